Context: an optimization exercise on an open-source flow, tuned for small area. The choices shown serve that exercise and are no tape-out recipe.
The RTL was checked by simulation tests, not by an equivalence proof against the original design.
Runs are listed by start time; runs that overlapped did not see each other's results, and the first one shown may already differ from the original design.
Some runs may be left out. An edit can pass the tests and still lose a function that they never use.
The flow treats the clock pin as an ideal source, which a real chip does not have.
Power figures rest on the tool's default switching activity, not on a simulated workload.

File: flow/config.mk
export PLATFORM = sky130hd
export DESIGN_NAME = reg_file
export DESIGN_NICKNAME = reg_file
export VERILOG_FILES = /design/flow/design.v
export SDC_FILE = /design/flow/constraint.sdc
export NUM_CORES = 4
export LEC_CHECK = 0
export CAP_MARGIN = 20
export CORE_MARGIN = 2
export CORE_UTILIZATION = 40
export SLEW_MARGIN = 20
File: flow/constraint.sdc
create_clock -name core_clock -period 8.0 [get_ports {clk}]
set_input_delay 1.6000 -clock core_clock [delete_from_list [all_inputs] [get_ports {clk}]]
set_output_delay 1.6000 -clock core_clock [all_outputs]
set_load 0.01 [all_outputs]
File: flow/design.v
module reg_file #(
   parameter int DATA_WIDTH = 32,
   parameter int ADDR_WIDTH = 5
) (
   input  logic                  clk,
   input  logic                  rst_n,
   input  logic [DATA_WIDTH-1:0] sbus_in,
   input  logic [ADDR_WIDTH-1:0] write_select,
   input  logic [ADDR_WIDTH-1:0] sbus_select,
   input  logic [ADDR_WIDTH-1:0] alu_select,
   output logic [DATA_WIDTH-1:0] sbus_out,
   output logic [DATA_WIDTH-1:0] alu_out
);
   localparam int N = 2 ** ADDR_WIDTH;
   logic [N-1:1][DATA_WIDTH-1:0] regs;
   always_ff @(posedge clk) begin
      if (!rst_n) begin
         for (int i = 1; i < N; i++) regs[i] <= '0;
      end else if (write_select != '0) begin
         regs[write_select] <= sbus_in;
      end
   end
   always_comb begin
      sbus_out = (sbus_select == '0) ? '0 : regs[sbus_select];
      alu_out  = (alu_select  == '0) ? '0 : regs[alu_select];
   end
endmodule
File: flow/run.sh
#!/bin/bash
# synth_recipe.tcl (not shown) runs the flow's synth.tcl, then flattens the netlist and writes it again
# the make line also repeats each setting of config.mk as NAME=value (left out here)
make -C /OpenROAD-flow-scripts/flow DESIGN_CONFIG=/design/flow/config.mk WORK_HOME=/design/flow/orfs CLKGATE_MAP_FILE= SYNTH_SCRIPT=/design/flow/synth_recipe.tcl finish
==> qor.txt, run 1 <==
clk latency of the worst-skew pair: 690 ps
clock tree from TritonCTS: done
Critical Path RT: 6400 ps
# nets final: 4556
Async SR Flop Fraction: 0%
Cell Pwr Density: 199 nW/um^2
adder and majority gate portion of the synthesized area: 0.313%
Max Buffers Root-to-Sink: 3
antenna violations before repair: 1
ys flop type: dfxtp_1
yosys warns: 1
sequential element share of the synthesized area: 38.2%
WP data arrival: 5220 ps
EDFF count, synth: 0
post-CTS resize count: 0
largest net degree at the start of global routing: 172
post-synthesis cell count: 4650
multiplexer area fraction after synthesis: 43.8%
setup TNS: 0 ps
largest family of logic cells by synthesized area: multiplexers
Comb power frac: 10.9%
Critical Path Fanout Max: 34
Clk pwr share: 45.7%
VDD IR-drop max: 0.196 mV
outcome: complete, no violations
vias in the first global route: 37200
Final Cycle Share: 85.2%
Setup Crit Path Kind: in2out
global-route wire length before repair: 246000 um
final wirelength: 165000 um
share of layout cells above drive strength 1: 19.7%
max FFs per register: 992
synth-to-layout area growth: 12.2%
DR pass1 iterations: 5
Synth cell types: 60
cell with the most instances after synthesis: nand2_1
final std cells w/o fill: 6328
Setup Skew: 0 ps
Mapped Nets: 4712
Post-CTS Setup Inserts: 0
Post-Syn Area: 52000 um^2
Tot Pwr: 11.6 mW
worst hold-check path type: reg2reg
Leak: 23.5 nW
overall die area: 133000 um^2
Max Slew Vio Count: 0
total gr overflow: 0
top cells by count, synth: nand2_1 (1224), mux2i_1 (1053), dfxtp_1 (992), mux4_2 (542), clkbuf_1 (331)
total CTS buffers: 107
Period minus WS final: 6820 ps
RSZ-0062 raised after global routing: no
Worst-path clk slew: 60 ps
dpl cells: 6125
num ports: 113
CTS Hold Bufs: 0
DRC: 0
DIE HEIGHT: 365 um
vias per std cell: 5.89
final setup vio count: 0
DRC marker count from the first detailed-route iteration: 3262
slowest stage delay, CP: 610 ps
Worst slew margin: 27.7%
Placer Congestion: 0.807
# diodes: 0
Initial Util: 40.2%
sw frac: 26.2%
Biggest register: regs
htree depth: 3
Sequential Power Share: 43.4%
Port-buffer cells: 112
net switching power: 3.04 mW
crit-path cells: clkdlybuf4s50_1, inv_1, ha_4, buf_4, mux4_2, mux4_2, a22o_1, clkdlybuf4s50_1
core area: 129000 um^2
critical path endpoint category: output pin
number of max-cap violations: 0
final hold viol count: 0
Startpoint Class: primary input
routed len/inst: 26.1 um
cell taking the most area after synthesis: dfxtp_1
Util after Layout: 45.2%
die width: 365 um
Root Driver: clkbuf_16
Detail Route Antenna Nets: 0
filler cell count: 11700
DR vias: 37200
biggest regs: regs: 992 flops
Crit-path slowest cell: ha_4
top cell type's share of synthesized area: 38.2%
Max Fclk: 0.147 GHz
simple-gate share of the synthesized area: 10.7%
GRT Total Usage: 24.6%
post-synthesis xor/xnor area fraction: 0.183%
Pint: 8.57 mW
#FFs+latches synth: 992
hpwl dp: 92900 um
compound-cell area share of the yosys netlist: 2.66%
Std-Cell Rows: 132
syn avg cell area: 11.2 um^2
synth top area cells: dfxtp_1 (38%), mux4_2 (23%), mux2i_1 (20%)
worst-margin pin slew: 1070 ps
# clock sinks: 992
cell families after synthesis:
group | Yosys count
compound gates | 178
fa+ha+maj | 13
xor+xnor | 10
simple gates | 1361
buf+inv | 500
flops | 992
mux | 1596
final cells by class:
type / count / area (um^2) / share of cell area (%)
clock buffers: 156 / 3190 / 5.47
clock inverters: 45 / 599 / 1.03
repair buffers: 224 / 2310 / 3.95
inverters: 11 / 41.3 / 0.0707
multi-input cells: 3158 / 30200 / 51.7
well taps: 1742 / 2180 / 3.73
flip-flops and latches: 992 / 19900 / 34.0
power by group through the flow:
| stage | Combinational [mW] | Sequential (mW) | Clock, mW |
|---|---|---|---|
| 3_3_place_gp | 1.26 | 5.15 | 0 |
| 6_report | 1.27 | 5.04 | 5.31 |
| 2_1_floorplan | 0.812 | 5.14 | 0 |
| 4_1_cts | 1.26 | 5.04 | 5.38 |
| 5_1_grt | 1.32 | 5.05 | 5.57 |
| 3_5_place_dp | 1.26 | 5.15 | 0 |
through the flow:
stage / setup WS, ps / area (um^2) / hold slack (ps)
2_1_floorplan: 2220 / 52000 / 441
6_report: 1180 / 58400 / 467
3_5_place_dp: 1200 / 54500 / 456
4_1_cts: 1200 / 58300 / 468
5_1_grt: 1040 / 58400 / 482
3_3_place_gp: 1190 / 54500 / 448
layout by cell type, fill, tap and decap left out, types with 23 or more instances in the layout:
master,Yosys,routed
buf_4,14,85
nand3_1,36,36
o21ai_0,68,68
a22o_1,33,33
nand3b_1,31,31
clkbuf_16,0,107
nand2_1,1224,1212
dfxtp_1,992,992
buf_12,0,23
mux2i_1,1053,1053
a32o_1,31,31
mux4_2,542,542
clkbuf_8,0,33
clkdlybuf4s50_1,0,109
final timing paths:
check / start / endpoint / slack (ps) / cells after the start
setup / recovery: alu_select[1] / alu_out[1] / 1180 / 8
hold / removal: regs[444] / regs[444] / 470 / 2
setup reg to reg: regs[927] / regs[927] / 7220 / 2
hold reg to reg: regs[444] / regs[444] / 470 / 2
per-layer routing:
layer | routed length [um] | GRT usage (%) | up-vias
li1 | - | - | 16500
met1 | 70200 | 32.7 | 19200
met2 | 80000 | 41.3 | 1216
met3 | 9630 | 3.30 | 249
met4 | 5200 | 8.23 | 2
met5 | 13 | 0 | -
critical path: cells and delay by family:
| kind | cells | cell delay (ps) |
|---|---|---|
| buffers and inverters | 4 | 1760 |
| multiplexers | 2 | 940 |
| adder cells (fa/ha/maj) | 1 | 610 |
| AO/OA/AOI/OAI | 1 | 260 |
==> run 2: changes to the inputs <==
==> flow/design.v (replaced) <==
module reg_file #(
   parameter int DATA_WIDTH = 32,
   parameter int ADDR_WIDTH = 5
) (
   input  logic                  clk,
   input  logic                  rst_n,
   input  logic [DATA_WIDTH-1:0] sbus_in,
   input  logic [ADDR_WIDTH-1:0] write_select,
   input  logic [ADDR_WIDTH-1:0] sbus_select,
   input  logic [ADDR_WIDTH-1:0] alu_select,
   output logic [DATA_WIDTH-1:0] sbus_out,
   output logic [DATA_WIDTH-1:0] alu_out
);
   localparam int N = 2 ** ADDR_WIDTH;
   logic [N-1:1][DATA_WIDTH-1:0] regs;
   logic [N-1:1][DATA_WIDTH-1:0] regs_d;
   logic [DATA_WIDTH-1:0] wdata;
   logic [N-1:1] wen, wen_n, rs, ra;
   assign wdata = sbus_in & {DATA_WIDTH{rst_n}};
   always_comb begin
      for (int i = 1; i < N; i++) begin
         wen_n[i] = (write_select != ADDR_WIDTH'(i)) & rst_n;
         wen[i]   = ~wen_n[i];
         rs[i]    = (sbus_select == ADDR_WIDTH'(i));
         ra[i]    = (alu_select == ADDR_WIDTH'(i));
      end
   end
   for (genvar i = 1; i < N; i++) begin : g_row
      for (genvar b = 0; b < DATA_WIDTH; b++) begin : g_bit
         rf_ao22 u_next (.a1(regs[i][b]), .a2(wen_n[i]), .b1(wdata[b]), .b2(wen[i]), .y(regs_d[i][b]));
      end
   end
   always_ff @(posedge clk) regs <= regs_d;
   for (genvar b = 0; b < DATA_WIDTH; b++) begin : g_rd
      logic [N-1:1] col;
      for (genvar i = 1; i < N; i++) begin : g_col
         assign col[i] = regs[i][b];
      end
      rf_read u_s (.q(col), .s(rs), .y(sbus_out[b]));
      rf_read u_a (.q(col), .s(ra), .y(alu_out[b]));
   end
endmodule
module rf_read (
   input  logic [31:1] q,
   input  logic [31:1] s,
   output logic        y
);
   logic [10:0] g;
   logic [2:0]  h;
   for (genvar k = 0; k < 10; k++) begin : g_aoi
      rf_aoi222 u (.a1(q[3*k+1]), .a2(s[3*k+1]), .b1(q[3*k+2]), .b2(s[3*k+2]),
                   .c1(q[3*k+3]), .c2(s[3*k+3]), .y(g[k]));
   end
   rf_nand2 u_n31 (.a(q[31]), .b(s[31]), .y(g[10]));
   rf_nand4 u_h0 (.a(g[0]), .b(g[1]), .c(g[2]), .d(g[3]), .y(h[0]));
   rf_nand4 u_h1 (.a(g[4]), .b(g[5]), .c(g[6]), .d(g[7]), .y(h[1]));
   rf_nand3 u_h2 (.a(g[8]), .b(g[9]), .c(g[10]), .y(h[2]));
   rf_or3   u_o  (.a(h[0]), .b(h[1]), .c(h[2]), .y(y));
endmodule
module rf_ao22 (input logic a1, a2, b1, b2, output logic y);
   assign y = (a1 & a2) | (b1 & b2);
endmodule
module rf_aoi222 (input logic a1, a2, b1, b2, c1, c2, output logic y);
   assign y = ~((a1 & a2) | (b1 & b2) | (c1 & c2));
endmodule
module rf_nand2 (input logic a, b, output logic y);
   assign y = ~(a & b);
endmodule
module rf_nand3 (input logic a, b, c, output logic y);
   assign y = ~(a & b & c);
endmodule
module rf_nand4 (input logic a, b, c, d, output logic y);
   assign y = ~(a & b & c & d);
endmodule
module rf_or3 (input logic a, b, c, output logic y);
   assign y = a | b | c;
endmodule
==> flow/flow/run.sh (new file) <==
#!/bin/bash
# The standard layout (standard.sh) with a few settings that ORFS reads from the environment:
# small port buffers, no large buffers in repair, and a clock tree of small buffers without
# dummy loads. Synthesis is the standard one, run unchanged.
set -euo pipefail
W=$(pwd)
F=$W/flow
bash standard.sh synth > $W/synth.log 2>&1
export PRE_GLOBAL_PLACE_TCL=$F/dont_use.tcl
export PRE_RESIZE_TCL=$F/dont_use.tcl
export PRE_CTS_TCL=$F/dont_use.tcl
export PRE_GLOBAL_ROUTE_TCL=$F/dont_use.tcl
export BUFFER_PORTS_ARGS="-buffer_cell sky130_fd_sc_hd__buf_1"
export CTS_ARGS="-sink_clustering_enable -repair_clock_nets -dont_use_dummy_load -buf_list {sky130_fd_sc_hd__clkbuf_4} -sink_clustering_size 10 -sink_clustering_max_diameter 40"
bash standard.sh finish > $W/layout.log 2>&1
==> flow/flow/dont_use.tcl (new file) <==
set_dont_use {sky130_fd_sc_hd__buf_6 sky130_fd_sc_hd__buf_8 sky130_fd_sc_hd__buf_12 sky130_fd_sc_hd__buf_16 sky130_fd_sc_hd__bufbuf_8 sky130_fd_sc_hd__bufbuf_16 sky130_fd_sc_hd__clkdlybuf4s*}
==> flow/standard.sh (new file) <==
#!/bin/bash
# synth_recipe.tcl (not shown) runs the flow's synth.tcl, then flattens the netlist and writes it again
# the make line also repeats each setting of config.mk as NAME=value (left out here)
make -C /OpenROAD-flow-scripts/flow DESIGN_CONFIG=/design/flow/config.mk WORK_HOME=/design/flow/orfs CLKGATE_MAP_FILE= SYNTH_SCRIPT=/design/flow/synth_recipe.tcl "${@:-finish}"
--- a/flow/config.mk
+++ b/flow/config.mk
@@ -6,6 +6,10 @@
 export NUM_CORES = 4
 export LEC_CHECK = 0
 export CAP_MARGIN = 20
+export CELL_PAD_IN_SITES_DETAIL_PLACEMENT = 1
+export CELL_PAD_IN_SITES_GLOBAL_PLACEMENT = 2
 export CORE_MARGIN = 2
-export CORE_UTILIZATION = 40
+export CORE_UTILIZATION = 35
+export GPL_TIMING_DRIVEN = 0
 export SLEW_MARGIN = 20
+export SYNTH_HIERARCHICAL = 1
removed: flow/run.sh
==> run 2 against run 1 <==
  * Still clean on timing, DRC and antenna
  * Die area fell by 17%
  * Global-route usage rose by 14 points
  * Total power fell by 14%
  * Cell area fell by 25%
  * Worst hold slack improved by 44 ps
  * Sequential share of layout area rose by 12 points
  * Via count rose by 4.6%
  * Count of clock-buffer cells in the layout rose by 14
  * Critical path type unchanged
==> qor.txt, run 2 <==
Max Fclk: 0.149 GHz (was 0.147 GHz)
Max Slew Vio Count: 0 (unchanged)
Crit-path slowest cell: clkbuf_1 (was ha_4)
outcome: complete, no violations (unchanged)
antenna violations before repair: 6 (was 1)
top cells by count, synth: a22o_1 (992), dfxtp_1 (992), a222oi_1 (640), nand4_1 (128) (was nand2_1 (1224), mux2i_1 (1053), dfxtp_1 (992), mux4_2 (542), clkbuf_1 (331))
hpwl dp: 143000 um (was 92900 um)
core area: 107000 um^2 (was 129000 um^2)
Period minus WS final: 6720 ps (was 6820 ps)
#FFs+latches synth: 992 (unchanged)
Port-buffer cells: 111 (was 112)
final setup vio count: 0 (unchanged)
DR vias: 39000 (was 37200)
DRC: 0 (unchanged)
Setup Skew: 0 ps (unchanged)
routed len/inst: 44.0 um (was 26.1 um)
cell taking the most area after synthesis: dfxtp_1 (unchanged)
GRT Total Usage: 38.3% (was 24.6%)
Worst slew margin: 24.7% (was 27.7%)
CP top delay family: simple AND/OR/NAND/NOR gates (was buffers and inverters)
setup TNS: 0 ps (unchanged)
overall die area: 111000 um^2 (was 133000 um^2)
Critical Path RT: 6400 ps (about the same)
Worst Path Buf+Inv: 4 (unchanged)
critical path endpoint category: output pin (unchanged)
sequential element share of the synthesized area: 52.4% (was 38.2%)
worst hold-check path type: reg2reg (unchanged)
RSZ-0062 raised after global routing: no (unchanged)
Initial Util: 35.4% (was 40.2%)
Post-Syn Area: 37900 um^2 (was 52000 um^2)
clock tree from TritonCTS: done (unchanged)
synth top area cells: dfxtp_1 (52%), a22o_1 (23%), a222oi_1 (17%) (was dfxtp_1 (38%), mux4_2 (23%), mux2i_1 (20%))
synth-to-layout area growth: 15.1% (was 12.2%)
Startpoint Class: primary input (unchanged)
final wirelength: 221000 um (was 165000 um)
DRC marker count from the first detailed-route iteration: 6831 (was 3262)
num ports: 113 (unchanged)
WP data arrival: 5120 ps (was 5220 ps)
Setup Crit Path Kind: in2out (unchanged)
ys flop type: dfxtp_1 (unchanged)
Post-CTS Setup Inserts: 0 (unchanged)
commonest non-fill, non-tap cells in the layout: a22o_1 (992), dfxtp_1 (992), a222oi_1 (640) (was nand2_1 (1212), mux2i_1 (1053), dfxtp_1 (992))
global-route wire length before repair: 306000 um (was 246000 um)
final hold viol count: 0 (unchanged)
yosys warns: 7 (was 1)
largest net degree at the start of global routing: 33 (was 172)
max FFs per register: 992 (unchanged)
Placer Congestion: 0.852 (was 0.807)
crit-path cells: buf_1, nand2b_1, clkbuf_1, nor2_4, buf_4, a222oi_1, nand4_1, or3_1, buf_1 (was clkdlybuf4s50_1, inv_1, ha_4, buf_4, mux4_2, mux4_2, a22o_1, clkdlybuf4s50_1)
die width: 333 um (was 365 um)
Biggest register: regs (unchanged)
biggest regs: regs: 992 flops (unchanged)
share of layout cells above drive strength 1: 13.9% (was 19.7%)
cell repeated most along the worst path: buf_1
Final WS setup: 1280 ps (was 1180 ps)
total CTS buffers: 170 (was 107)
clk latency of the worst-skew pair: 1150 ps (was 690 ps)
Async SR Flop Fraction: 0% (unchanged)
pre-CTS WS: 1470 ps (was 1200 ps)
Final Cycle Share: 84.1% (was 85.2%)
CTS Hold Bufs: 0 (unchanged)
slowest stage delay, CP: 740 ps (was 610 ps)
vias per std cell: 7.77 (was 5.89)
dpl cells: 4839 (was 6125)
number of max-cap violations: 0 (unchanged)
# clock sinks: 992 (unchanged)
Worst-path clk slew: 60 ps (about the same)
top cell type's share of synthesized area: 52.4% (was 38.2%)
Synth cell types: 20 (was 60)
# nets final: 3657 (was 4556)
EDFF count, synth: 0 (unchanged)
DIE HEIGHT: 333 um (was 365 um)
Cell Pwr Density: 228 nW/um^2 (was 199 nW/um^2)
Mapped Nets: 3208 (was 4712)
Critical Path Fanout Max: 17 (was 34)
syn avg cell area: 12.0 um^2 (was 11.2 um^2)
post-synthesis cell count: 3159 (was 4650)
VDD IR-drop max: 0.0991 mV (was 0.196 mV)
filler cell count: 11500 (was 11700)
post-CTS resize count: 0 (unchanged)
worst-margin pin slew: 1130 ps (was 1070 ps)
Std-Cell Rows: 120 (was 132)
DR pass1 iterations: 11 (was 5)
Leak: 16.4 nW (was 23.5 nW)
r2r setup slk: 7280 ps (was 7220 ps)
total gr overflow: 0 (unchanged)
final std cells w/o fill: 5018 (was 6328)
vias in the first global route: 39400 (was 37200)
Detail Route Antenna Nets: 0 (unchanged)
-- run 2: cell types whose count changed after synthesis, moves of 62 or more --
cell      change
a222oi_1    +640
nand2_1    -1157
a22o_1      +959
nand4_1     +118
clkbuf_1    -314
buf_2        -79
mux4_2      -542
mux2i_1    -1053
or3_1        +62
-- run 2: layer usage --
layer,routed length (um),vias up,GRT usage [%]
met5,32,-,0
met4,15100,6,24.8
met3,22200,748,9.90
met2,98900,2703,59.6
met1,84500,20000,46.9
li1,-,15500,-
-- run 2: cell families (layout without fill, tap and decap cells) --
family,count (synthesis),after routing,synth area share [%]
flops,992,992,52.4
other cells,0,9,0
simple gates,450,450,6.44
buf+inv,23,470,0.297
compound gates,1694,1694,40.9
-- run 2: worst paths after layout --
kind	endpoint	start	cells after the start
min	regs[986]	regs[986]	1
max	alu_out[8]	alu_select[4]	9
max reg2reg	regs[472]	regs[472]	1
min reg2reg	regs[986]	regs[986]	1
-- run 2: layout make-up --
cell class              count  area, um^2  area share, %
multi-input cells        2144       18900           43.4
flip-flops and latches    992       19900           45.5
well taps                1403        1760           4.03
plain buffers              23         116          0.267
diodes                      9        22.5         0.0516
clock buffers             170        1280           2.93
repair buffers            277        1660           3.81
-- run 2: stage by stage --
stage	util (%)	instance area [um^2]	power (mW)	hold slack [ps]
after floorplan	-	37900	6.45	477
after global placement	37.4	40100	7.05	487
after detailed placement	39.5	42300	7.19	498
after CTS	40.7	43600	9.93	511
after global routing	40.7	43600	10.3	530
final	40.7	43600	9.95	510
-- run 2: Yosys stat by module (local to each module, per instance), a selection --
module     flip-flops and latches  copies in the design
reg_file                      992                     1
rf_aoi222                       0                   640
rf_ao22                         0                   992
rf_nand4                        0                   128
rf_or3                          0                    64
rf_nand3                        0                    64
rf_nand2                        0                    64
-- run 2: report_power, final --
part	switching, mW	internal (mW)	total [mW]	leakage [nW]
Combinational	0.937	0.490	1.43	7.36
Clock	1.83	0.969	2.80	0.782
Sequential	0.351	5.37	5.72	8.25
==> run 3: changes to the inputs <==
--- a/flow/design.v
+++ b/flow/design.v
@@ -14,20 +14,18 @@
    localparam int N = 2 ** ADDR_WIDTH;
    logic [N-1:1][DATA_WIDTH-1:0] regs;
    logic [N-1:1][DATA_WIDTH-1:0] regs_d;
-   logic [DATA_WIDTH-1:0] wdata;
    logic [N-1:1] wen, wen_n, rs, ra;
-   assign wdata = sbus_in & {DATA_WIDTH{rst_n}};
    always_comb begin
       for (int i = 1; i < N; i++) begin
+         wen[i]   = (write_select == ADDR_WIDTH'(i)) & rst_n;
          wen_n[i] = (write_select != ADDR_WIDTH'(i)) & rst_n;
-         wen[i]   = ~wen_n[i];
          rs[i]    = (sbus_select == ADDR_WIDTH'(i));
          ra[i]    = (alu_select == ADDR_WIDTH'(i));
       end
    end
    for (genvar i = 1; i < N; i++) begin : g_row
       for (genvar b = 0; b < DATA_WIDTH; b++) begin : g_bit
-         rf_ao22 u_next (.a1(regs[i][b]), .a2(wen_n[i]), .b1(wdata[b]), .b2(wen[i]), .y(regs_d[i][b]));
+         rf_ao22 u_next (.a1(regs[i][b]), .a2(wen_n[i]), .b1(sbus_in[b]), .b2(wen[i]), .y(regs_d[i][b]));
       end
    end
    always_ff @(posedge clk) regs <= regs_d;
@@ -53,8 +51,8 @@
    end
    rf_nand2 u_n31 (.a(q[31]), .b(s[31]), .y(g[10]));
    rf_nand4 u_h0 (.a(g[0]), .b(g[1]), .c(g[2]), .d(g[3]), .y(h[0]));
-   rf_nand4 u_h1 (.a(g[4]), .b(g[5]), .c(g[6]), .d(g[7]), .y(h[1]));
-   rf_nand3 u_h2 (.a(g[8]), .b(g[9]), .c(g[10]), .y(h[2]));
+   rf_nand3 u_h1 (.a(g[4]), .b(g[10]), .c(g[5]), .y(h[1]));
+   rf_nand4 u_h2 (.a(g[6]), .b(g[7]), .c(g[8]), .d(g[9]), .y(h[2]));
    rf_or3   u_o  (.a(h[0]), .b(h[1]), .c(h[2]), .y(y));
 endmodule
 module rf_ao22 (input logic a1, a2, b1, b2, output logic y);
==> flow/flow/run.sh (replaced) <==
#!/bin/bash
# The standard layout (standard.sh) with settings that ORFS reads from the environment:
#  - the register bits placed as a regular array around global placement (place_array.tcl),
#  - small port buffers, and no large buffers in repair (dont_use.tcl),
#  - a clock tree of clkbuf_8 without dummy loads.
# Synthesis is the standard one, run unchanged.
set -euo pipefail
W=$(pwd)
F=$W/flow
bash standard.sh synth > $W/synth.log 2>&1
export PRE_GLOBAL_PLACE_SKIP_IO_TCL=$F/array_fix.tcl
export PRE_GLOBAL_PLACE_TCL=$F/array_fix_du.tcl
export POST_GLOBAL_PLACE_TCL=$F/array_release.tcl
export PRE_RESIZE_TCL=$F/dont_use.tcl
export PRE_CTS_TCL=$F/dont_use.tcl
export PRE_GLOBAL_ROUTE_TCL=$F/dont_use.tcl
export BUFFER_PORTS_ARGS="-buffer_cell sky130_fd_sc_hd__buf_1"
export CTS_ARGS="-sink_clustering_enable -repair_clock_nets -dont_use_dummy_load -buf_list {sky130_fd_sc_hd__clkbuf_8} -sink_clustering_size 14 -sink_clustering_max_diameter 50"
bash standard.sh finish > $W/layout.log 2>&1
==> flow/flow/array_fix.tcl (new file) <==
# hook: place the bit-cell array and hold it while the global placer places the rest
set ::ARRAY_MODE fix
source [file join [file dirname [info script]] place_array.tcl]
==> flow/flow/array_fix_du.tcl (new file) <==
# hook: as array_fix.tcl, and keep the resizer off the large buffers
source [file join [file dirname [info script]] dont_use.tcl]
set ::ARRAY_MODE fix
source [file join [file dirname [info script]] place_array.tcl]
==> flow/flow/array_release.tcl (new file) <==
# hook: let detailed placement legalize the array cells
set ::ARRAY_MODE release
source [file join [file dirname [info script]] place_array.tcl]
==> flow/flow/place_array.tcl (new file) <==
# place_array.tcl: place the register file's bit cells as a regular array.
#
# Sourced by run.sh's hooks around global placement. It finds, by connectivity from the
# flip-flops regs[k] (register k/32+1, bit k%32), each register bit's next-state gate and the
# read gates and read-tree gates of each bit, and places them in bands: one band of three rows
# per data bit, one tile per group of three registers. Everything else (decoders, write data,
# port buffers, repair buffers) is left to the global placer.
#
# ARRAY_MODE fix: place the array cells and mark them FIRM so global placement works around them.
# ARRAY_MODE release: mark them PLACED again so detailed placement may legalize them.

set blk [ord::get_db_block]
set site_w 460
set row_h 2720

proc arr_driver {net} {
  foreach it [$net getITerms] {
    if {[$it isOutputSignal]} { return [$it getInst] }
  }
  return ""
}

proc arr_loads {net} {
  set l {}
  foreach it [$net getITerms] {
    if {[$it isInputSignal]} { lappend l [$it getInst] }
  }
  return $l
}

proc arr_out_net {inst} {
  foreach it [$inst getITerms] {
    if {[$it isOutputSignal]} { return [$it getNet] }
  }
  return ""
}

# the output port a read gate feeds, following up to four gates or buffers
proc arr_port_of {inst} {
  set cur $inst
  for {set d 0} {$d < 5} {incr d} {
    set n [arr_out_net $cur]
    if {$n eq ""} { return "" }
    foreach bt [$n getBTerms] { return [$bt getName] }
    set l [arr_loads $n]
    if {[llength $l] != 1} { return "" }
    set cur [lindex $l 0]
  }
  return ""
}

set flop {}
foreach inst [$blk getInsts] {
  if {[regexp {^regs\\?\[(\d+)\\?\]} [$inst getName] -> k]} {
    dict set flop $k $inst
  }
}

if {[dict size $flop] != 992} {
  puts "place_array: found [dict size $flop] flip-flops, expected 992; leaving placement alone"
  return
}

# cells: list of {inst band tile row site}
set cells {}
set tree_done {}
set read_done {}
dict for {k f} $flop {
  set i [expr {$k / 32 + 1}]
  set b [expr {$k % 32}]
  set g [expr {($i - 1) / 3}]
  set r [expr {($i - 1) % 3}]
  # tiles left to right: groups 0-4, register 31 with the read trees' last gates, groups 5-9
  set t [expr {$g < 5 ? $g : ($g == 10 ? 5 : $g + 1)}]
  lappend cells [list $f $b $t $r 0]
  set d [arr_driver [[$f findITerm D] getNet]]
  if {$d ne ""} { lappend cells [list $d $b $t $r 18] }
  foreach rg [arr_loads [[$f findITerm Q] getNet]] {
    if {$rg eq $d || [dict exists $read_done [$rg getName]]} { continue }
    dict set read_done [$rg getName] 1
    set port [arr_port_of $rg]
    set pi [expr {[string match "alu_out*" $port] ? 1 : 0}]
    if {$g == 10} {
      lappend cells [list $rg $b 5 0 [expr {27 + 5 * $pi}]]
    } else {
      lappend cells [list $rg $b $t $pi 27]
    }
    # the read tree: first gate after the read gate, and the final gate after it
    set l1 [arr_loads [arr_out_net $rg]]
    if {[llength $l1] != 1} { continue }
    set n1 [lindex $l1 0]
    if {![dict exists $tree_done [$n1 getName]]} {
      dict set tree_done [$n1 getName] 1
      # first-level tree gates: groups 0-3 in tile 2 and groups 6-9 in tile 8 (row 2),
      # groups 4, 5 and register 31 in the middle tile (row 1)
      if {$g <= 3} {
        lappend cells [list $n1 $b 2 2 [expr {27 + 7 * $pi}]]
      } elseif {$g >= 6 && $g <= 9} {
        lappend cells [list $n1 $b 8 2 [expr {27 + 7 * $pi}]]
      } else {
        lappend cells [list $n1 $b 5 1 [expr {14 + 6 * $pi}]]
      }
      set l2 [arr_loads [arr_out_net $n1]]
      if {[llength $l2] == 1} {
        set n2 [lindex $l2 0]
        if {![dict exists $tree_done [$n2 getName]]} {
          dict set tree_done [$n2 getName] 1
          lappend cells [list $n2 $b 5 1 [expr {7 * $pi}]]
        }
      }
    }
  }
}

# geometry: bands of 3 rows, a 4-row channel after band 15; tiles of TW sites
set TW 40
set CH 4
set core [$blk getCoreArea]
set rows [$blk getRows]
set nrows [llength $rows]
set need_rows [expr {32 * 3 + $CH}]
set row0 [expr {($nrows - $need_rows) / 2}]
if {$row0 < 0} { set row0 0 }
set row_list {}
foreach row $rows { lappend row_list [list [lindex [$row getOrigin] 1] [$row getOrient] [lindex [$row getOrigin] 0]] }
set row_list [lsort -integer -index 0 $row_list]
set core_w [expr {[$core xMax] - [$core xMin]}]
set arr_w [expr {11 * $TW * $site_w}]
set x0 [expr {[lindex [lindex $row_list 0] 2] + (($core_w - $arr_w) / 2 / $site_w) * $site_w}]
if {$x0 < [$core xMin]} { set x0 [lindex [lindex $row_list 0] 2] }

set mode fix
if {[info exists ::env(ARRAY_MODE)]} { set mode $::env(ARRAY_MODE) }
if {[info exists ::ARRAY_MODE]} { set mode $::ARRAY_MODE }

set n 0
foreach c $cells {
  lassign $c inst b t r s
  if {$mode eq "release"} {
    $inst setPlacementStatus PLACED
    continue
  }
  set ri [expr {$row0 + 3 * $b + $r + ($b >= 16 ? $CH : 0)}]
  if {$ri >= $nrows} { set ri [expr {$nrows - 1}] }
  lassign [lindex $row_list $ri] y orient
  set x [expr {$x0 + ($t * $TW + $s) * $site_w}]
  $inst setOrient $orient
  $inst setLocation $x $y
  $inst setPlacementStatus FIRM
  incr n
}
puts "place_array: $mode [llength $cells] cells"
--- a/flow/config.mk
+++ b/flow/config.mk
@@ -9,7 +9,7 @@
 export CELL_PAD_IN_SITES_DETAIL_PLACEMENT = 1
 export CELL_PAD_IN_SITES_GLOBAL_PLACEMENT = 2
 export CORE_MARGIN = 2
-export CORE_UTILIZATION = 35
+export CORE_UTILIZATION = 40
 export GPL_TIMING_DRIVEN = 0
 export SLEW_MARGIN = 20
 export SYNTH_HIERARCHICAL = 1
==> run 3 against run 2 <==
  * Maximum frequency up 3.9%
  * Combinational power down 65%
  * Via count down 5.3%
  * Count of clock-buffer cells in the layout down 88
  * Clock skew unchanged
==> qor.txt, run 3 <==
outcome: complete, no violations (unchanged)
Startpoint Class: primary input (unchanged)
setup TNS: 0 ps (unchanged)
Async SR Flop Fraction: 0% (unchanged)
vias in the first global route: 35000 (was 39400)
CP top delay family: simple AND/OR/NAND/NOR gates (unchanged)
DRC marker count from the first detailed-route iteration: 8119 (was 6831)
Setup Skew: 0 ps (unchanged)
Worst slew margin: 24.4% (was 24.7%)
Critical Path Fanout Max: 32 (was 17)
Worst-path clk slew: 80 ps (was 60 ps)
# nets final: 3394 (was 3657)
worst-margin pin slew: 1130 ps (about the same)
num ports: 113 (unchanged)
Max Slew Vio Count: 0 (unchanged)
Sequential Power Share: 62.7% (was 57.5%)
Worst Path Buf+Inv: 3 (was 4)
slowest stage delay, CP: 810 ps (was 740 ps)
ys flop type: dfxtp_1 (unchanged)
top cells by count, synth: a22o_1 (992), dfxtp_1 (992), a222oi_1 (640), nand4_1 (129), nor2_1 (94) (was a22o_1 (992), dfxtp_1 (992), a222oi_1 (640), nand4_1 (128))
Initial Util: 40.4% (was 35.4%)
Synth cell types: 23 (was 20)
Critical Path RT: 6400 ps (about the same)
sw frac: 25.4% (was 31.4%)
Mapped Nets: 3182 (was 3208)
max FFs per register: 992 (unchanged)
DIE HEIGHT: 311 um (was 333 um)
net switching power: 2.05 mW (was 3.12 mW)
Cell Pwr Density: 192 nW/um^2 (was 228 nW/um^2)
global-route wire length before repair: 230000 um (was 306000 um)
Biggest register: regs (unchanged)
# clock sinks: 992 (unchanged)
routed len/inst: 32.8 um (was 44.0 um)
yosys warns: 7 (unchanged)
overall die area: 96800 um^2 (was 111000 um^2)
total CTS buffers: 82 (was 170)
sequential element share of the synthesized area: 52.7% (was 52.4%)
DR pass1 iterations: 14 (was 11)
#FFs+latches synth: 992 (unchanged)
Period minus WS final: 6470 ps (was 6720 ps)
Post-CTS Setup Inserts: 0 (unchanged)
core area: 93300 um^2 (was 107000 um^2)
Std-Cell Rows: 112 (was 120)
Post-Syn Area: 37700 um^2 (was 37900 um^2)
Pint: 6.02 mW (was 6.83 mW)
r2r setup slk: 7220 ps (was 7280 ps)
die width: 311 um (was 333 um)
share of layout cells above drive strength 1: 8.14% (was 13.9%)
final wirelength: 151000 um (was 221000 um)
Crit-path slowest cell: a222oi_1 (was clkbuf_1)
GRT Total Usage: 29.4% (was 38.3%)
DRC: 0 (unchanged)
hold path depth: 1 (unchanged)
Worst R2R End: regs[212] (was regs[472])
worst hold-check path type: reg2reg (unchanged)
reg2reg path depth: 1 (unchanged)
post-synthesis cell count: 3133 (was 3159)
hpwl dp: 108000 um (was 143000 um)
cell repeated most along the worst path: buf_1 (unchanged)
DR vias: 36900 (was 39000)
synth-to-layout area growth: 11.2% (was 15.1%)
crit-path cells: buf_1, nand2b_1, clkbuf_1, nor2_4, a222oi_1, nand4_1, or3_1, buf_1 (was buf_1, nand2b_1, clkbuf_1, nor2_4, buf_4, a222oi_1, nand4_1, or3_1, buf_1)
critical path endpoint category: output pin (unchanged)
WP data arrival: 4870 ps (was 5120 ps)
final hold viol count: 0 (unchanged)
syn avg cell area: 12.0 um^2 (about the same)
post-CTS resize count: 0 (unchanged)
pre-CTS WS: 1790 ps (was 1470 ps)
Hold Path Sink: regs[479] (was regs[986])
Final WS setup: 1530 ps (was 1280 ps)
Setup Crit Path Kind: in2out (unchanged)
number of max-cap violations: 0 (unchanged)
RSZ-0062 raised after global routing: no (unchanged)
Leak: 14.5 nW (was 16.4 nW)
final setup vio count: 0 (unchanged)
largest net degree at the start of global routing: 33 (unchanged)
vias per std cell: 8.02 (was 7.77)
Max Fclk: 0.155 GHz (was 0.149 GHz)
VDD IR-drop max: 0.106 mV (was 0.0991 mV)
CTS Hold Bufs: 0 (unchanged)
clk latency of the worst-skew pair: 700 ps (was 1150 ps)
Comb power frac: 6.3% (was 14.3%)
antenna violations before repair: 27 (was 6)
HP Start: regs[479] (was regs[986])
Final Cycle Share: 80.9% (was 84.1%)
EDFF count, synth: 0 (unchanged)
Clk pwr share: 31.1% (was 28.2%)
synth top area cells: dfxtp_1 (53%), a22o_1 (23%), a222oi_1 (17%) (was dfxtp_1 (52%), a22o_1 (23%), a222oi_1 (17%))
total gr overflow: 0 (unchanged)
clock tree from TritonCTS: done (unchanged)
Detail Route Antenna Nets: 0 (unchanged)
cell taking the most area after synthesis: dfxtp_1 (unchanged)
Port-buffer cells: 112 (was 111)
worst r2r src: regs[212] (was regs[472])
commonest non-fill, non-tap cells in the layout: a22o_1 (992), dfxtp_1 (992), a222oi_1 (640) (unchanged)
biggest regs: regs: 992 flops (unchanged)
top cell type's share of synthesized area: 52.7% (was 52.4%)
run 3: changes by cell type after synthesis, moves of 6 or more:
| cell | before | now |
|---|---|---|
| o21a_1 | 31 | 16 |
| o21ai_1 | 12 | 0 |
| o21ai_0 | 19 | 0 |
| nor2_1 | 62 | 94 |
| buf_2 | 3 | 9 |
| a21boi_0 | 0 | 15 |
| and2_1 | 32 | 1 |
| clkbuf_1 | 17 | 8 |
run 3: power groups by stage:
stage                     sequential [mW]  clock (mW)  combinational [mW]
after floorplan                      5.15           0               0.203
after global placement               5.16           0               0.392
after detailed placement             5.17           0               0.463
after CTS                            5.05        2.50               0.470
after global routing                 5.06        2.69               0.510
final                                5.06        2.51               0.504
run 3: area by class of cell:
type / count / area [um^2]
Fill cell: 9702 / 51400
Antenna cell: 9 / 22.5
Multi-Input combinational cell: 2124 / 18700
Buffer: 17 / 76.3
Sequential cell: 992 / 19900
Tap cell: 1254 / 1570
Timing Repair Buffer: 128 / 598
Clock buffer: 82 / 1130
run 3: worst max path at each step:
| stage | to | from | slack [ps] | cells after the start |
|---|---|---|---|---|
| after detailed placement | sbus_out[15] | sbus_select[1] | 1790 | 8 |
| after global placement | alu_out[14] | alu_select[0] | 1220 | 7 |
| after floorplan | alu_out[0] | alu_select[4] | 2850 | 6 |
| final | alu_out[6] | alu_select[4] | 1530 | 8 |
| after global routing | alu_out[16] | alu_select[1] | 1460 | 8 |
| after CTS | sbus_out[15] | sbus_select[1] | 1770 | 8 |
run 3: kinds of logic after synthesis:
kind of cell | after synthesis | share of synthesized area, %
flip-flops | 992 | 52.7
AO/OA/AOI/OAI | 1663 | 40.6
AND/OR/NAND/NOR | 461 | 6.51
buffers and inverters | 17 | 0.199
run 3: per-stage QoR:
stage          area [um^2]  power, mW  hold WS [ps]  instances  utilization, %
3_3_place_gp         39700       5.55           506       4499            42.5
2_1_floorplan        37700       5.35           477       3133               -
6_report             41900       8.07           519       4606            44.9
5_1_grt              41900       8.27           535       4605            44.9
3_5_place_dp         40700       5.63           497       4514            43.7
4_1_cts              41900       8.02           520       4596            44.9
run 3: per-module statistics from Yosys (local to each module, per instance), a selection:
module	copies in the design	flip-flops and latches	cells
rf_ao22	992	0	1
rf_aoi222	640	0	1
rf_nand2	64	0	1
rf_nand3	64	0	1
rf_nand4	128	0	1
rf_or3	64	0	1
run 3: metal layers:
layer / GRT usage (%) / vias up / wire length (um)
met2: 47.2 / 3405 / 67800
li1: - / 14900 / -
met1: 37.6 / 17900 / 56300
met4: 11.1 / 28 / 6320
met5: 0 / - / 161
met3: 8.26 / 639 / 20600
==> run 4: changes to the inputs <==
--- a/flow/design.v
+++ b/flow/design.v
@@ -15,13 +15,13 @@
    logic [N-1:1][DATA_WIDTH-1:0] regs;
    logic [N-1:1][DATA_WIDTH-1:0] regs_d;
    logic [N-1:1] wen, wen_n, rs, ra;
-   always_comb begin
-      for (int i = 1; i < N; i++) begin
-         wen[i]   = (write_select == ADDR_WIDTH'(i)) & rst_n;
-         wen_n[i] = (write_select != ADDR_WIDTH'(i)) & rst_n;
-         rs[i]    = (sbus_select == ADDR_WIDTH'(i));
-         ra[i]    = (alu_select == ADDR_WIDTH'(i));
-      end
+   logic rst;
+   rf_inv u_rst (.a(rst_n), .y(rst));
+   rf_dec_en u_dws (.s(write_select), .en(rst_n), .y(wen));
+   rf_dec u_dss (.s(sbus_select), .y(rs));
+   rf_dec u_das (.s(alu_select), .y(ra));
+   for (genvar i = 1; i < N; i++) begin : g_hold
+      rf_nor2 u (.a(wen[i]), .b(rst), .y(wen_n[i]));
    end
    for (genvar i = 1; i < N; i++) begin : g_row
       for (genvar b = 0; b < DATA_WIDTH; b++) begin : g_bit
@@ -36,6 +36,49 @@
       end
       rf_read u_s (.q(col), .s(rs), .y(sbus_out[b]));
       rf_read u_a (.q(col), .s(ra), .y(alu_out[b]));
+   end
+endmodule
+module rf_dec (
+   input  logic [4:0]  s,
+   output logic [31:1] y
+);
+   logic [4:0] sn;
+   logic [3:0] lo_n;
+   logic [7:0] hi_n;
+   for (genvar j = 0; j < 5; j++) begin : g_inv
+      rf_inv u (.a(s[j]), .y(sn[j]));
+   end
+   for (genvar j = 0; j < 4; j++) begin : g_lo
+      rf_nand2 u (.a(j[0] ? s[0] : sn[0]), .b(j[1] ? s[1] : sn[1]), .y(lo_n[j]));
+   end
+   for (genvar k = 0; k < 8; k++) begin : g_hi
+      rf_nand3 u (.a(k[0] ? s[2] : sn[2]), .b(k[1] ? s[3] : sn[3]), .c(k[2] ? s[4] : sn[4]),
+                  .y(hi_n[k]));
+   end
+   for (genvar i = 1; i < 32; i++) begin : g_out
+      rf_nor2 u (.a(lo_n[i % 4]), .b(hi_n[i / 4]), .y(y[i]));
+   end
+endmodule
+module rf_dec_en (
+   input  logic [4:0]  s,
+   input  logic        en,
+   output logic [31:1] y
+);
+   logic [4:0] sn;
+   logic [3:0] lo_n;
+   logic [7:0] hi_n;
+   for (genvar j = 0; j < 5; j++) begin : g_inv
+      rf_inv u (.a(s[j]), .y(sn[j]));
+   end
+   for (genvar j = 0; j < 4; j++) begin : g_lo
+      rf_nand2 u (.a(j[0] ? s[0] : sn[0]), .b(j[1] ? s[1] : sn[1]), .y(lo_n[j]));
+   end
+   for (genvar k = 0; k < 8; k++) begin : g_hi
+      rf_nand4 u (.a(k[0] ? s[2] : sn[2]), .b(k[1] ? s[3] : sn[3]), .c(k[2] ? s[4] : sn[4]),
+                  .d(en), .y(hi_n[k]));
+   end
+   for (genvar i = 1; i < 32; i++) begin : g_out
+      rf_nor2 u (.a(lo_n[i % 4]), .b(hi_n[i / 4]), .y(y[i]));
    end
 endmodule
 module rf_read (
@@ -61,6 +104,12 @@
 module rf_aoi222 (input logic a1, a2, b1, b2, c1, c2, output logic y);
    assign y = ~((a1 & a2) | (b1 & b2) | (c1 & c2));
 endmodule
+module rf_inv (input logic a, output logic y);
+   assign y = ~a;
+endmodule
+module rf_nor2 (input logic a, b, output logic y);
+   assign y = ~(a | b);
+endmodule
 module rf_nand2 (input logic a, b, output logic y);
    assign y = ~(a & b);
 endmodule
==> run 4 against run 3 <==
  * Still clean on timing, DRC and antenna
  * Cell area decreased by 0.39%
  * Clock power about the same
  * Via count fell by 2.0%
  * Sequential share of layout area increased by 0.18 points
  * Synthesized cell count shrank 0.41%
  * Area after synthesis shrank 0.80%
  * Total power down 0.33%
  * Sequential power about the same
  * Global-route usage grew 0.29 points
  * Worst hold slack about the same
  * Maximum frequency grew 4.4%
  * Combinational power shrank 6.5%
  * Critical path type unchanged
  * Largest power group unchanged
==> qor.txt, run 4 <==
outcome: complete, no violations (unchanged)
cell repeated most along the worst path: buf_1 (unchanged)
final hold slack: 519 ps (about the same)
max FFs per register: 992 (unchanged)
GRT Total Usage: 29.7% (was 29.4%)
Hold Path Sink: regs[868] (was regs[479])
CP top delay family: simple AND/OR/NAND/NOR gates (unchanged)
# clock sinks: 992 (unchanged)
Cell Pwr Density: 192 nW/um^2 (about the same)
DIE HEIGHT: 310 um (was 311 um)
yosys warns: 7 (unchanged)
adder and majority gate portion of the synthesized area: 0% (unchanged)
share of layout cells above drive strength 1: 8.10% (was 8.14%)
HP Start: regs[868] (was regs[479])
sw frac: 25.1% (was 25.4%)
hpwl dp: 108000 um (about the same)
core area: 93000 um^2 (was 93300 um^2)
Final Cycle Share: 77.5% (was 80.9%)
WP data arrival: 4600 ps (was 4870 ps)
Clk pwr share: 31.3% (was 31.1%)
DRC: 0 (unchanged)
Tot Pwr: 8.04 mW (was 8.07 mW)
synth top area cells: dfxtp_1 (53%), a22o_1 (23%), a222oi_1 (17%) (unchanged)
net switching power: 2.02 mW (was 2.05 mW)
Critical Path RT: 6400 ps (about the same)
Period minus WS final: 6200 ps (was 6470 ps)
r2r setup slk: 7220 ps (about the same)
top cells by count, synth: a22o_1 (992), dfxtp_1 (992), a222oi_1 (640), nand4_1 (136), nor2_1 (124) (was a22o_1 (992), dfxtp_1 (992), a222oi_1 (640), nand4_1 (129), nor2_1 (94))
Max Fclk: 0.161 GHz (was 0.155 GHz)
Comb power frac: 5.9% (was 6.3%)
Setup Crit Path Kind: in2out (unchanged)
EDFF count, synth: 0 (unchanged)
Util after Layout: 44.9% (about the same)
final setup vio count: 0 (unchanged)
Sequential Power Share: 62.9% (was 62.7%)
top cell type's share of synthesized area: 53.1% (was 52.7%)
worst-margin pin slew: 1120 ps (was 1130 ps)
slowest stage delay, CP: 760 ps (was 810 ps)
Port-buffer cells: 112 (unchanged)
cell taking the most area after synthesis: dfxtp_1 (unchanged)
antenna violations before repair: 22 (was 27)
post-synthesis cell count: 3120 (was 3133)
sequential element share of the synthesized area: 53.1% (was 52.7%)
ys flop type: dfxtp_1 (unchanged)
Crit-path slowest cell: nand2_1 (was a222oi_1)
clock tree from TritonCTS: done (unchanged)
Worst slew margin: 25.2% (was 24.4%)
die width: 310 um (was 311 um)
Initial Util: 40.2% (was 40.4%)
Worst R2R End: regs[698] (was regs[212])
vias in the first global route: 35100 (was 35000)
Pint: 6.02 mW (about the same)
Worst-path clk slew: 90 ps (was 80 ps)
Biggest register: regs (unchanged)
global-route wire length before repair: 227000 um (was 230000 um)
synth-to-layout area growth: 11.7% (was 11.2%)
vias per std cell: 7.85 (was 8.02)
Leak: 14.5 nW (about the same)
Std-Cell Rows: 112 (unchanged)
critical path endpoint category: output pin (unchanged)
multiplexer area fraction after synthesis: 0% (unchanged)
biggest regs: regs: 992 flops (unchanged)
commonest non-fill, non-tap cells in the layout: a22o_1 (992), dfxtp_1 (992), a222oi_1 (640) (unchanged)
Mapped Nets: 3169 (was 3182)
worst r2r src: regs[698] (was regs[212])
routed len/inst: 32.4 um (was 32.8 um)
setup TNS: 0 ps (unchanged)
Startpoint Class: primary input (unchanged)
Async SR Flop Fraction: 0% (unchanged)
num ports: 113 (unchanged)
filler cell count: 9742 (was 9702)
Post-CTS Setup Inserts: 0 (unchanged)
syn avg cell area: 12.0 um^2 (about the same)
Max Slew Vio Count: 0 (unchanged)
#FFs+latches synth: 992 (unchanged)
crit-path cells: buf_1, inv_1, nand2_1, nor2_4, a222oi_1, nand4_1, or3_1, buf_1 (was buf_1, nand2b_1, clkbuf_1, nor2_4, a222oi_1, nand4_1, or3_1, buf_1)
final wirelength: 149000 um (was 151000 um)
post-CTS resize count: 0 (unchanged)
final hold viol count: 0 (unchanged)
compound-cell area share of the yosys netlist: 40.3% (was 40.6%)
Post-Syn Area: 37400 um^2 (was 37700 um^2)
post-synthesis xor/xnor area fraction: 0% (unchanged)
total gr overflow: 0 (unchanged)
reg2reg path depth: 1 (unchanged)
Worst Path Buf+Inv: 3 (unchanged)
RSZ-0062 raised after global routing: no (unchanged)
VDD IR-drop max: 0.127 mV (was 0.106 mV)
Critical Path Fanout Max: 32 (unchanged)
largest family of logic cells by synthesized area: compound AO/OA/AOI/OAI gates (unchanged)
number of max-cap violations: 0 (unchanged)
largest net degree at the start of global routing: 33 (unchanged)
# nets final: 3397 (was 3394)
Setup Skew: 0 ps (unchanged)
Synth cell types: 9 (was 23)
hold path depth: 1 (unchanged)
CTS Hold Bufs: 0 (unchanged)
clk latency of the worst-skew pair: 710 ps (was 700 ps)
simple-gate share of the synthesized area: 6.42% (was 6.51%)
DRC marker count from the first detailed-route iteration: 7673 (was 8119)
worst hold-check path type: reg2reg (unchanged)
total CTS buffers: 83 (was 82)
DR vias: 36200 (was 36900)
DR pass1 iterations: 12 (was 14)
Detail Route Antenna Nets: 0 (unchanged)
overall die area: 96000 um^2 (was 96800 um^2)
==> run 4: area by class of cell <==
| cell class | instances | area, um^2 | area share, % |
|---|---|---|---|
| antenna | 11 | 27.5 | 0.0659 |
| clock buffer | 83 | 1140 | 2.73 |
| inverter | 16 | 62.6 | 0.150 |
| multi-input combinational | 2112 | 18400 | 44.1 |
| sequential | 992 | 19900 | 47.5 |
| tap | 1254 | 1570 | 3.76 |
| timing repair buffer | 143 | 693 | 1.66 |
==> run 4: worst max path at each step <==
stage,from,endpoint,slack [ps],cells after the start
6_report,alu_select[1],alu_out[27],1800,8
3_3_place_gp,sbus_select[2],sbus_out[13],1460,7
5_1_grt,alu_select[1],alu_out[13],1760,8
2_1_floorplan,alu_select[4],alu_out[0],3050,6
3_5_place_dp,alu_select[1],alu_out[7],1980,8
4_1_cts,alu_select[1],alu_out[7],2010,8
==> run 4: kinds of logic after synthesis <==
logic type | count (synthesis)
AO/OA/AOI/OAI | 1632
flip-flops | 992
AND/OR/NAND/NOR | 480
buffers and inverters | 16
==> run 4: modules after synthesis, one instance, submodules excluded, excerpt <==
module / flops+latches / cell area, um^2 / copies in the design
reg_file: 992 / 19900 / 1
rf_ao22: 0 / 8.76 / 992
rf_aoi222: 0 / 10.0 / 640
rf_inv: 0 / 3.75 / 16
rf_nand2: 0 / 3.75 / 76
rf_nand3: 0 / 5.00 / 80
rf_nand4: 0 / 6.26 / 136
rf_nor2: 0 / 3.75 / 124
rf_or3: 0 / 6.26 / 64
==> run 4: metal layers <==
metal	wire length [um]	up-vias	global-route usage (%)	share of wire (%)
met1	57200	17800	38.1	38
met3	18400	502	7.57	12
met2	68200	2934	48.0	46
met5	141	-	0	0.094
li1	-	14900	-	-
met4	5450	28	11.3	3.6
==> run 4: power by group through the flow <==
| stage | Sequential (mW) | Clock [mW] | Combinational [mW] |
|---|---|---|---|
| 2_1_floorplan | 5.15 | 0 | 0.191 |
| 3_3_place_gp | 5.16 | 0 | 0.375 |
| 3_5_place_dp | 5.17 | 0 | 0.445 |
| 4_1_cts | 5.05 | 2.53 | 0.448 |
| 5_1_grt | 5.06 | 2.71 | 0.484 |
| 6_report | 5.06 | 2.51 | 0.471 |
==> run 4: stage by stage <==
stage	cell area [um^2]	worst slack [ps]	instances
global route	41800	1760	4606
global placement	39400	1460	4486
detailed placement	40600	1980	4517
finish	41800	1800	4611
floorplan	37400	3050	3120
CTS	41800	2010	4600
==> run 5: changes to the inputs <==
--- a/flow/design.v
+++ b/flow/design.v
@@ -14,14 +14,16 @@
    localparam int N = 2 ** ADDR_WIDTH;
    logic [N-1:1][DATA_WIDTH-1:0] regs;
    logic [N-1:1][DATA_WIDTH-1:0] regs_d;
-   logic [N-1:1] wen, wen_n, rs, ra;
+   logic [N-1:1] wen, wen_n, rs, ra, wdec_n, hold_n;
    logic rst;
    rf_inv u_rst (.a(rst_n), .y(rst));
-   rf_dec_en u_dws (.s(write_select), .en(rst_n), .y(wen));
+   rf_dec_en u_dws (.s(write_select), .en_n(rst), .y_n(wdec_n));
    rf_dec u_dss (.s(sbus_select), .y(rs));
    rf_dec u_das (.s(alu_select), .y(ra));
-   for (genvar i = 1; i < N; i++) begin : g_hold
-      rf_nor2 u (.a(wen[i]), .b(rst), .y(wen_n[i]));
+   for (genvar i = 1; i < N; i++) begin : g_wl
+      rf_inv   u_w (.a(wdec_n[i]), .y(wen[i]));
+      rf_nand2 u_h (.a(rst_n), .b(wdec_n[i]), .y(hold_n[i]));
+      rf_inv   u_n (.a(hold_n[i]), .y(wen_n[i]));
    end
    for (genvar i = 1; i < N; i++) begin : g_row
       for (genvar b = 0; b < DATA_WIDTH; b++) begin : g_bit
@@ -38,47 +40,49 @@
       rf_read u_a (.q(col), .s(ra), .y(alu_out[b]));
    end
 endmodule
+module rf_dec_en (
+   input  logic [4:0]  s,
+   input  logic        en_n,
+   output logic [31:1] y_n
+);
+   logic [4:0] sn;
+   logic [3:0] lo;
+   logic [7:0] hi;
+   for (genvar j = 0; j < 5; j++) begin : g_inv
+      rf_inv u (.a(s[j]), .y(sn[j]));
+   end
+   for (genvar j = 0; j < 4; j++) begin : g_lo
+      rf_nor2 u (.a(j[0] ? sn[0] : s[0]), .b(j[1] ? sn[1] : s[1]), .y(lo[j]));
+   end
+   for (genvar k = 0; k < 8; k++) begin : g_hi
+      rf_nor4 u (.a(k[0] ? sn[2] : s[2]), .b(k[1] ? sn[3] : s[3]), .c(k[2] ? sn[4] : s[4]),
+                 .d(en_n), .y(hi[k]));
+   end
+   for (genvar i = 1; i < 32; i++) begin : g_out
+      rf_nand2 u (.a(lo[i % 4]), .b(hi[i / 4]), .y(y_n[i]));
+   end
+endmodule
 module rf_dec (
    input  logic [4:0]  s,
    output logic [31:1] y
 );
    logic [4:0] sn;
-   logic [3:0] lo_n;
-   logic [7:0] hi_n;
+   logic [3:0] lo;
+   logic [7:0] hi;
+   logic [31:1] y_n;
    for (genvar j = 0; j < 5; j++) begin : g_inv
       rf_inv u (.a(s[j]), .y(sn[j]));
    end
    for (genvar j = 0; j < 4; j++) begin : g_lo
-      rf_nand2 u (.a(j[0] ? s[0] : sn[0]), .b(j[1] ? s[1] : sn[1]), .y(lo_n[j]));
+      rf_nor2 u (.a(j[0] ? sn[0] : s[0]), .b(j[1] ? sn[1] : s[1]), .y(lo[j]));
    end
    for (genvar k = 0; k < 8; k++) begin : g_hi
-      rf_nand3 u (.a(k[0] ? s[2] : sn[2]), .b(k[1] ? s[3] : sn[3]), .c(k[2] ? s[4] : sn[4]),
-                  .y(hi_n[k]));
+      rf_nor3 u (.a(k[0] ? sn[2] : s[2]), .b(k[1] ? sn[3] : s[3]), .c(k[2] ? sn[4] : s[4]),
+                 .y(hi[k]));
    end
    for (genvar i = 1; i < 32; i++) begin : g_out
-      rf_nor2 u (.a(lo_n[i % 4]), .b(hi_n[i / 4]), .y(y[i]));
-   end
-endmodule
-module rf_dec_en (
-   input  logic [4:0]  s,
-   input  logic        en,
-   output logic [31:1] y
-);
-   logic [4:0] sn;
-   logic [3:0] lo_n;
-   logic [7:0] hi_n;
-   for (genvar j = 0; j < 5; j++) begin : g_inv
-      rf_inv u (.a(s[j]), .y(sn[j]));
-   end
-   for (genvar j = 0; j < 4; j++) begin : g_lo
-      rf_nand2 u (.a(j[0] ? s[0] : sn[0]), .b(j[1] ? s[1] : sn[1]), .y(lo_n[j]));
-   end
-   for (genvar k = 0; k < 8; k++) begin : g_hi
-      rf_nand4 u (.a(k[0] ? s[2] : sn[2]), .b(k[1] ? s[3] : sn[3]), .c(k[2] ? s[4] : sn[4]),
-                  .d(en), .y(hi_n[k]));
-   end
-   for (genvar i = 1; i < 32; i++) begin : g_out
-      rf_nor2 u (.a(lo_n[i % 4]), .b(hi_n[i / 4]), .y(y[i]));
+      rf_nand2 u_n (.a(lo[i % 4]), .b(hi[i / 4]), .y(y_n[i]));
+      rf_inv   u_i (.a(y_n[i]), .y(y[i]));
    end
 endmodule
 module rf_read (
@@ -110,6 +114,12 @@
 module rf_nor2 (input logic a, b, output logic y);
    assign y = ~(a | b);
 endmodule
+module rf_nor3 (input logic a, b, c, output logic y);
+   assign y = ~(a | b | c);
+endmodule
+module rf_nor4 (input logic a, b, c, d, output logic y);
+   assign y = ~(a | b | c | d);
+endmodule
 module rf_nand2 (input logic a, b, output logic y);
    assign y = ~(a & b);
 endmodule
==> run 5 against run 4 <==
  * Critical path type unchanged
  * Combinational power decreased by 3%
  * Routed wire length grew 0.38%
  * Sequential share of layout area is 0.29 points higher
  * Maximum frequency is 4.7% lower
  * Count of clock-buffer cells in the layout is 1 lower
  * Largest power group unchanged
  * Clock power about the same
  * Critical path depth up 1
  * Largest cell class unchanged
  * Still clean
  * First-iteration DRC count rose by 5.4%
  * Sequential cell count stayed put
  * Sequential power about the same
  * Area after synthesis is 1.6% higher
  * Highest routed layer unchanged
==> qor.txt, run 5 <==
DRC marker count from the first detailed-route iteration: 8090 (was 7673)
Biggest register: regs (unchanged)
Setup Skew: 0 ps (unchanged)
Startpoint Class: primary input (unchanged)
# nets final: 3513 (was 3397)
Std-Cell Rows: 113 (was 112)
Detail Route Antenna Nets: 0 (unchanged)
routed len/inst: 31.7 um (was 32.4 um)
max FFs per register: 992 (unchanged)
Post-Syn Area: 38000 um^2 (was 37400 um^2)
fin area: 41500 um^2 (was 41800 um^2)
worst hold-check path type: reg2reg (unchanged)
top cell type's share of synthesized area: 52.2% (was 53.1%)
Setup Crit Path Kind: in2out (unchanged)
top cells by count, synth: a22o_1 (992), dfxtp_1 (992), a222oi_1 (640), nand2_1 (188), inv_1 (140) (was a22o_1 (992), dfxtp_1 (992), a222oi_1 (640), nand4_1 (136), nor2_1 (124))
num ports: 113 (unchanged)
Synth cell types: 11 (was 9)
commonest non-fill, non-tap cells in the layout: a22o_1 (992), dfxtp_1 (992), a222oi_1 (640) (unchanged)
synth-to-layout area growth: 9.26% (was 11.7%)
post-CTS resize count: 0 (unchanged)
CP Launch Point: sbus_select[3] (was alu_select[1])
# clock sinks: 992 (unchanged)
total CTS buffers: 82 (was 83)
share of layout cells above drive strength 1: 6.18% (was 8.10%)
Cell Pwr Density: 193 nW/um^2 (was 192 nW/um^2)
Port-buffer cells: 112 (unchanged)
post-synthesis cell count: 3244 (was 3120)
Critical Path Fanout Max: 32 (unchanged)
die width: 312 um (was 310 um)
final hold viol count: 0 (unchanged)
critical path endpoint category: output pin (unchanged)
biggest regs: regs: 992 flops (unchanged)
Final Cycle Share: 81.3% (was 77.5%)
CTS Hold Bufs: 0 (unchanged)
syn avg cell area: 11.7 um^2 (was 12.0 um^2)
DR vias: 36700 (was 36200)
setup TNS: 0 ps (unchanged)
sequential element share of the synthesized area: 52.2% (was 53.1%)
Tot Pwr: 8.02 mW (was 8.04 mW)
Initial Util: 40.2% (about the same)
Critical Path RT: 6400 ps (about the same)
final wirelength: 150000 um (was 149000 um)
core area: 94600 um^2 (was 93000 um^2)
Async SR Flop Fraction: 0% (unchanged)
clk latency of the worst-skew pair: 720 ps (was 710 ps)
antenna violations before repair: 25 (was 22)
Worst-path clk slew: 90 ps (about the same)
vias per std cell: 7.74 (was 7.85)
worst r2r src: regs[261] (was regs[698])
number of max-cap violations: 0 (unchanged)
yosys warns: 7 (unchanged)
GRT Total Usage: 28.7% (was 29.7%)
overall die area: 97500 um^2 (was 96000 um^2)
clock tree from TritonCTS: done (unchanged)
Leak: 15.2 nW (was 14.5 nW)
VDD IR-drop max: 0.120 mV (was 0.127 mV)
outcome: complete, no violations (unchanged)
hpwl dp: 105000 um (was 108000 um)
placed cell area: 40100 um^2 (was 40600 um^2)
Worst slew margin: 19.0% (was 25.2%)
Max Slew Vio Count: 0 (unchanged)
Mapped Nets: 3293 (was 3169)
ys flop type: dfxtp_1 (unchanged)
HP Start: regs[977] (was regs[868])
Post-CTS Setup Inserts: 0 (unchanged)
DRC: 0 (unchanged)
Max Fclk: 0.154 GHz (was 0.161 GHz)
synth top area cells: dfxtp_1 (52%), a22o_1 (23%), a222oi_1 (17%) (was dfxtp_1 (53%), a22o_1 (23%), a222oi_1 (17%))
final setup vio count: 0 (unchanged)
EDFF count, synth: 0 (unchanged)
RSZ-0062 raised after global routing: no (unchanged)
total gr overflow: 0 (unchanged)
cell taking the most area after synthesis: dfxtp_1 (unchanged)
DIE HEIGHT: 312 um (was 310 um)
DR pass1 iterations: 14 (was 12)
Period minus WS final: 6500 ps (was 6200 ps)
vias in the first global route: 35300 (was 35100)
worst-margin pin slew: 1210 ps (was 1120 ps)
largest net degree at the start of global routing: 33 (unchanged)
global-route wire length before repair: 226000 um (was 227000 um)
WP data arrival: 4900 ps (was 4600 ps)
#FFs+latches synth: 992 (unchanged)
run 5: final cells by class:
| type | count | area, um^2 |
|---|---|---|
| Inverter | 140 | 526 |
| Tap cell | 1265 | 1580 |
| Sequential cell | 992 | 19900 |
| Fill cell | 10100 | 53100 |
| Clock buffer | 82 | 1130 |
| Antenna cell | 10 | 25.0 |
| Timing Repair Buffer | 136 | 783 |
| Multi-Input combinational cell | 2112 | 17600 |
run 5: final timing paths:
path                                      to  slack (ps)  cells after the start
worst min-delay path               regs[977]         520                      1
worst max-delay path            sbus_out[19]        1500                      9
worst min register to register     regs[977]         520                      1
worst max register to register     regs[261]        7180                      1
run 5: power by group:
group	internal [mW]	total, mW	leakage (nW)	switching (mW)
clock network	0.917	2.51	0.590	1.59
registers	5.00	5.06	8.01	0.0586
logic	0.0911	0.456	6.64	0.365
run 5: worst max-delay path, cell delays in order:
cell and delay [ps]:
buf_1 160, inv_1 210, nor3_2 140, nand2_1 90, clkinv_1 830, a222oi_1 840
nand4_1 320, or3_1 400, buf_1 260
run 5: through the flow:
step	hold WS (ps)	worst slack [ps]	util, %	std cells
after global placement	506	1950	42.3	4621
after floorplan	477	3380	-	3244
after global routing	536	1400	43.9	4734
final	517	1500	43.9	4737
after CTS	519	1780	43.5	4703
after detailed placement	497	1800	42.3	4621
run 5: per-layer routing:
| layer | share of wire, % | global-route usage [%] | up-vias |
|---|---|---|---|
| met5 | 0.13 | 0 | - |
| met4 | 4.2 | 11.1 | 28 |
| met3 | 12 | 7.23 | 595 |
| met2 | 45 | 46.2 | 3193 |
| met1 | 38 | 37.1 | 17700 |
| li1 | - | - | 15100 |
run 5: kinds of logic after synthesis:
logic type	Yosys count	share of synthesized area [%]
AO/OA/AOI/OAI	1632	39.7
flip-flops	992	52.2
AND/OR/NAND/NOR	480	6.66
buffers and inverters	140	1.38
run 5: per-module statistics from Yosys (local to each module, per instance), excerpt:
| module | cells inside | flops+latches |
|---|---|---|
| reg_file | 992 | 992 |
| rf_nor4 | 1 | 0 |
| rf_aoi222 | 1 | 0 |
| rf_or3 | 1 | 0 |
| rf_nand4 | 1 | 0 |
| rf_nand3 | 1 | 0 |
| rf_inv | 1 | 0 |
| rf_nor2 | 1 | 0 |
| rf_nand2 | 1 | 0 |
==> run 6: changes to the inputs <==
==> flow/flow/run.sh (replaced) <==
#!/bin/bash
# The standard layout (standard.sh) with settings that ORFS reads from the environment:
#  - the register bits placed as a regular array around global placement (place_array.tcl),
#  - small port buffers, and no large buffers in repair (dont_use.tcl, dont_use_late.tcl),
#  - a clock tree of clkbuf_4 without dummy loads.
# Synthesis is the standard one, run unchanged.
set -euo pipefail
W=$(pwd)
F=$W/flow
bash standard.sh synth > $W/synth.log 2>&1
export PRE_GLOBAL_PLACE_SKIP_IO_TCL=$F/array_fix.tcl
export PRE_GLOBAL_PLACE_TCL=$F/array_fix_du.tcl
export POST_GLOBAL_PLACE_TCL=$F/array_release.tcl
export PRE_RESIZE_TCL=$F/dont_use.tcl
export PRE_CTS_TCL=$F/dont_use.tcl
export PRE_GLOBAL_ROUTE_TCL=$F/dont_use_late.tcl
export BUFFER_PORTS_ARGS="-buffer_cell sky130_fd_sc_hd__buf_1"
export CTS_ARGS="-sink_clustering_enable -repair_clock_nets -dont_use_dummy_load -buf_list {sky130_fd_sc_hd__clkbuf_4} -sink_clustering_size 9 -sink_clustering_max_diameter 40"
bash standard.sh finish > $W/layout.log 2>&1
==> flow/flow/dont_use_late.tcl (new file) <==
# After clock tree synthesis: as dont_use.tcl, and keep repair off the clock buffers as well
# (the resizer otherwise picks clkbuf_8/16 as plain buffers).
source [file join [file dirname [info script]] dont_use.tcl]
set_dont_use {sky130_fd_sc_hd__clkbuf_8 sky130_fd_sc_hd__clkbuf_16}
==> run 6 against run 5 <==
  * Final cell count increased by 1.3%
  * Global-route usage down 0.72 points
  * Highest routed layer unchanged
  * First-iteration DRC count is 4.2% lower
  * Register-to-register slack barely moved
  * Cell area down 0.49%
  * Critical endpoint is now alu_out[14]
  * Setup slack lost 53 ps
  * Largest cell class unchanged
  * Worst hold slack got worse by 2.4 ps
  * Combinational power fell by 1%
  * Via count shrank 0.42%
  * Clock power down 5%
  * Sequential power barely moved
==> qor.txt, run 6 <==
Setup Crit Path Kind: in2out (unchanged)
Post-CTS Setup Inserts: 0 (unchanged)
total gr overflow: 0 (unchanged)
ys flop type: dfxtp_1 (unchanged)
share of layout cells above drive strength 1: 7.55% (was 6.18%)
post-synthesis cell count: 3244 (unchanged)
Synth cell types: 11 (unchanged)
VDD IR-drop max: 0.139 mV (was 0.120 mV)
worst hold-check path type: reg2reg (unchanged)
core area: 94600 um^2 (unchanged)
#FFs+latches synth: 992 (unchanged)
vias in the first global route: 34900 (was 35300)
Final Cycle Share: 82.0% (was 81.3%)
syn avg cell area: 11.7 um^2 (unchanged)
GRT Total Usage: 28.0% (was 28.7%)
largest net degree at the start of global routing: 33 (unchanged)
antenna violations before repair: 24 (was 25)
clk latency of the worst-skew pair: 1060 ps (was 720 ps)
Worst-path clk slew: 80 ps (was 90 ps)
DR pass1 iterations: 15 (was 14)
overall die area: 97500 um^2 (unchanged)
Max Fclk: 0.153 GHz (was 0.154 GHz)
global-route wire length before repair: 220000 um (was 226000 um)
Clk pwr share: 30.2% (was 31.3%)
commonest non-fill, non-tap cells in the layout: a22o_1 (992), dfxtp_1 (992), a222oi_1 (640) (unchanged)
EDFF count, synth: 0 (unchanged)
Period minus WS final: 6560 ps (was 6500 ps)
final setup vio count: 0 (unchanged)
net switching power: 2.02 mW (was 2.01 mW)
CTS Hold Bufs: 0 (unchanged)
Worst slew margin: 16.1% (was 19.0%)
# nets final: 3572 (was 3513)
critical path endpoint category: output pin (unchanged)
outcome: complete, no violations (unchanged)
Cell Pwr Density: 191 nW/um^2 (was 193 nW/um^2)
synth top area cells: dfxtp_1 (52%), a22o_1 (23%), a222oi_1 (17%) (unchanged)
Pint: 5.86 mW (was 6.01 mW)
max FFs per register: 992 (unchanged)
worst-margin pin slew: 1250 ps (was 1210 ps)
Crit-path slowest cell: a222oi_1 (unchanged)
Startpoint Class: primary input (unchanged)
Async SR Flop Fraction: 0% (unchanged)
final wirelength: 147000 um (was 150000 um)
# clock sinks: 992 (unchanged)
sw frac: 25.7% (was 25.1%)
synth-to-layout area growth: 8.73% (was 9.26%)
number of max-cap violations: 0 (unchanged)
top cell type's share of synthesized area: 52.2% (unchanged)
Sequential Power Share: 64.1% (was 63.1%)
die width: 312 um (unchanged)
setup TNS: 0 ps (unchanged)
clock tree from TritonCTS: done (unchanged)
top cells by count, synth: a22o_1 (992), dfxtp_1 (992), a222oi_1 (640), nand2_1 (188), inv_1 (140) (unchanged)
Detail Route Antenna Nets: 0 (unchanged)
Initial Util: 40.2% (unchanged)
post-CTS resize count: 0 (unchanged)
hpwl dp: 105000 um (unchanged)
Final WS setup: 1440 ps (was 1500 ps)
biggest regs: regs: 992 flops (unchanged)
r2r setup slk: 7180 ps (about the same)
RSZ-0062 raised after global routing: no (unchanged)
Biggest register: regs (unchanged)
sequential element share of the synthesized area: 52.2% (unchanged)
cell repeated most along the worst path: buf_1 (unchanged)
pre-CTS WS: 1800 ps (unchanged)
DIE HEIGHT: 312 um (unchanged)
crit-path cells: buf_1, inv_1, nor3_2, nand2_1, clkinv_1, a222oi_1, nand4_1, or3_1, buf_1 (unchanged)
total CTS buffers: 134 (was 82)
vias per std cell: 7.61 (was 7.74)
DRC: 0 (unchanged)
Leak: 15.3 nW (was 15.2 nW)
cell taking the most area after synthesis: dfxtp_1 (unchanged)
Critical Path RT: 6400 ps (about the same)
filler cell count: 10200 (was 10100)
num ports: 113 (unchanged)
Mapped Nets: 3293 (unchanged)
Post-Syn Area: 38000 um^2 (unchanged)
Port-buffer cells: 112 (unchanged)
slowest stage delay, CP: 910 ps (was 840 ps)
Max Slew Vio Count: 0 (unchanged)
DRC marker count from the first detailed-route iteration: 7747 (was 8090)
yosys warns: 7 (unchanged)
final hold viol count: 0 (unchanged)
Critical Path Fanout Max: 32 (unchanged)
Setup Skew: 0 ps (unchanged)
routed len/inst: 30.7 um (was 31.7 um)
Worst Path Buf+Inv: 4 (unchanged)
Std-Cell Rows: 113 (unchanged)
DR vias: 36500 (was 36700)
WP data arrival: 4960 ps (was 4900 ps)
Comb power frac: 5.7% (about the same)
CP top delay family: buffers and inverters (unchanged)
## run 6: final timing paths
path | start | to | cells after the start
worst min-delay path | regs[977] | regs[977] | 1
worst min register to register | regs[977] | regs[977] | 1
worst max register to register | regs[197] | regs[197] | 1
worst max-delay path | alu_select[3] | alu_out[14] | 9
## run 6: cells by family after synthesis
| group | Yosys count | share of synthesized area (%) |
|---|---|---|
| AO/OA/AOI/OAI | 1632 | 39.7 |
| buffers and inverters | 140 | 1.38 |
| flip-flops | 992 | 52.2 |
| AND/OR/NAND/NOR | 480 | 6.66 |
## run 6: through the flow
| step | total power, mW | util (%) | area [um^2] | cells | hold WS [ps] |
|---|---|---|---|---|---|
| floorplan | 5.35 | - | 38000 | 3244 | 477 |
| global placement | 5.54 | 42.3 | 40000 | 4621 | 506 |
| detailed placement | 5.58 | 42.3 | 40100 | 4621 | 497 |
| CTS | 7.85 | 43.4 | 41100 | 4755 | 517 |
| global route | 8.13 | 43.7 | 41300 | 4797 | 539 |
| finish | 7.89 | 43.7 | 41300 | 4800 | 515 |
## run 6: power by group through the flow
stage / sequential, mW / clock [mW] / combinational (mW)
floorplan: 5.15 / 0 / 0.196
global placement: 5.16 / 0 / 0.381
detailed placement: 5.17 / 0 / 0.414
CTS: 5.05 / 2.38 / 0.417
global route: 5.07 / 2.60 / 0.461
finish: 5.06 / 2.38 / 0.450
## run 6: per-module statistics from Yosys (local to each module, per instance), a selection
module     flip-flops and latches  times used  cells  area [um^2]
rf_nor3                         0          16      1         10.0
reg_file                      992           1    992        19900
rf_nor4                         0           8      1         12.5
rf_aoi222                       0         640      1         10.0
rf_inv                          0         140      1         3.75
rf_nand4                        0         128      1         6.26
rf_ao22                         0         992      1         8.76
rf_or3                          0          64      1         6.26
rf_nand2                        0         188      1         3.75
rf_nor2                         0          12      1         3.75
rf_nand3                        0          64      1         5.00
## run 6: final cells by class
type / count / area [um^2] / area share, %
repair buffers: 143 / 694 / 1.68
multi-input cells: 2112 / 17600 / 42.6
clock buffers: 134 / 1010 / 2.43
diodes: 14 / 35.0 / 0.0848
well taps: 1265 / 1580 / 3.83
flip-flops and latches: 992 / 19900 / 48.1
inverters: 140 / 526 / 1.27
## run 6: routing by layer
metal  part of all wire (%)  global-route usage (%)  up-vias
li1                       -                       -    15300
met1                     38                    36.4    17700
met2                     45                    44.5     3008
met3                     13                    7.25      530
met4                    3.9                    10.8       22
met5                  0.084                       0        -
==> run 7: changes to the inputs <==
==> flow/flow/run.sh (replaced) <==
#!/bin/bash
# The standard layout (standard.sh) with settings that ORFS reads from the environment:
#  - the register bits placed as a regular array around global placement (place_array.tcl),
#  - small port buffers, and no large buffers in repair (dont_use.tcl, dont_use_late.tcl),
#  - a clock tree of clkbuf_8 without dummy loads.
# Synthesis is the standard one, run unchanged.
set -euo pipefail
W=$(pwd)
F=$W/flow
bash standard.sh synth > $W/synth.log 2>&1
export PRE_GLOBAL_PLACE_SKIP_IO_TCL=$F/array_fix.tcl
export PRE_GLOBAL_PLACE_TCL=$F/array_fix_du.tcl
export POST_GLOBAL_PLACE_TCL=$F/array_release.tcl
export PRE_RESIZE_TCL=$F/dont_use.tcl
export PRE_CTS_TCL=$F/dont_use.tcl
export PRE_GLOBAL_ROUTE_TCL=$F/dont_use_late.tcl
export BUFFER_PORTS_ARGS="-buffer_cell sky130_fd_sc_hd__buf_1"
export CTS_ARGS="-sink_clustering_enable -repair_clock_nets -dont_use_dummy_load -buf_list {sky130_fd_sc_hd__clkbuf_8} -sink_clustering_size 14 -sink_clustering_max_diameter 50"
bash standard.sh finish > $W/layout.log 2>&1
==> run 7 against run 6 <==
  * Critical endpoint is now sbus_out[19]
  * Via count rose by 0.27%
  * First-iteration DRC count rose by 2.9%
  * Setup slack better by 68 ps
  * Sequential cell count did not move
  * Routed wire length is 1.5% higher
  * Clock power is 5% higher
  * Maximum frequency rose by 1.0%
  * Cell area is 0.17% higher
  * Sequential share of layout area is 0.081 points lower
  * Die area is the same
  * Critical path depth is the same
  * Clock skew did not move
==> qor.txt, run 7 <==
sw frac: 25.1% (was 25.7%)
hpwl dp: 105000 um (unchanged)
routed len/inst: 31.5 um (was 30.7 um)
pre-CTS WS: 1800 ps (unchanged)
post-CTS resize count: 0 (unchanged)
Startpoint Class: primary input (unchanged)
Detail Route Antenna Nets: 0 (unchanged)
share of layout cells above drive strength 1: 6.18% (was 7.55%)
slowest stage delay, CP: 840 ps (was 910 ps)
Clk pwr share: 31.3% (was 30.2%)
#FFs+latches synth: 992 (unchanged)
num ports: 113 (unchanged)
setup TNS: 0 ps (unchanged)
Final Cycle Share: 81.1% (was 82.0%)
Std-Cell Rows: 113 (unchanged)
yosys warns: 7 (unchanged)
max FFs per register: 992 (unchanged)
largest net degree at the start of global routing: 33 (unchanged)
worst r2r src: regs[261] (was regs[197])
DR vias: 36600 (was 36500)
sequential element share of the synthesized area: 52.2% (unchanged)
DIE HEIGHT: 312 um (unchanged)
Setup Skew: 0 ps (unchanged)
# clock sinks: 992 (unchanged)
Critical Path Fanout Max: 32 (unchanged)
core area: 94600 um^2 (unchanged)
Worst Path Buf+Inv: 4 (unchanged)
clk latency of the worst-skew pair: 730 ps (was 1060 ps)
outcome: complete, no violations (unchanged)
Async SR Flop Fraction: 0% (unchanged)
Post-CTS Setup Inserts: 0 (unchanged)
final hold viol count: 0 (unchanged)
synth top area cells: dfxtp_1 (52%), a22o_1 (23%), a222oi_1 (17%) (unchanged)
CTS Hold Bufs: 0 (unchanged)
DRC marker count from the first detailed-route iteration: 7968 (was 7747)
# nets final: 3513 (was 3572)
Post-Syn Area: 38000 um^2 (unchanged)
Sequential Power Share: 63.1% (was 64.1%)
clock tree from TritonCTS: done (unchanged)
synth-to-layout area growth: 8.91% (was 8.73%)
biggest regs: regs: 992 flops (unchanged)
Leak: 15.2 nW (was 15.3 nW)
Critical Path RT: 6400 ps (about the same)
Tot Pwr: 8.02 mW (was 7.89 mW)
HP Start: regs[977] (unchanged)
Cell Pwr Density: 194 nW/um^2 (was 191 nW/um^2)
fin area: 41400 um^2 (was 41300 um^2)
cell taking the most area after synthesis: dfxtp_1 (unchanged)
CP top delay family: buffers and inverters (unchanged)
placed cell area: 40100 um^2 (unchanged)
VDD IR-drop max: 0.119 mV (was 0.139 mV)
critical path endpoint category: output pin (unchanged)
CP Launch Point: sbus_select[3] (was alu_select[3])
vias per std cell: 7.72 (was 7.61)
DR pass1 iterations: 13 (was 15)
Setup Crit Path Kind: in2out (unchanged)
Mapped Nets: 3293 (unchanged)
total CTS buffers: 82 (was 134)
crit-path cells: buf_1, inv_1, nor3_2, nand2_1, clkinv_1, a222oi_1, nand4_1, or3_1, buf_1 (unchanged)
antenna violations before repair: 24 (unchanged)
Max Fclk: 0.154 GHz (was 0.153 GHz)
Util after Layout: 43.8% (was 43.7%)
Final WS setup: 1510 ps (was 1440 ps)
Period minus WS final: 6490 ps (was 6560 ps)
ys flop type: dfxtp_1 (unchanged)
Max Slew Vio Count: 0 (unchanged)
Biggest register: regs (unchanged)
Port-buffer cells: 112 (unchanged)
final wirelength: 149000 um (was 147000 um)
die width: 312 um (unchanged)
cell repeated most along the worst path: buf_1 (unchanged)
WP data arrival: 4890 ps (was 4960 ps)
r2r setup slk: 7180 ps (about the same)
overall die area: 97500 um^2 (unchanged)
worst-margin pin slew: 1190 ps (was 1250 ps)
Worst-path clk slew: 90 ps (was 80 ps)
GRT Total Usage: 28.7% (was 28.0%)
commonest non-fill, non-tap cells in the layout: a22o_1 (992), dfxtp_1 (992), a222oi_1 (640) (unchanged)
net switching power: 2.01 mW (was 2.02 mW)
Comb power frac: 5.6% (was 5.7%)
top cells by count, synth: a22o_1 (992), dfxtp_1 (992), a222oi_1 (640), nand2_1 (188), inv_1 (140) (unchanged)
syn avg cell area: 11.7 um^2 (unchanged)
RSZ-0062 raised after global routing: no (unchanged)
Worst slew margin: 19.9% (was 16.1%)
global-route wire length before repair: 226000 um (was 220000 um)
Pint: 6.00 mW (was 5.86 mW)
Synth cell types: 11 (unchanged)
worst hold-check path type: reg2reg (unchanged)
total gr overflow: 0 (unchanged)
final setup vio count: 0 (unchanged)
Initial Util: 40.2% (unchanged)
Crit-path slowest cell: clkinv_1 (was a222oi_1)
top cell type's share of synthesized area: 52.2% (unchanged)
post-synthesis cell count: 3244 (unchanged)
vias in the first global route: 35300 (was 34900)
number of max-cap violations: 0 (unchanged)
DRC: 0 (unchanged)
EDFF count, synth: 0 (unchanged)
## run 7: cell counts after synthesis
Identical to the previous run, type by type.
## run 7: cells by family (layout without fill, tap and decap cells)
kind of cell	Yosys count	count (layout)	synth area share (%)
compound gates	1632	1632	39.7
flops	992	992	52.2
simple gates	480	480	6.66
buf+inv	140	358	1.38
other cells	0	14	0
## run 7: power by group through the flow
stage               registers (mW)  clock network, mW  logic, mW
finish                        5.06               2.51      0.453
global placement              5.16                  0      0.381
detailed placement            5.17                  0      0.414
global route                  5.06               2.69      0.461
floorplan                     5.15                  0      0.196
CTS                           5.05               2.50      0.420
## run 7: area by class of cell
class	instances	area (um^2)
Fill cell	10100	53200
Sequential cell	992	19900
Multi-Input combinational cell	2112	17600
Tap cell	1265	1580
Clock buffer	82	1130
Timing Repair Buffer	136	642
Inverter	140	526
Antenna cell	14	35.0
## run 7: worst paths after layout
path,to,depth (start not counted)
setup reg to reg,regs[261],1
hold reg to reg,regs[977],1
setup / recovery,sbus_out[19],9
hold / removal,regs[977],1
## run 7: through the flow
| stage | hold WS [ps] | cells |
|---|---|---|
| floorplan | 477 | 3244 |
| global placement | 506 | 4621 |
| detailed placement | 497 | 4621 |
| CTS | 519 | 4703 |
| global route | 536 | 4735 |
| finish | 517 | 4741 |
## run 7: per-module statistics from Yosys (local to each module, per instance), a selection
module	flops+latches	cell area [um^2]	copies in the design
rf_or3	0	6.26	64
rf_nor3	0	10.0	16
rf_nand2	0	3.75	188
rf_nor4	0	12.5	8
rf_nor2	0	3.75	12
rf_nand4	0	6.26	128
rf_ao22	0	8.76	992
reg_file	992	19900	1
rf_inv	0	3.75	140
rf_nand3	0	5.00	64
rf_aoi222	0	10.0	640
## run 7: routing by layer
| metal | global-route usage [%] | up-vias | share of wire [%] |
|---|---|---|---|
| met5 | 0 | - | 0.074 |
| met4 | 11.1 | 20 | 3.9 |
| met3 | 7.23 | 563 | 13 |
| met2 | 46.2 | 3181 | 45 |
| met1 | 37.1 | 17700 | 38 |
| li1 | - | 15100 | - |
==> run 8: changes to the inputs <==
==> flow/flow/run.sh (replaced) <==
#!/bin/bash
# The standard layout (standard.sh) with settings that ORFS reads from the environment:
#  - the register bits placed as a regular array around global placement (place_array.tcl),
#  - small port buffers, and no large buffers in repair (dont_use.tcl, dont_use_late.tcl),
#  - inv_2 (same area as inv_1) driving the long register lines (line_drivers.tcl),
#  - a clock tree of clkbuf_4 without dummy loads.
# Synthesis is the standard one, run unchanged.
set -euo pipefail
W=$(pwd)
F=$W/flow
bash standard.sh synth > $W/synth.log 2>&1
export PRE_GLOBAL_PLACE_SKIP_IO_TCL=$F/array_fix.tcl
export PRE_GLOBAL_PLACE_TCL=$F/array_fix_du.tcl
export POST_GLOBAL_PLACE_TCL=$F/array_release.tcl
export PRE_RESIZE_TCL=$F/resize_pre.tcl
export PRE_CTS_TCL=$F/dont_use.tcl
export PRE_GLOBAL_ROUTE_TCL=$F/dont_use_late.tcl
export BUFFER_PORTS_ARGS="-buffer_cell sky130_fd_sc_hd__buf_1"
export CTS_ARGS="-sink_clustering_enable -repair_clock_nets -dont_use_dummy_load -buf_list {sky130_fd_sc_hd__clkbuf_4} -sink_clustering_size 9 -sink_clustering_max_diameter 40"
bash standard.sh finish > $W/layout.log 2>&1
==> flow/flow/line_drivers.tcl (new file) <==
# Drive the long register lines (select, write-enable and hold lines, 32 loads each) with inv_2
# rather than inv_1: the same area, twice the drive, so repair needs no buffers on them.
foreach inst [[ord::get_db_block] getInsts] {
  if {[[$inst getMaster] getName] ne "sky130_fd_sc_hd__inv_1"} { continue }
  set out [$inst findITerm Y]
  if {$out eq "NULL" || [$out getNet] eq "NULL"} { continue }
  if {[llength [[$out getNet] getITerms]] > 16} {
    replace_cell [$inst getName] sky130_fd_sc_hd__inv_2
  }
}
==> flow/flow/resize_pre.tcl (new file) <==
# hook before repair_design: keep off the large buffers, and give the long lines inv_2 drivers
source [file join [file dirname [info script]] dont_use.tcl]
source [file join [file dirname [info script]] line_drivers.tcl]
==> run 8 against run 7 <==
  * Still clean on timing, DRC and antenna
  * Routed wire length down 2.9%
  * First-iteration DRC count decreased by 7.6%
  * Setup slack improved by 450 ps
  * Critical path type unchanged
  * Critical endpoint is now alu_out[17]
  * Largest cell class unchanged
  * Largest power group unchanged
==> qor.txt, run 8 <==
filler cell count: 10200 (was 10100)
biggest regs: regs: 992 flops (unchanged)
DR vias: 36500 (was 36600)
CTS Hold Bufs: 0 (unchanged)
Reg area: 19900 um^2 (unchanged)
total gr overflow: 0 (unchanged)
final hold viol count: 0 (unchanged)
Mapped Nets: 3293 (unchanged)
sequential element share of the synthesized area: 52.2% (unchanged)
DRC: 0 (unchanged)
Tot Pwr: 7.89 mW (was 8.02 mW)
DRC marker count from the first detailed-route iteration: 7366 (was 7968)
top cell type's share of synthesized area: 52.2% (unchanged)
clk latency of the worst-skew pair: 1110 ps (was 730 ps)
Async SR Flop Fraction: 0% (unchanged)
syn avg cell area: 11.7 um^2 (unchanged)
final setup vio count: 0 (unchanged)
slowest stage delay, CP: 790 ps (was 840 ps)
Crit-path slowest cell: nor2_1 (was clkinv_1)
RSZ-0062 raised after global routing: no (unchanged)
Worst slew margin: 24.6% (was 19.9%)
Period minus WS final: 6040 ps (was 6490 ps)
net switching power: 2.04 mW (was 2.01 mW)
# clock sinks: 992 (unchanged)
Setup Skew: 0 ps (unchanged)
Sequential Power Share: 64.1% (was 63.1%)
setup TNS: 0 ps (unchanged)
Worst Path Buf+Inv: 4 (unchanged)
overall die area: 97500 um^2 (unchanged)
VDD IR-drop max: 0.142 mV (was 0.119 mV)
Critical Path Fanout Max: 32 (unchanged)
crit-path cells: buf_1, inv_1, nor2_1, nand2_1, inv_2, a222oi_1, nand4_1, or3_1, buf_1 (was buf_1, inv_1, nor3_2, nand2_1, clkinv_1, a222oi_1, nand4_1, or3_1, buf_1)
Detail Route Antenna Nets: 0 (unchanged)
area of the multi-input gates: 17600 um^2 (unchanged)
#FFs+latches synth: 992 (unchanged)
Std-Cell Rows: 113 (unchanged)
global-route wire length before repair: 222000 um (was 226000 um)
outcome: complete, no violations (unchanged)
synth top area cells: dfxtp_1 (52%), a22o_1 (23%), a222oi_1 (17%) (unchanged)
max FFs per register: 992 (unchanged)
WP data arrival: 4440 ps (was 4890 ps)
CP Launch Point: alu_select[1] (was sbus_select[3])
vias in the first global route: 35300 (about the same)
dpl cells: 4621 (unchanged)
share of layout cells above drive strength 1: 8.97% (was 6.18%)
Startpoint Class: primary input (unchanged)
Clk pwr share: 30.3% (was 31.3%)
Critical Path RT: 6400 ps (about the same)
vias per std cell: 7.64 (was 7.72)
CP top delay family: simple AND/OR/NAND/NOR gates (was buffers and inverters)
final wirelength: 145000 um (was 149000 um)
Port-buffer cells: 112 (unchanged)
yosys warns: 7 (unchanged)
Cell Pwr Density: 192 nW/um^2 (was 194 nW/um^2)
top cells by count, synth: a22o_1 (992), dfxtp_1 (992), a222oi_1 (640), nand2_1 (188), inv_1 (140) (unchanged)
cell taking the most area after synthesis: dfxtp_1 (unchanged)
Synth cell types: 11 (unchanged)
DIE HEIGHT: 312 um (unchanged)
worst hold-check path type: reg2reg (unchanged)
# nets final: 3539 (was 3513)
number of max-cap violations: 0 (unchanged)
Setup Crit Path Kind: in2out (unchanged)
Final Cycle Share: 75.5% (was 81.1%)
DR pass1 iterations: 12 (was 13)
num ports: 113 (unchanged)
Max Slew Vio Count: 0 (unchanged)
pre-CTS WS: 2180 ps (was 1800 ps)
Initial Util: 40.2% (unchanged)
post-synthesis cell count: 3244 (unchanged)
die width: 312 um (unchanged)
synth-to-layout area growth: 8.11% (was 8.91%)
routed len/inst: 30.4 um (was 31.5 um)
final std cells w/o fill: 4772 (was 4741)
Pint: 5.85 mW (was 6.00 mW)
worst r2r src: regs[261] (unchanged)
EDFF count, synth: 0 (unchanged)
Final WS setup: 1960 ps (was 1510 ps)
Post-Syn Area: 38000 um^2 (unchanged)
Max Fclk: 0.165 GHz (was 0.154 GHz)
Biggest register: regs (unchanged)
antenna violations before repair: 24 (unchanged)
Leak: 15.2 nW (about the same)
commonest non-fill, non-tap cells in the layout: a22o_1 (992), dfxtp_1 (992), a222oi_1 (640) (unchanged)
sw frac: 25.9% (was 25.1%)
ys flop type: dfxtp_1 (unchanged)
clock tree from TritonCTS: done (unchanged)
total CTS buffers: 132 (was 82)
GRT Total Usage: 28.2% (was 28.7%)
Post-CTS Setup Inserts: 0 (unchanged)
critical path endpoint category: output pin (unchanged)
worst-margin pin slew: 1130 ps (was 1190 ps)
largest net degree at the start of global routing: 33 (unchanged)
Comb power frac: 5.6% (about the same)
cell repeated most along the worst path: buf_1 (unchanged)
post-CTS resize count: 0 (unchanged)
core area: 94600 um^2 (unchanged)
hpwl dp: 104000 um (was 105000 um)
Worst-path clk slew: 60 ps (was 90 ps)
HP Start: regs[979] (was regs[977])
run 8: cell counts after synthesis:
No cell type changed its count.
run 8: per-stage QoR:
stage / instance area, um^2 / hold WS, ps / util [%]
6_report: 41100 / 516 / 43.4
5_1_grt: 41100 / 538 / 43.4
4_1_cts: 41000 / 518 / 43.4
3_5_place_dp: 40100 / 497 / 42.3
3_3_place_gp: 40000 / 506 / 42.3
2_1_floorplan: 38000 / 477 / -
run 8: power by group through the flow:
stage | combinational, mW | clock, mW | sequential [mW]
2_1_floorplan | 0.196 | 0 | 5.15
3_3_place_gp | 0.381 | 0 | 5.16
3_5_place_dp | 0.417 | 0 | 5.17
4_1_cts | 0.420 | 2.40 | 5.05
5_1_grt | 0.454 | 2.60 | 5.07
6_report | 0.445 | 2.39 | 5.06
run 8: per-layer routing:
| metal | track usage, % | up-vias | part of all wire, % |
|---|---|---|---|
| li1 | - | 15200 | - |
| met1 | 36.5 | 17700 | 39 |
| met2 | 45.0 | 3050 | 45 |
| met3 | 6.88 | 491 | 12 |
| met4 | 11.4 | 20 | 3.8 |
| met5 | 0 | - | 0.082 |
run 8: worst paths after layout:
check             slack (ps)  cells past startpoint     endpoint
setup / recovery        1960                      9  alu_out[17]
hold / removal           520                      1    regs[979]
setup reg to reg        7170                      1    regs[261]
hold reg to reg          520                      1    regs[979]
run 8: cells by family (layout without fill, tap and decap cells):
family,Yosys count,after routing,synth area share (%)
AO/OA/AOI/OAI,1632,1632,39.7
buffers and inverters,140,384,1.38
flip-flops,992,992,52.2
other,0,19,0
AND/OR/NAND/NOR,480,480,6.66
run 8: layout make-up:
type,instances,area share [%]
tap,1265,3.85
antenna,19,0.116
multi-input combinational,2112,42.9
sequential,992,48.3
timing repair buffer,112,1.12
inverter,140,1.28
clock buffer,132,2.41
run 8: per-module statistics from Yosys, one instance, submodules excluded, a selection:
module     copies in the design  cells
rf_nor4                       8      1
rf_aoi222                   640      1
rf_nand3                     64      1
rf_nand4                    128      1
rf_nor2                      12      1
rf_ao22                     992      1
==> run 9: changes to the inputs <==
--- a/flow/design.v
+++ b/flow/design.v
@@ -15,9 +15,7 @@
    logic [N-1:1][DATA_WIDTH-1:0] regs;
    logic [N-1:1][DATA_WIDTH-1:0] regs_d;
    logic [N-1:1] wen, wen_n, rs, ra, wdec_n, hold_n;
-   logic rst;
-   rf_inv u_rst (.a(rst_n), .y(rst));
-   rf_dec_en u_dws (.s(write_select), .en_n(rst), .y_n(wdec_n));
+   rf_dec_en u_dws (.s(write_select), .en(rst_n), .y_n(wdec_n));
    rf_dec u_dss (.s(sbus_select), .y(rs));
    rf_dec u_das (.s(alu_select), .y(ra));
    for (genvar i = 1; i < N; i++) begin : g_wl
@@ -42,7 +40,7 @@
 endmodule
 module rf_dec_en (
    input  logic [4:0]  s,
-   input  logic        en_n,
+   input  logic        en,
    output logic [31:1] y_n
 );
    logic [4:0] sn;
@@ -55,8 +53,8 @@
       rf_nor2 u (.a(j[0] ? sn[0] : s[0]), .b(j[1] ? sn[1] : s[1]), .y(lo[j]));
    end
    for (genvar k = 0; k < 8; k++) begin : g_hi
-      rf_nor4 u (.a(k[0] ? sn[2] : s[2]), .b(k[1] ? sn[3] : s[3]), .c(k[2] ? sn[4] : s[4]),
-                 .d(en_n), .y(hi[k]));
+      rf_and4 u (.a(k[0] ? s[2] : sn[2]), .b(k[1] ? s[3] : sn[3]), .c(k[2] ? s[4] : sn[4]),
+                 .d(en), .y(hi[k]));
    end
    for (genvar i = 1; i < 32; i++) begin : g_out
       rf_nand2 u (.a(lo[i % 4]), .b(hi[i / 4]), .y(y_n[i]));
@@ -77,7 +75,7 @@
       rf_nor2 u (.a(j[0] ? sn[0] : s[0]), .b(j[1] ? sn[1] : s[1]), .y(lo[j]));
    end
    for (genvar k = 0; k < 8; k++) begin : g_hi
-      rf_nor3 u (.a(k[0] ? sn[2] : s[2]), .b(k[1] ? sn[3] : s[3]), .c(k[2] ? sn[4] : s[4]),
+      rf_and3 u (.a(k[0] ? s[2] : sn[2]), .b(k[1] ? s[3] : sn[3]), .c(k[2] ? s[4] : sn[4]),
                  .y(hi[k]));
    end
    for (genvar i = 1; i < 32; i++) begin : g_out
@@ -114,11 +112,11 @@
 module rf_nor2 (input logic a, b, output logic y);
    assign y = ~(a | b);
 endmodule
-module rf_nor3 (input logic a, b, c, output logic y);
-   assign y = ~(a | b | c);
+module rf_and3 (input logic a, b, c, output logic y);
+   assign y = a & b & c;
 endmodule
-module rf_nor4 (input logic a, b, c, d, output logic y);
-   assign y = ~(a | b | c | d);
+module rf_and4 (input logic a, b, c, d, output logic y);
+   assign y = a & b & c & d;
 endmodule
 module rf_nand2 (input logic a, b, output logic y);
    assign y = ~(a & b);
==> run 9 against run 8 <==
  * Synthesized cell count about the same
  * Area after synthesis shrank 0.25%
  * Routed wire length rose by 0.12%
  * Combinational power shrank 1%
  * Core utilization up 0.37 points
  * Largest power group unchanged
  * Non-clock buffer count did not move
  * Clock power about the same
  * Register-to-register slack gained 40 ps
  * Critical path type unchanged
==> qor.txt, run 9 <==
outcome: complete, no violations (unchanged)
GRT Total Usage: 28.4% (was 28.2%)
DR pass1 iterations: 11 (was 12)
Max Fclk: 0.163 GHz (was 0.165 GHz)
Setup Skew: 0 ps (unchanged)
WP data arrival: 4530 ps (was 4440 ps)
setup TNS: 0 ps (unchanged)
worst hold-check path type: reg2reg (unchanged)
post-synthesis cell count: 3243 (was 3244)
#FFs+latches synth: 992 (unchanged)
CP top delay family: simple AND/OR/NAND/NOR gates (unchanged)
global-route wire length before repair: 223000 um (was 222000 um)
M3 GR Usage: 9.16% (was 6.88%)
final hold slack: 515 ps (was 516 ps)
worst r2r src: regs[197] (was regs[261])
routed len/inst: 30.5 um (was 30.4 um)
Detail Route Antenna Nets: 0 (unchanged)
dpl cells: 4609 (was 4621)
vias in the first global route: 35300 (about the same)
r2r setup slk: 7210 ps (was 7170 ps)
yosys warns: 7 (unchanged)
Cell Pwr Density: 192 nW/um^2 (about the same)
worst-margin pin slew: 1140 ps (was 1130 ps)
top cell type's share of synthesized area: 52.4% (was 52.2%)
reg2reg path depth: 1 (unchanged)
Biggest register: regs (unchanged)
antenna violations before repair: 27 (was 24)
max FFs per register: 992 (unchanged)
Worst Path Buf+Inv: 4 (unchanged)
GRT busiest layer: met2 (unchanged)
post-CTS resize count: 0 (unchanged)
GR Layer Usage met1: 36.1% (was 36.5%)
hpwl dp: 105000 um (was 104000 um)
# nets final: 3542 (was 3539)
final std cells w/o fill: 4763 (was 4772)
Period minus WS final: 6130 ps (was 6040 ps)
# clock sinks: 992 (unchanged)
HP Start: regs[982] (was regs[979])
Critical Path Fanout Max: 32 (unchanged)
biggest regs: regs: 992 flops (unchanged)
top cells by count, synth: a22o_1 (992), dfxtp_1 (992), a222oi_1 (640), nand2_1 (188), inv_1 (139) (was a22o_1 (992), dfxtp_1 (992), a222oi_1 (640), nand2_1 (188), inv_1 (140))
cell repeated most along the worst path: buf_1 (unchanged)
sequential element share of the synthesized area: 52.4% (was 52.2%)
syn avg cell area: 11.7 um^2 (about the same)
VDD IR-drop max: 0.131 mV (was 0.142 mV)
DR vias: 36500 (about the same)
hold path depth: 1 (unchanged)
num ports: 113 (unchanged)
Async SR Flop Fraction: 0% (unchanged)
Worst slew margin: 23.8% (was 24.6%)
synth top area cells: dfxtp_1 (52%), a22o_1 (23%), a222oi_1 (17%) (unchanged)
DRC: 0 (unchanged)
Stages on worst setup path: 9 (unchanged)
Initial Util: 40.5% (was 40.2%)
critical path endpoint category: output pin (unchanged)
CP Launch Point: sbus_select[0] (was alu_select[1])
Post-Syn Area: 37900 um^2 (was 38000 um^2)
Std-Cell Rows: 112 (was 113)
final setup vio count: 0 (unchanged)
Crit-path slowest cell: nor2_1 (unchanged)
crit-path cells: buf_1, inv_1, nor2_1, nand2_1, inv_2, a222oi_1, nand4_1, or3_1, buf_1 (unchanged)
vias per std cell: 7.66 (was 7.64)
DIE HEIGHT: 312 um (about the same)
Post-CTS Setup Inserts: 0 (unchanged)
CTS Hold Bufs: 0 (unchanged)
met2 usage: 44.9% (was 45.0%)
Synth cell types: 11 (unchanged)
Setup Crit Path Kind: in2out (unchanged)
largest net degree at the start of global routing: 40 (was 33)
die width: 312 um (about the same)
Worst R2R End: regs[197] (was regs[261])
EDFF count, synth: 0 (unchanged)
ys flop type: dfxtp_1 (unchanged)
total CTS buffers: 136 (was 132)
Critical Path RT: 6400 ps (about the same)
cell taking the most area after synthesis: dfxtp_1 (unchanged)
Startpoint Class: primary input (unchanged)
commonest non-fill, non-tap cells in the layout: a22o_1 (992), dfxtp_1 (992), a222oi_1 (640) (unchanged)
final hold viol count: 0 (unchanged)
core area: 93600 um^2 (was 94600 um^2)
Worst-path clk slew: 80 ps (was 60 ps)
clock tree from TritonCTS: done (unchanged)
Setup crit end: sbus_out[18] (was alu_out[17])
slowest stage delay, CP: 850 ps (was 790 ps)
total gr overflow: 0 (unchanged)
DRC marker count from the first detailed-route iteration: 7557 (was 7366)
share of layout cells above drive strength 1: 8.39% (was 8.97%)
overall die area: 97300 um^2 (was 97500 um^2)
final wirelength: 145000 um (about the same)
synth-to-layout area growth: 8.17% (was 8.11%)
RSZ-0062 raised after global routing: no (unchanged)
Max Slew Vio Count: 0 (unchanged)
number of max-cap violations: 0 (unchanged)
clk latency of the worst-skew pair: 1020 ps (was 1110 ps)
Mapped Nets: 3292 (was 3293)
Port-buffer cells: 112 (unchanged)
Leak: 15.2 nW (about the same)
Final Cycle Share: 76.6% (was 75.5%)
filler cell count: 10200 (about the same)
==> run 9: cell types whose count changed in the layout (fill, tap and decap cells not counted), sizes merged <==
cell	change
and3	+16
and4	+8
clkbuf	+4
diode	-1
inv	-1
nor3	-16
nor4	-8
==> run 9: modules after synthesis (local to each module, per instance), excerpt <==
module    cell area (um^2)  cells  copies in the design
rf_and3               6.26      1                    16
rf_nand3              5.00      1                    64
rf_and4               8.76      1                     8
reg_file             19900    992                     1
rf_nand2              3.75      1                   188
rf_inv                3.75      1                   139
rf_ao22               8.76      1                   992
rf_nor2               3.75      1                    12
==> run 9: metal layers <==
layer | up-vias | share of wire [%]
li1 | 15200 | -
met1 | 17700 | 38
met2 | 3067 | 45
met3 | 481 | 13
met4 | 26 | 3.6
met5 | - | 0.11
==> run 9: power breakdown <==
part	switching (mW)	leakage, nW	internal [mW]	total, mW
Combinational	0.354	6.61	0.0848	0.439
Clock	1.61	0.626	0.784	2.39
Sequential	0.0565	8.01	5.00	5.06
Total	2.02	15.2	5.87	7.89
==> run 9: layout make-up <==
cell class / count / area [um^2] / share of cell area [%]
well taps: 1254 / 1570 / 3.83
repair buffers: 112 / 462 / 1.13
inverters: 139 / 522 / 1.27
flip-flops and latches: 992 / 19900 / 48.4
clock buffers: 136 / 1020 / 2.49
diodes: 18 / 45.0 / 0.110
multi-input cells: 2112 / 17500 / 42.8
==> run 9: logic make-up (layout without fill, tap and decap cells) <==
| group | count (synthesis) | in the layout | share of synthesized area [%] |
|---|---|---|---|
| flops | 992 | 992 | 52.4 |
| compound gates | 1632 | 1632 | 39.8 |
| simple gates | 480 | 480 | 6.44 |
| other cells | 0 | 18 | 0 |
| buf+inv | 139 | 387 | 1.38 |
==> run 9: how the worst min path moves through the flow <==
stage	slack, ps	end
floorplan	480	regs[0]
global placement	510	regs[960]
detailed placement	500	regs[394]
CTS	520	regs[496]
global route	540	regs[838]
finish	520	regs[982]
==> run 9: metrics by stage <==
step / utilization, % / power, mW / setup WS [ps] / cell area, um^2
global route: 43.8 / 8.14 / 1820 / 41000
finish: 43.8 / 7.89 / 1870 / 41000
floorplan: - / 5.34 / 3350 / 37900
detailed placement: 42.7 / 5.58 / 2160 / 39900
global placement: 42.6 / 5.53 / 1980 / 39900
CTS: 43.8 / 7.88 / 2150 / 41000
==> run 10: changes to the inputs <==
--- a/flow/config.mk
+++ b/flow/config.mk
@@ -9,7 +9,7 @@
 export CELL_PAD_IN_SITES_DETAIL_PLACEMENT = 1
 export CELL_PAD_IN_SITES_GLOBAL_PLACEMENT = 2
 export CORE_MARGIN = 2
-export CORE_UTILIZATION = 40
+export CORE_UTILIZATION = 45
 export GPL_TIMING_DRIVEN = 0
 export SLEW_MARGIN = 20
 export SYNTH_HIERARCHICAL = 1
==> run 10 against run 9 <==
  * Sequential power is essentially flat
  * Critical path depth is the same
  * Cell area shrank 0.65%
  * Area after synthesis is the same
  * Final cell count shrank 3.9%
==> qor.txt, run 10 <==
DR vias: 35700 (was 36500)
biggest regs: regs: 992 flops (unchanged)
number of max-cap violations: 0 (unchanged)
CTS Hold Bufs: 0 (unchanged)
top cell type's share of synthesized area: 52.4% (unchanged)
# nets final: 3539 (was 3542)
Leak: 15.2 nW (about the same)
dpl cells: 4435 (was 4609)
final wirelength: 143000 um (was 145000 um)
core area: 83600 um^2 (was 93600 um^2)
#FFs+latches synth: 992 (unchanged)
hold path depth: 1 (unchanged)
RSZ-0062 raised after global routing: no (unchanged)
Port-buffer cells: 112 (unchanged)
Cell Pwr Density: 193 nW/um^2 (was 192 nW/um^2)
worst r2r src: regs[111] (was regs[197])
Setup Skew: 0 ps (unchanged)
Hold Path Sink: regs[982] (unchanged)
Std-Cell Rows: 106 (was 112)
Crit-path slowest cell: nor2_1 (unchanged)
Max Fclk: 0.163 GHz (about the same)
DIE HEIGHT: 294 um (was 312 um)
vias in the first global route: 34900 (was 35300)
Startpoint Class: primary input (unchanged)
Critical Path Fanout Max: 32 (unchanged)
commonest non-fill, non-tap cells in the layout: a22o_1 (992), dfxtp_1 (992), a222oi_1 (640) (unchanged)
# clock sinks: 992 (unchanged)
DRC: 0 (unchanged)
reg2reg path depth: 1 (unchanged)
hpwl dp: 102000 um (was 105000 um)
die width: 294 um (was 312 um)
EDFF count, synth: 0 (unchanged)
worst hold-check path type: reg2reg (unchanged)
share of layout cells above drive strength 1: 8.31% (was 8.39%)
VDD IR-drop max: 0.122 mV (was 0.131 mV)
post-CTS resize count: 0 (unchanged)
Async SR Flop Fraction: 0% (unchanged)
worst-margin pin slew: 1140 ps (about the same)
Post-CTS Setup Inserts: 0 (unchanged)
total gr overflow: 0 (unchanged)
sequential element share of the synthesized area: 52.4% (unchanged)
final hold viol count: 0 (unchanged)
Initial Util: 45.4% (was 40.5%)
Worst Path Buf+Inv: 4 (unchanged)
crit-path cells: buf_1, inv_1, nor2_1, nand2_1, inv_2, a222oi_1, nand4_1, or3_1, buf_1 (unchanged)
Mapped Nets: 3292 (unchanged)
Post-Syn Area: 37900 um^2 (unchanged)
r2r setup slk: 7230 ps (was 7210 ps)
syn avg cell area: 11.7 um^2 (unchanged)
Synth cell types: 11 (unchanged)
post-synthesis cell count: 3243 (unchanged)
final std cells w/o fill: 4575 (was 4763)
final setup vio count: 0 (unchanged)
max FFs per register: 992 (unchanged)
Final WS setup: 1880 ps (was 1870 ps)
top cells by count, synth: a22o_1 (992), dfxtp_1 (992), a222oi_1 (640), nand2_1 (188), inv_1 (139) (unchanged)
antenna violations before repair: 25 (was 27)
Period minus WS final: 6120 ps (was 6130 ps)
DRC marker count from the first detailed-route iteration: 7452 (was 7557)
ys flop type: dfxtp_1 (unchanged)
largest net degree at the start of global routing: 40 (unchanged)
CP top delay family: simple AND/OR/NAND/NOR gates (unchanged)
global-route wire length before repair: 215000 um (was 223000 um)
outcome: complete, no violations (unchanged)
num ports: 113 (unchanged)
setup TNS: 0 ps (unchanged)
total CTS buffers: 133 (was 136)
Worst slew margin: 24.0% (was 23.8%)
Critical Path RT: 6400 ps (about the same)
Setup Crit Path Kind: in2out (unchanged)
HP Start: regs[982] (unchanged)
overall die area: 86600 um^2 (was 97300 um^2)
slowest stage delay, CP: 860 ps (was 850 ps)
Worst R2R End: regs[111] (was regs[197])
routed len/inst: 31.3 um (was 30.5 um)
Max Slew Vio Count: 0 (unchanged)
clk latency of the worst-skew pair: 1000 ps (was 1020 ps)
Biggest register: regs (unchanged)
synth top area cells: dfxtp_1 (52%), a22o_1 (23%), a222oi_1 (17%) (unchanged)
GRT Total Usage: 31.1% (was 28.4%)
pre-CTS WS: 2190 ps (was 2160 ps)
WP data arrival: 4520 ps (was 4530 ps)
cell taking the most area after synthesis: dfxtp_1 (unchanged)
yosys warns: 7 (unchanged)
Tot Pwr: 7.85 mW (was 7.89 mW)
vias per std cell: 7.79 (was 7.66)
synth-to-layout area growth: 7.46% (was 8.17%)
DR pass1 iterations: 15 (was 11)
Final Cycle Share: 76.6% (about the same)
final hold slack: 516 ps (was 515 ps)
clock tree from TritonCTS: done (unchanged)
Detail Route Antenna Nets: 0 (unchanged)
Worst-path clk slew: 90 ps (was 80 ps)
critical path endpoint category: output pin (unchanged)
cell repeated most along the worst path: buf_1 (unchanged)
run 10: cell counts after synthesis:
No cell type changed its count.
run 10: per-layer routing:
layer / up-vias / global-route usage [%] / routed length, um
li1: 15200 / - / -
met2: 2723 / 49.9 / 64200
met1: 17100 / 39.4 / 54200
met3: 584 / 9.03 / 18700
met5: - / 0 / 180
met4: 32 / 12.6 / 6080
run 10: logic make-up after synthesis:
kind of cell	after synthesis	synth area share (%)
DFF	992	52.4
AOI/OAI and AO/OA	1632	39.8
and+or+nand+nor	480	6.44
buffers and inverters	139	1.38
run 10: worst max-delay path by stage:
| stage | from | to | depth (start not counted) |
|---|---|---|---|
| floorplan | alu_select[4] | alu_out[0] | 7 |
| global placement | alu_select[1] | alu_out[14] | 9 |
| detailed placement | alu_select[0] | alu_out[14] | 9 |
| CTS | alu_select[1] | alu_out[14] | 9 |
| global route | alu_select[1] | alu_out[17] | 9 |
| finish | alu_select[1] | alu_out[14] | 9 |
run 10: per-module statistics from Yosys, one instance, submodules excluded, excerpt:
| module | flip-flops and latches | times used |
|---|---|---|
| reg_file | 992 | 1 |
| rf_aoi222 | 0 | 640 |
| rf_and4 | 0 | 8 |
| rf_ao22 | 0 | 992 |
| rf_and3 | 0 | 16 |
| rf_nand4 | 0 | 128 |
| rf_or3 | 0 | 64 |
| rf_nand3 | 0 | 64 |
| rf_inv | 0 | 139 |
| rf_nand2 | 0 | 188 |
| rf_nor2 | 0 | 12 |
run 10: report_power, final:
part           switching, mW  internal (mW)  total (mW)
clock network           1.59          0.767        2.36
registers             0.0565           5.00        5.06
logic                  0.349         0.0847       0.434
run 10: stage by stage:
stage / utilization, % / area, um^2
CTS: 48.7 / 40700
global route: 48.8 / 40700
detailed placement: 47.6 / 39700
finish: 48.8 / 40700
global placement: 47.5 / 39700
floorplan: - / 37900
run 10: layout make-up:
type | count | area [um^2]
repair buffers | 112 | 462
multi-input cells | 2112 | 17500
clock buffers | 133 | 998
inverters | 139 | 522
diodes | 7 | 17.5
flip-flops and latches | 992 | 19900
fillers | 8544 | 42800
well taps | 1080 | 1350

-- afterwards: timing with drivers on the ports --
The flow's constraints put no driver on any port. The routed layouts listed below were extracted and timed again, unchanged, in two steps. Step 1: set_driving_cell puts a clkbuf_16 on clk and a buf_2 on each other input, an assumption about the parent block. Step 2 moves the port delays by t, midway between the first and last clock arrival at a register: inputs arrive t later, outputs are due t later. That takes back most of the time a late clock gives input paths. a / b / c = no drivers / after step 1 / after step 2; a / b = the first two.
run	t, ns	setup WS [ns]	worst register clock-pin slew, ns	worst slew at a driven data input, ns
run 1	0.775	1.182 / 1.083 / 1.083	0.07 / 0.07	0.11
run 2	1.191	1.276 / 1.250 / 1.250	0.12 / 0.12	0.11
run 3	0.758	1.531 / 1.388 / 1.388	0.10 / 0.10	0.16
run 4	0.788	1.800 / 1.774 / 1.774	0.10 / 0.10	0.11
run 5	0.796	1.496 / 1.473 / 1.473	0.10 / 0.10	0.12
run 6	1.107	1.444 / 1.419 / 1.419	0.11 / 0.11	0.12
run 7	0.815	1.512 / 1.489 / 1.489	0.10 / 0.10	0.12
run 8	1.149	1.957 / 1.933 / 1.933	0.11 / 0.11	0.12
run 9	1.089	1.872 / 1.846 / 1.846	0.11 / 0.11	0.19
run 10	1.046	1.875 / 1.847 / 1.847	0.12 / 0.12	0.15
After both steps setup and hold are still met in every run listed. For run 3, which loses most, drivers alone change the setup slack by -0.143 ns; drivers and shift together by -0.143 ns.
